This is an optimization exercise on Yosys and OpenROAD, whose aim is small area and a short achievable clock period, not a production implementation. Function was checked by simulation only, so behaviour that the tests miss may differ from the original. The runs stand in the order in which they began. Some may have run side by side, so a run need not build on the results above it, and the first need not be the original design. Not every run is shown, and edits may drop behaviour that the tests do not exercise. Power figures rest on the tool's default switching activity, not on a simulated workload.

$ cat design/flow/constraint.sdc
create_clock -name core_clock -period 8.5 [get_ports {clock}]
set_input_delay 1.7000 -clock core_clock [delete_from_list [all_inputs] [get_ports {clock}]]
set_output_delay 1.7000 -clock core_clock [all_outputs]
set_load 0.01 [all_outputs]
$ cat design/flow/design.v
package rmsd_pkg;
   localparam int RMSD_COLUMNS   = 32;
   localparam int RMSD_SCAN_ROWS = 16;
   localparam int ROW_SEL_W      = 4;
   localparam logic OP_WRITE = 1'b0;
   localparam logic OP_TICK  = 1'b1;
   typedef struct packed {
      logic       operation;
      logic [4:0] pixel_row;
      logic [4:0] pixel_column;
      logic [2:0] pixel_color;
   } req_type;
   typedef struct packed {
      logic [ROW_SEL_W-1:0] row_select;
      logic [2:0]           upper_rgb;
      logic [2:0]           lower_rgb;
      logic                 shift_pulse;
      logic                 latch_pulse;
      logic                 output_enable;
      logic                 frame_end;
   } rsp_type;
   typedef struct packed {
      logic [ROW_SEL_W-1:0] row_sel;
      logic                 shift;
      logic                 latch;
      logic                 frame_end;
   } scan_ctrl_type;
   typedef struct packed {
      logic       upper_en;
      logic       lower_en;
      logic       clearing;
      logic [2:0] data;
   } wr_ctrl_type;
endpackage
import rmsd_pkg::*;
module rmsd_ram
#(
   parameter int COLUMNS   = RMSD_COLUMNS,
   parameter int SCAN_ROWS = RMSD_SCAN_ROWS
) (
   input  logic                         clock,
   input  logic                         clr,       
   input  logic                         shift,     
   input  logic                         wr_en,     
   input  logic                         half,
   input  logic [$clog2(SCAN_ROWS)-1:0] ring,
   input  logic [$clog2(COLUMNS)-1:0]   place,
   input  logic [2:0]                   color,
   input  logic                         tail,      
   output logic [2:0]                   upper_rd,
   output logic [2:0]                   lower_rd
);
   localparam int WORDS = 2 * SCAN_ROWS * COLUMNS;
   logic [3*WORDS-1:0]    q;
   logic [2*SCAN_ROWS-1:0] row_en;
   logic [COLUMNS-1:0]     col_en;
   logic                   a;
   logic [5:0]             b;
   logic [2:0]             cdata;
   always_comb begin
      for (int h = 0; h < 2; h++) begin
         for (int r = 0; r < SCAN_ROWS; r++) begin
            row_en[h*SCAN_ROWS+r] = clr || ((ring == r) && (shift || (wr_en && (half == h))));
         end
      end
      for (int j = 0; j < COLUMNS; j++) begin
         col_en[j] = clr || shift || (wr_en && (place == j));
      end
      cdata = clr ? 3'd0 : color;
      a = !shift;
      for (int p = 0; p < 2; p++) begin
         for (int i = 0; i < 3; i++) begin
            b[3*p+i] = shift || !(cdata[i] ^ (p != 0));
         end
      end
   end
   for (genvar h = 0; h < 2; h++) begin : g_half
      for (genvar r = 0; r < SCAN_ROWS; r++) begin : g_ring
         for (genvar j = 0; j < COLUMNS; j++) begin : g_place
            localparam int W = (h * SCAN_ROWS + r) * COLUMNS + j;
            localparam int N = (h * SCAN_ROWS + r) * COLUMNS + ((j + 1) % COLUMNS);
            logic [2:0] word;
            logic [2:0] d;
            always_comb begin
               for (int i = 0; i < 3; i++) begin
                  d[i] = !((q[3*N+i] || a) && b[3*(j%2)+i]);
               end
            end
            always_ff @(posedge clock) begin
               if (row_en[h*SCAN_ROWS+r] && col_en[j]) begin
                  word <= d;
               end
            end
            assign q[3*W +: 3] = word;
         end
      end
   end
   logic [2:0] u_head [SCAN_ROWS];
   logic [2:0] u_tail [SCAN_ROWS];
   logic [2:0] l_head [SCAN_ROWS];
   logic [2:0] l_tail [SCAN_ROWS];
   for (genvar r = 0; r < SCAN_ROWS; r++) begin : g_rd
      assign u_head[r] = q[3*((0*SCAN_ROWS + r)*COLUMNS) +: 3];
      assign u_tail[r] = q[3*((0*SCAN_ROWS + r)*COLUMNS + COLUMNS - 1) +: 3];
      assign l_head[r] = q[3*((1*SCAN_ROWS + r)*COLUMNS) +: 3];
      assign l_tail[r] = q[3*((1*SCAN_ROWS + r)*COLUMNS + COLUMNS - 1) +: 3];
   end
   assign upper_rd = tail ? ~u_tail[ring] : u_head[ring];
   assign lower_rd = tail ? ~l_tail[ring] : l_head[ring];
endmodule
import rmsd_pkg::*;
module rmsd_write
#(
   parameter int COLUMNS   = RMSD_COLUMNS,
   parameter int SCAN_ROWS = RMSD_SCAN_ROWS
) (
   input  logic [4:0]                   pixel_row,
   input  logic [4:0]                   pixel_column,
   input  logic [$clog2(SCAN_ROWS)-1:0] scan_row,
   input  logic [$clog2(COLUMNS)-1:0]   scan_col,
   output logic                         half,
   output logic [$clog2(SCAN_ROWS)-1:0] ring,
   output logic [$clog2(COLUMNS)-1:0]   place
);
   always_comb begin
      half  = pixel_row[4];
      ring  = pixel_row[3:0];
      place = pixel_column;
      if (scan_row == ring) begin
         place = pixel_column - scan_col;
      end
   end
endmodule
import rmsd_pkg::*;
module rmsd_scan
#(
   parameter int COLUMNS   = RMSD_COLUMNS,
   parameter int SCAN_ROWS = RMSD_SCAN_ROWS
) (
   input  logic                         clock,
   input  logic                         reset,
   input  logic                         tick,
   output logic [$clog2(SCAN_ROWS)-1:0] row,       
   output logic [$clog2(COLUMNS)-1:0]   col,       
   output logic                         at_latch,  
   output logic                         at_end     
);
   localparam int ROW_W = $clog2(SCAN_ROWS);
   localparam int COL_W = $clog2(COLUMNS);
   always_ff @(posedge clock) begin
      if (reset) begin
         row      <= '0;
         col      <= '0;
         at_latch <= 1'b0;
         at_end   <= 1'b0;
      end else if (tick) begin
         if (at_end) begin
            at_end <= 1'b0;
            row    <= '0;
         end else if (at_latch) begin
            at_latch <= 1'b0;
            if (row == ROW_W'(SCAN_ROWS - 1)) begin
               at_end <= 1'b1;
            end else begin
               row <= row + 1'b1;
            end
         end else begin
            col <= col + 1'b1;
            if (col == COL_W'(COLUMNS - 1)) begin
               at_latch <= 1'b1;
            end
         end
      end
   end
endmodule
import rmsd_pkg::*;
module rgb_matrix_scan_driver
#(
   parameter int COLUMNS   = RMSD_COLUMNS,
   parameter int SCAN_ROWS = RMSD_SCAN_ROWS
) (
   input  logic                 clock,
   input  logic                 reset,
   input  logic                 req_valid,
   output logic                 req_ready,
   input  logic                 req_operation,
   input  logic [4:0]           req_pixel_row,
   input  logic [4:0]           req_pixel_column,
   input  logic [2:0]           req_pixel_color,
   output logic                 rsp_valid,
   input  logic                 rsp_ready,
   output logic [ROW_SEL_W-1:0] rsp_row_select,
   output logic [2:0]           rsp_upper_rgb,
   output logic [2:0]           rsp_lower_rgb,
   output logic                 rsp_shift_pulse,
   output logic                 rsp_latch_pulse,
   output logic                 rsp_output_enable,
   output logic                 rsp_frame_end
);
   localparam int ROW_W     = $clog2(SCAN_ROWS);
   localparam int COL_W     = $clog2(COLUMNS);
   localparam int RSP_SLOTS = 4;    
   localparam int CNT_W     = $clog2(RSP_SLOTS + 1);
   logic             req_ready_ff;
   logic             s0_valid;
   logic             s0_op;
   logic [4:0]       s0_row;
   logic [4:0]       s0_col;
   logic [2:0]       s0_color;
   always_ff @(posedge clock) begin
      s0_valid <= !reset && req_valid && req_ready_ff;
      s0_op    <= req_operation;
      s0_row   <= req_pixel_row;
      s0_col   <= req_pixel_column;
      s0_color <= req_pixel_color;
   end
   logic             s0_tick;
   logic [ROW_W-1:0] scan_row;
   logic [COL_W-1:0] scan_col;
   logic             scan_latch;
   logic             scan_end;
   logic             wr_half;
   logic [ROW_W-1:0] wr_ring;
   logic [COL_W-1:0] wr_place;
   assign s0_tick = s0_valid && (s0_op == OP_TICK);
   rmsd_scan #(
      .COLUMNS   (COLUMNS),
      .SCAN_ROWS (SCAN_ROWS)
   ) u_scan (
      .clock    (clock),
      .reset    (reset),
      .tick     (s0_tick),
      .row      (scan_row),
      .col      (scan_col),
      .at_latch (scan_latch),
      .at_end   (scan_end)
   );
   rmsd_write #(
      .COLUMNS   (COLUMNS),
      .SCAN_ROWS (SCAN_ROWS)
   ) u_write (
      .pixel_row    (s0_row),
      .pixel_column (s0_col),
      .scan_row     (scan_row),
      .scan_col     (scan_col),
      .half         (wr_half),
      .ring         (wr_ring),
      .place        (wr_place)
   );
   logic             s1_clr;
   logic             s1_wr;
   logic             s1_shift;
   logic             s1_tick;
   logic             s1_tail;
   logic             s1_half;
   logic [ROW_W-1:0] s1_ring;
   logic [COL_W-1:0] s1_place;
   logic [2:0]       s1_color;
   always_ff @(posedge clock) begin
      if (reset) begin
         s1_clr   <= 1'b1;
         s1_wr    <= 1'b0;
         s1_shift <= 1'b0;
         s1_tick  <= 1'b0;
      end else begin
         s1_clr   <= 1'b0;
         s1_wr    <= s0_valid && (s0_op == OP_WRITE);
         s1_shift <= s0_tick && !scan_latch && !scan_end;
         s1_tick  <= s0_tick;
      end
      s1_tail  <= scan_latch || scan_end;
      s1_half  <= wr_half;
      s1_ring  <= (s0_op == OP_TICK) ? scan_row : wr_ring;
      s1_place <= wr_place;
      s1_color <= s0_color;
   end
   logic [2:0] upper_rd;
   logic [2:0] lower_rd;
   rmsd_ram #(
      .COLUMNS   (COLUMNS),
      .SCAN_ROWS (SCAN_ROWS)
   ) u_ram (
      .clock    (clock),
      .clr      (s1_clr),
      .shift    (s1_shift),
      .wr_en    (s1_wr),
      .half     (s1_half),
      .ring     (s1_ring),
      .place    (s1_place),
      .color    (s1_color),
      .tail     (s1_tail),
      .upper_rd (upper_rd),
      .lower_rd (lower_rd)
   );
   logic [5:0]       q_data [RSP_SLOTS];
   logic [CNT_W-1:0] q_count;
   logic             rsp_valid_ff;
   logic             pop;
   logic [CNT_W-1:0] wr_slot;
   logic [CNT_W-1:0] q_count_in;
   assign pop        = rsp_valid_ff && rsp_ready;
   assign wr_slot    = q_count - CNT_W'(pop);
   assign q_count_in = q_count + CNT_W'(s1_tick) - CNT_W'(pop);
   always_ff @(posedge clock) begin
      for (int i = 0; i < RSP_SLOTS; i++) begin
         if (s1_tick && (wr_slot == CNT_W'(i))) begin
            q_data[i] <= {upper_rd, lower_rd};
         end else if (pop) begin
            q_data[i] <= (i + 1 < RSP_SLOTS) ? q_data[(i + 1) % RSP_SLOTS] : q_data[i];
         end
      end
      if (reset) begin
         q_count      <= '0;
         rsp_valid_ff <= 1'b0;
      end else begin
         q_count      <= q_count_in;
         rsp_valid_ff <= (q_count_in != '0);
      end
   end
   logic [CNT_W-1:0] pending;
   logic [CNT_W-1:0] pending_in;
   assign pending_in = pending + CNT_W'(req_valid && req_ready_ff && (req_operation == OP_TICK))
                       - CNT_W'(pop);
   always_ff @(posedge clock) begin
      if (reset) begin
         pending      <= '0;
         req_ready_ff <= 1'b0;
      end else begin
         pending      <= pending_in;
         req_ready_ff <= (pending_in < CNT_W'(RSP_SLOTS));
      end
   end
   logic [ROW_W-1:0] o_row;
   logic [COL_W-1:0] o_col;
   logic             o_shift;
   logic             o_latch;
   logic             o_end;
   always_ff @(posedge clock) begin
      if (reset) begin
         o_row   <= '0;
         o_col   <= '0;
         o_shift <= 1'b1;
         o_latch <= 1'b0;
         o_end   <= 1'b0;
      end else if (pop) begin
         if (o_end) begin
            o_end   <= 1'b0;
            o_shift <= 1'b1;
            o_row   <= '0;
         end else if (o_latch) begin
            o_latch <= 1'b0;
            if (o_row == ROW_W'(SCAN_ROWS - 1)) begin
               o_end <= 1'b1;
            end else begin
               o_shift <= 1'b1;
               o_row   <= o_row + 1'b1;
            end
         end else begin
            o_col <= o_col + 1'b1;
            if (o_col == COL_W'(COLUMNS - 1)) begin
               o_shift <= 1'b0;
               o_latch <= 1'b1;
            end
         end
      end
   end
   assign req_ready         = req_ready_ff;
   assign rsp_valid         = rsp_valid_ff;
   assign rsp_row_select    = o_row;
   assign rsp_upper_rgb     = q_data[0][5:3];
   assign rsp_lower_rgb     = q_data[0][2:0];
   assign rsp_shift_pulse   = o_shift;
   assign rsp_latch_pulse   = o_latch;
   assign rsp_output_enable = o_end;
   assign rsp_frame_end     = o_end;
endmodule
$ cat design/flow/config.mk
export PLATFORM = sky130hd
export DESIGN_NAME = rgb_matrix_scan_driver
export DESIGN_NICKNAME = rgb_matrix_scan_driver
export VERILOG_FILES = /design/flow/design.v
export SDC_FILE = /design/flow/constraint.sdc
export NUM_CORES = 4
export LEC_CHECK = 0
export CAP_MARGIN = 20
export CORE_MARGIN = 2
export CORE_UTILIZATION = 40
export SLEW_MARGIN = 20
$ cat design/flow/run.sh
#!/bin/bash
# synth_recipe.tcl (not shown) runs the flow's synth.tcl, then flattens the netlist and writes it again
# the make line also repeats each setting of config.mk as NAME=value (left out here)
make -C /OpenROAD-flow-scripts/flow DESIGN_CONFIG=/design/flow/config.mk WORK_HOME=/design/flow/orfs CLKGATE_MAP_FILE= SYNTH_SCRIPT=/design/flow/synth_recipe.tcl finish
==> impl_metrics.json, run 1 <==
{
  "critPathSlowestCell": "dfxtp_4",
  "cts_tree": "done",
  "postCtsSetupBuffers": 0,
  "totalWireLength_um": 312600,
  "grt_pass1_vias": 73889,
  "initial_core_util_pct": 40.23,
  "drive_above_1_share_pct": 8.405,
  "synth_top_cell_area_share_pct": 76.95,
  "htreeDepth": 5,
  "setup-violations-final": 0,
  "critical-path-top-delay-family": "buffers and inverters",
  "antenna_found_initial": 2,
  "vdd_ir_drop_max_uv": 147.0,
  "path_class": "reg2reg",
  "drtIter0Drc": 8564,
  "grt_setup_unrepaired": "no",
  "cap_violations": 0,
  "grt_max_degree": 298,
  "cts_buffers": 315,
  "place_hpwl_um": 163200,
  "whs_ns": 0.3250,
  "status": "no timing/DRC/antenna violations",
  "crit_path_cell_trace": "buf_12, or2_2, buf_4, a21oi_4, buf_4, nor2_1",
  "ys_seq_area_share_pct": 78.01,
  "finalNonFillerCells": 12503,
  "synth-seq-cells": 3160,
  "rows": 201,
  "critical_path_buf_inv_count": 3,
  "grtUsageTotal_pct": 19.64,
  "clock_skew_ns": 0.03695,
  "syn-instance-count": 8740,
  "clkLatencyLatePin_ns": 0.88,
  "yosys_warnings": 9,
  "leakagePower_nw": 43.61,
  "synth_top_flop_cell": "edfxtp_1",
  "fin_ws_ns": 4.251,
  "place_area_um2": 124600,
  "drtPass1Iterations": 8,
  "min_path_type": "reg2reg",
  "hold_viol": 0,
  "start_kind": "flip-flop",
  "grt_first_pass_wirelength_um": 464800,
  "drc": 0,
  "synth_area_leaders": "edfxtp_1 (77%), a21oi_1 (13%), nor2_1 (3.4%)",
  "post-route-cell-area_um2": 135100,
  "async_reset_ff_share_pct": 0,
  "crit_arrival_ns": 4.77,
  "dpl_worst_slack_ns": 3.863,
  "fin_crit_ns": 4.249,
  "path_max_fanout": 223,
  "worst_slew_pin_slew_ns": 1.223,
  "avgSynthCellArea_um2": 13.82,
  "ant_nets": 0,
  "viasPerCell": 5.883,
  "cts_root_buf": "clkbuf_16",
  "finalSetupTns_ns": 0,
  "wire_per_inst_um": 25.00,
  "slew_headroom_pct": 18.46,
  "finish.utilization_pct": 44.99,
  "clkSlewWorstSetupHoldPaths_ns": 0.06,
  "core_area_um2": 300300,
  "p_total_mw": 34.84,
  "critical_path_required_ns": 9.02,
  "cp_common_cell": "buf_4",
  "ctsHoldBuffers": 0,
  "syn-num-nets": 8777,
  "max_stage_delay_ns": 0.82,
  "fin_crit_sh_pct": 49.99,
  "die-area_um2": 306500,
  "overflow": 0,
  "cts.repair.resized": 0,
  "die-height_um": 553.6,
  "io_pins": 34,
  "slew_violations": 0,
  "cts.path.max_buffers": 4,
  "end_kind": "flip-flop",
  "globalplace.congestion": 0.9103,
  "netlist_area_um2": 120800,
  "die_w_um": 553.6,
  "timing.fmax_ghz": 0.2354,
  "vias": 73555,
  "dp_cells": 11928,
  "syn_to_final_growth_pct": 11.83,
  "final_nets": 8337,
  "power.density_nw_per_um2": 257.8,
  "port-buffer-count": 33,
  "cts_sinks": 3160,
  "synth_cell_types": 72,
  "yosysTopAreaCell": "edfxtp_1",
  "synth_edf_count": 3096
}
-- registers in the layout (all words and copies together) (netlist names), 3 cells and up --
register,flops
u_ram.g_half.g_ring.g_place.word,3072
q_data,24
o_col,5
s0_col,5
s0_row,5
s1_place,5
u_scan.col,5
o_row,4
s1_ring,4
u_scan.row,4
pending,3
q_count,3
s0_color,3
s1_color,3
-- layer usage --
| metal | GRT usage [%] | vias up | wire length (um) |
|---|---|---|---|
| met5 | 0 | - | 243 |
| met1 | 27.22 | 38050 | 131500 |
| met2 | 31.99 | 3203 | 148300 |
| li1 | - | 31792 | - |
| met4 | 5.679 | 2 | 9072 |
| met3 | 3.120 | 508 | 23440 |
-- cells in the final DEF (no fill, tap or decap), types with 10 or more instances in the layout --
cell type / count
a21oi_1: 3096
edfxtp_1: 3096
nor2_1: 1077
clkbuf_16: 324
buf_4: 104
clkinv_1: 63
clkbuf_1: 59
dfxtp_1: 59
clkinv_2: 56
a21oi_4: 53
nand2_1: 34
mux2_2: 34
bufinv_16: 33
clkdlybuf4s50_1: 33
inv_1: 21
buf_12: 21
o21ai_0: 20
nand3_1: 20
mux2i_1: 16
ha_1: 16
xnor2_1: 15
buf_16: 14
a22oi_1: 13
nor3_1: 13
nand2b_1: 12
a31oi_4: 12
a31oi_1: 11
nor2b_1: 11
a32oi_1: 11
nand4_1: 10
nand3b_1: 10
and3_1: 10
-- cells in the mapped netlist, types with 16 or more instances --
cell	instances
inv_1	21
nand3_1	20
nor2_1	1080
o21ai_0	20
buf_2	21
a31oi_1	23
edfxtp_1	3096
dfxtp_1	64
ha_1	16
clkbuf_1	900
mux2_2	34
a21oi_1	3149
mux2i_1	16
nand2_1	34
-- layout make-up --
| type | instances | area, um^2 |
|---|---|---|
| Clock inverter | 175 | 1787 |
| Clock buffer | 385 | 8357 |
| Antenna cell | 2 | 5.005 |
| Sequential cell | 3160 | 94260 |
| Fill cell | 26376 | 165200 |
| Tap cell | 3958 | 4952 |
| Inverter | 22 | 82.58 |
| Timing Repair Buffer | 178 | 1992 |
| Multi-Input combinational cell | 4623 | 23670 |
-- logic make-up (layout without fill, tap and decap cells) --
group	count (synthesis)	after routing	synth area share, %
AO/OA/AOI/OAI	3276	3276	13.86
other	0	2	0
flip-flops	3160	3160	78.01
buffers and inverters	957	760	3.067
adder cells (fa/ha/maj)	19	19	0.2154
XOR/XNOR	24	24	0.1740
AND/OR/NAND/NOR	1253	1253	4.205
multiplexers	51	51	0.4681
-- power breakdown --
group | switching [mW] | total [mW] | internal [mW]
sequential | 0.326 | 18.6 | 18.2
combinational | 1.85 | 2.44 | 0.583
clock | 5.82 | 13.8 | 8.02
-- worst paths after layout --
check                           start                                                      end  slack (ns)  depth (start not counted)
setup reg to reg  s1_shift$_SDFF_PP0_  u_ram.g_half[0].g_ring[7].g_place[15].word[0]$_DFFE_PP_        4.25                          6
hold reg to reg     s0_row[4]$_DFF_P_                                          s1_half$_DFF_P_        0.33                          0
hold / removal      s0_row[4]$_DFF_P_                                          s1_half$_DFF_P_        0.33                          0
setup / recovery  s1_shift$_SDFF_PP0_  u_ram.g_half[0].g_ring[7].g_place[15].word[0]$_DFFE_PP_        4.25                          6
==> run 2: changes to the inputs <==
--- a/design/flow/design.v
+++ b/design/flow/design.v
@@ -39,46 +39,42 @@
    parameter int SCAN_ROWS = RMSD_SCAN_ROWS
 ) (
    input  logic                         clock,
-   input  logic                         clr,       
+   input  logic [2*SCAN_ROWS-1:0]       row_ld,    
+   input  logic [COLUMNS-1:0]           col_ld,    
+   input  logic [SCAN_ROWS-1:0]         ring_sh,   
    input  logic                         shift,     
-   input  logic                         wr_en,     
-   input  logic                         half,
-   input  logic [$clog2(SCAN_ROWS)-1:0] ring,
-   input  logic [$clog2(COLUMNS)-1:0]   place,
-   input  logic [2:0]                   color,
-   input  logic                         tail,      
+   input  logic [2:0]                   color,     
+   input  logic [$clog2(SCAN_ROWS)-1:0] rd_ring,
+   input  logic                         rd_tail,   
    output logic [2:0]                   upper_rd,
    output logic [2:0]                   lower_rd
 );
    localparam int WORDS = 2 * SCAN_ROWS * COLUMNS;
-   logic [3*WORDS-1:0]    q;
+   logic [3*WORDS-1:0]     q;
    logic [2*SCAN_ROWS-1:0] row_en;
    logic [COLUMNS-1:0]     col_en;
    logic                   a;
    logic [5:0]             b;
-   logic [2:0]             cdata;
    always_comb begin
-      for (int h = 0; h < 2; h++) begin
-         for (int r = 0; r < SCAN_ROWS; r++) begin
-            row_en[h*SCAN_ROWS+r] = clr || ((ring == r) && (shift || (wr_en && (half == h))));
-         end
+      for (int k = 0; k < 2 * SCAN_ROWS; k++) begin
+         row_en[k] = row_ld[k] || ring_sh[k % SCAN_ROWS];
       end
       for (int j = 0; j < COLUMNS; j++) begin
-         col_en[j] = clr || shift || (wr_en && (place == j));
+         col_en[j] = col_ld[j] || shift;
       end
-      cdata = clr ? 3'd0 : color;
       a = !shift;
       for (int p = 0; p < 2; p++) begin
          for (int i = 0; i < 3; i++) begin
-            b[3*p+i] = shift || !(cdata[i] ^ (p != 0));
+            b[3*p+i] = shift || !(color[i] ^ (p != 0));
          end
       end
    end
    for (genvar h = 0; h < 2; h++) begin : g_half
       for (genvar r = 0; r < SCAN_ROWS; r++) begin : g_ring
          for (genvar j = 0; j < COLUMNS; j++) begin : g_place
-            localparam int W = (h * SCAN_ROWS + r) * COLUMNS + j;
-            localparam int N = (h * SCAN_ROWS + r) * COLUMNS + ((j + 1) % COLUMNS);
+            localparam int K = h * SCAN_ROWS + r;
+            localparam int W = K * COLUMNS + j;
+            localparam int N = K * COLUMNS + ((j + 1) % COLUMNS);
             logic [2:0] word;
             logic [2:0] d;
             always_comb begin
@@ -87,7 +83,7 @@
                end
             end
             always_ff @(posedge clock) begin
-               if (row_en[h*SCAN_ROWS+r] && col_en[j]) begin
+               if (row_en[K] && col_en[j]) begin
                   word <= d;
                end
             end
@@ -105,8 +101,8 @@
       assign l_head[r] = q[3*((1*SCAN_ROWS + r)*COLUMNS) +: 3];
       assign l_tail[r] = q[3*((1*SCAN_ROWS + r)*COLUMNS + COLUMNS - 1) +: 3];
    end
-   assign upper_rd = tail ? ~u_tail[ring] : u_head[ring];
-   assign lower_rd = tail ? ~l_tail[ring] : l_head[ring];
+   assign upper_rd = rd_tail ? ~u_tail[rd_ring] : u_head[rd_ring];
+   assign lower_rd = rd_tail ? ~l_tail[rd_ring] : l_head[rd_ring];
 endmodule
 import rmsd_pkg::*;
 module rmsd_write
@@ -200,7 +196,6 @@
    localparam int ROW_W     = $clog2(SCAN_ROWS);
    localparam int COL_W     = $clog2(COLUMNS);
    localparam int RSP_SLOTS = 4;    
-   localparam int CNT_W     = $clog2(RSP_SLOTS + 1);
    logic             req_ready_ff;
    logic             s0_valid;
    logic             s0_op;
@@ -247,32 +242,42 @@
       .ring         (wr_ring),
       .place        (wr_place)
    );
-   logic             s1_clr;
-   logic             s1_wr;
-   logic             s1_shift;
-   logic             s1_tick;
-   logic             s1_tail;
-   logic             s1_half;
-   logic [ROW_W-1:0] s1_ring;
-   logic [COL_W-1:0] s1_place;
-   logic [2:0]       s1_color;
+   logic [2*SCAN_ROWS-1:0] s1_row_ld;
+   logic [COLUMNS-1:0]     s1_col_ld;
+   logic [SCAN_ROWS-1:0]   s1_ring_sh;
+   logic                   s1_shift;
+   logic [2:0]             s1_color;
+   logic                   s1_tick;
+   logic                   s1_tail;
+   logic [ROW_W-1:0]       s1_rd_ring;
+   logic                   s0_wr;
+   logic                   s0_shift;
+   assign s0_wr    = s0_valid && (s0_op == OP_WRITE);
+   assign s0_shift = s0_tick && !scan_latch && !scan_end;
    always_ff @(posedge clock) begin
       if (reset) begin
-         s1_clr   <= 1'b1;
-         s1_wr    <= 1'b0;
-         s1_shift <= 1'b0;
-         s1_tick  <= 1'b0;
+         s1_row_ld  <= '1;
+         s1_col_ld  <= '1;
+         s1_ring_sh <= '0;
+         s1_shift   <= 1'b0;
+         s1_color   <= 3'd0;
+         s1_tick    <= 1'b0;
       end else begin
-         s1_clr   <= 1'b0;
-         s1_wr    <= s0_valid && (s0_op == OP_WRITE);
-         s1_shift <= s0_tick && !scan_latch && !scan_end;
+         for (int k = 0; k < 2 * SCAN_ROWS; k++) begin
+            s1_row_ld[k] <= s0_wr && ({wr_half, wr_ring} == k);
+         end
+         for (int j = 0; j < COLUMNS; j++) begin
+            s1_col_ld[j] <= s0_wr && (wr_place == j);
+         end
+         for (int r = 0; r < SCAN_ROWS; r++) begin
+            s1_ring_sh[r] <= s0_shift && (scan_row == r);
+         end
+         s1_shift <= s0_shift;
+         s1_color <= s0_color;
          s1_tick  <= s0_tick;
       end
-      s1_tail  <= scan_latch || scan_end;
-      s1_half  <= wr_half;
-      s1_ring  <= (s0_op == OP_TICK) ? scan_row : wr_ring;
-      s1_place <= wr_place;
-      s1_color <= s0_color;
+      s1_tail    <= scan_latch || scan_end;
+      s1_rd_ring <= scan_row;
    end
    logic [2:0] upper_rd;
    logic [2:0] lower_rd;
@@ -281,53 +286,57 @@
       .SCAN_ROWS (SCAN_ROWS)
    ) u_ram (
       .clock    (clock),
-      .clr      (s1_clr),
+      .row_ld   (s1_row_ld),
+      .col_ld   (s1_col_ld),
+      .ring_sh  (s1_ring_sh),
       .shift    (s1_shift),
-      .wr_en    (s1_wr),
-      .half     (s1_half),
-      .ring     (s1_ring),
-      .place    (s1_place),
       .color    (s1_color),
-      .tail     (s1_tail),
+      .rd_ring  (s1_rd_ring),
+      .rd_tail  (s1_tail),
       .upper_rd (upper_rd),
       .lower_rd (lower_rd)
    );
-   logic [5:0]       q_data [RSP_SLOTS];
-   logic [CNT_W-1:0] q_count;
-   logic             rsp_valid_ff;
-   logic             pop;
-   logic [CNT_W-1:0] wr_slot;
-   logic [CNT_W-1:0] q_count_in;
-   assign pop        = rsp_valid_ff && rsp_ready;
-   assign wr_slot    = q_count - CNT_W'(pop);
-   assign q_count_in = q_count + CNT_W'(s1_tick) - CNT_W'(pop);
+   logic [5:0]           q_data [RSP_SLOTS];
+   logic [RSP_SLOTS-1:0] q_full;
+   logic [RSP_SLOTS-1:0] q_kept;    
+   logic                 pop;
+   assign pop    = q_full[0] && rsp_ready;
+   assign q_kept = pop ? (q_full >> 1) : q_full;
    always_ff @(posedge clock) begin
       for (int i = 0; i < RSP_SLOTS; i++) begin
-         if (s1_tick && (wr_slot == CNT_W'(i))) begin
+         if (s1_tick && !q_kept[i] && (i == 0 || q_kept[(i + RSP_SLOTS - 1) % RSP_SLOTS])) begin
             q_data[i] <= {upper_rd, lower_rd};
          end else if (pop) begin
-            q_data[i] <= (i + 1 < RSP_SLOTS) ? q_data[(i + 1) % RSP_SLOTS] : q_data[i];
+            q_data[i] <= q_data[(i + 1) % RSP_SLOTS];
          end
       end
       if (reset) begin
-         q_count      <= '0;
-         rsp_valid_ff <= 1'b0;
+         q_full <= '0;
       end else begin
-         q_count      <= q_count_in;
-         rsp_valid_ff <= (q_count_in != '0);
+         for (int i = 0; i < RSP_SLOTS; i++) begin
+            q_full[i] <= q_kept[i] || (s1_tick && (i == 0 || q_kept[(i + RSP_SLOTS - 1) % RSP_SLOTS]));
+         end
+      end
+   end
+   logic [RSP_SLOTS-1:0] pending;
+   logic [RSP_SLOTS-1:0] pending_in;
+   logic                 acc_tick;
+   assign acc_tick = req_valid && req_ready_ff && (req_operation == OP_TICK);
+   always_comb begin
+      pending_in = pending;
+      if (acc_tick && !pop) begin
+         pending_in = {pending[RSP_SLOTS-2:0], 1'b1};
+      end else if (pop && !acc_tick) begin
+         pending_in = {1'b0, pending[RSP_SLOTS-1:1]};
       end
    end
-   logic [CNT_W-1:0] pending;
-   logic [CNT_W-1:0] pending_in;
-   assign pending_in = pending + CNT_W'(req_valid && req_ready_ff && (req_operation == OP_TICK))
-                       - CNT_W'(pop);
    always_ff @(posedge clock) begin
       if (reset) begin
          pending      <= '0;
          req_ready_ff <= 1'b0;
       end else begin
          pending      <= pending_in;
-         req_ready_ff <= (pending_in < CNT_W'(RSP_SLOTS));
+         req_ready_ff <= !pending_in[RSP_SLOTS-1];
       end
    end
    logic [ROW_W-1:0] o_row;
@@ -365,7 +374,7 @@
       end
    end
    assign req_ready         = req_ready_ff;
-   assign rsp_valid         = rsp_valid_ff;
+   assign rsp_valid         = q_full[0];
    assign rsp_row_select    = o_row;
    assign rsp_upper_rgb     = q_data[0][5:3];
    assign rsp_lower_rgb     = q_data[0][2:0];
--- a/design/flow/config.mk
+++ b/design/flow/config.mk
@@ -8,4 +8,9 @@
 export CAP_MARGIN = 20
 export CORE_MARGIN = 2
 export CORE_UTILIZATION = 40
+export CTS_BUF_LIST = sky130_fd_sc_hd__clkbuf_16
+export CTS_CLUSTER_DIAMETER = 80
+export CTS_CLUSTER_SIZE = 30
+export PLACE_DENSITY = 0.5
+export SETUP_SLACK_MARGIN = 5
 export SLEW_MARGIN = 20
==> run 2 against run 1 <==
  * First-iteration DRC count down 12%
  * Global-route usage up 1.5 points
  * Critical path depth down 5
  * Synthesized cell count up 2.9%
  * Maximum frequency up 25%
  * Synthesized area up 1.9%
  * Register-to-register slack better by 0.87 ns
  * Die area up 1.9%
  * Clock power down 34%
  * Clock skew up 0.0022 ns
  * Largest cell class unchanged
  * Final cell count up 0.75%
==> impl_metrics.json, run 2 <==
{
  "power.density_nw_per_um2": 223.3,
  "drtIter0Drc": 7572,
  "synth_cell_types": 74,
  "largest-register": "u_ram.g_half.g_ring.g_place.word",
  "die_w_um": 558.8,
  "overflow": 0,
  "yosys_warnings": 9,
  "max_stage_delay_ns": 0.53,
  "drtPass1Iterations": 6,
  "crit_path_cell_trace": "clkdlybuf4s15_1",
  "grt_pass1_vias": 74503,
  "worst_slew_pin_slew_ns": 1.194,
  "globalplace.congestion": 0.8724,
  "slew_violations": 0,
  "synthTopCellsByCount": "edfxtp_1 (3096), a21oi_1 (3021), nor2_1 (1169)",
  "cts_tree": "done",
  "synth_area_leaders": "edfxtp_1 (75%), a21oi_1 (12%), nor2_1 (3.6%)",
  "path_class": "reg2out",
  "syn_to_final_growth_pct": 7.529,
  "htreeDepth": 4,
  "io_pins": 34,
  "cap_violations": 0,
  "critical_path_required_ns": 6.80,
  "slew_headroom_pct": 20.42,
  "port-buffer-count": 33,
  "fillerInstances": 27846,
  "grt_max_degree": 261,
  "die-height_um": 558.8,
  "ctsHoldBuffers": 0,
  "critical_path_buf_inv_count": 1,
  "fin_crit_ns": 3.403,
  "async_reset_ff_share_pct": 0,
  "start_kind": "flip-flop",
  "core_area_um2": 306100,
  "totalWireLength_um": 340400,
  "cts_sinks": 3233,
  "rr_worst_depth": 5,
  "largestRegisters": "u_ram.g_half.g_ring.g_place.word: 3072 flops, s1_col_ld: 32 flops, s1_row_ld: 32 flops",
  "clkSlewWorstSetupHoldPaths_ns": 0.11,
  "hold_viol": 0,
  "initial_core_util_pct": 40.23,
  "clkLatencyLatePin_ns": 0.89,
  "whs_ns": 0.4834,
  "synth-seq-cells": 3233,
  "leakagePower_nw": 42.24,
  "rows": 203,
  "wire_per_inst_um": 27.02,
  "seq_area_um2": 95730,
  "avgSynthCellArea_um2": 13.70,
  "grt_setup_unrepaired": "no",
  "crit_arrival_ns": 1.70,
  "p_total_mw": 29.57,
  "clock_skew_ns": 0.03912,
  "multi_input_area_um2": 24340,
  "critical-path-top-delay-family": "flip-flops",
  "viasPerCell": 5.833,
  "cts.path.max_buffers": 4,
  "layout_common_cells": "edfxtp_1 (3096), a21oi_1 (3021), nor2_1 (1101)",
  "vias": 73474,
  "end_kind": "output port",
  "setup-violations-final": 0,
  "cts_buffers": 153,
  "path_max_fanout": 2,
  "grt_first_pass_wirelength_um": 496200,
  "rrSetupSlack_ns": 5.12,
  "yosysTopAreaCell": "edfxtp_1",
  "holdPathStages": 1,
  "drive_above_1_share_pct": 6.087,
  "synth_edf_count": 3096,
  "netlist_area_um2": 123100,
  "grtUsageTotal_pct": 21.16,
  "timing.fmax_ghz": 0.2939,
  "min_path_type": "reg2reg",
  "place_hpwl_um": 185900,
  "place_area_um2": 126900,
  "largest_reg_flops": 3072,
  "syn-instance-count": 8990,
  "antenna_found_initial": 6,
  "synth_top_flop_cell": "edfxtp_1",
  "yosysMostFrequentCell": "edfxtp_1",
  "fin_crit_sh_pct": 40.03,
  "post-route-cell-area_um2": 132400,
  "ys_seq_area_share_pct": 77.73,
  "syn-num-nets": 9024,
  "drc": 0,
  "ant_nets": 0,
  "worstSetupPathDepth": 1,
  "final_common_cell": "edfxtp_1",
  "status": "no timing/DRC/antenna violations",
  "critPathSlowestCell": "edfxtp_1",
  "synth_top_cell_area_share_pct": 75.50,
  "final_nets": 8416,
  "die-area_um2": 312300,
  "finalSetupTns_ns": 0,
  "cts_root_buf": "clkbuf_16",
  "vdd_ir_drop_max_uv": 144.2
}
==> run 2: cell count changes after synthesis, moves of 12 or more <==
cell,change
nor2_1,+89
buf_1,+12
mux2_2,-16
nor2b_1,+12
dfxtp_1,+73
o211ai_1,+26
o21ai_0,+83
a21oi_1,-128
a21o_1,+25
nand2_1,+32
o21bai_1,+17
a41o_1,+16
==> run 2: per-layer routing <==
metal,wire length (um),track usage (%),up-vias
li1,-,-,32208
met1,149800,29.60,38757
met2,165400,35.59,2174
met3,18150,2.329,333
met4,7026,4.655,2
met5,12,0,-
==> run 2: through the flow <==
stage | util, % | worst slack (ns) | cells
final | 43.26 | 5.097 | 12597
after global routing | 43.26 | 5.030 | 12595
after CTS | 43.19 | 4.756 | 12586
after detailed placement | 41.46 | 4.163 | 12313
after global placement | 41.39 | 4.064 | 12305
after floorplan | - | 5.545 | 8990
==> run 2: area by class of cell <==
cell class                      instances  share of cell area, %
Clock inverter                        109                 0.8996
Multi-Input combinational cell       4802                  18.38
Antenna cell                            3               0.005670
Timing Repair Buffer                  170                  1.488
Clock buffer                          158                  2.986
Inverter                               22                0.06237
Tap cell                             4100                  3.874
Sequential cell                      3233                  72.30
==> run 2: timing repair <==
| item | CTS | global route |
|---|---|---|
| gates cloned | 3 | 3 |
| setup buffers | 3 | 3 |
| setup endpoints to repair | 2246 | 975 |
| resized for setup | 79 | 12 |
==> run 2: report_power, final <==
group	switching [mW]	total (mW)	internal [mW]
registers	0.280	18.6	18.3
logic	1.43	1.83	0.397
clock network	5.32	9.12	3.81
total	7.03	29.6	22.5
==> run 2: cells by family (layout without fill, tap and decap cells) <==
group	after synthesis	after routing	synth area share, %
xor+xnor	16	16	0.1138
compound gates	3338	3338	14.12
simple gates	1392	1394	4.592
other cells	0	3	0
flops	3233	3233	77.73
buf+inv	957	459	2.941
fa+ha+maj	16	16	0.1687
mux	38	38	0.3414
==> run 2: path summary, 6_finish.rpt <==
kind | to | from
worst max-delay path | rsp_lower_rgb[1] | q_data[0][1]$_DFFE_PP_
worst min-delay path | s1_color[2]$_SDFF_PP0_ | s0_color[2]$_DFF_P_
worst max register to register | u_ram.g_half[0].g_ring[10].g_place[2].word[1]$_DFFE_PP_ | s1_shift$_SDFF_PP0_
worst min register to register | s1_color[2]$_SDFF_PP0_ | s0_color[2]$_DFF_P_
==> run 3: changes to the inputs <==
==> design/flow/flow/run.sh (new file) <==
#!/bin/bash
set -euo pipefail
bash standard.sh SETUP_SLACK_MARGIN=5.7 MATCH_CELL_FOOTPRINT=0 finish > flow.log 2>&1
==> design/flow/standard.sh (new file) <==
#!/bin/bash
# synth_recipe.tcl (not shown) runs the flow's synth.tcl, then flattens the netlist and writes it again
# the make line also repeats each setting of config.mk as NAME=value (left out here)
make -C /OpenROAD-flow-scripts/flow DESIGN_CONFIG=/design/flow/config.mk WORK_HOME=/design/flow/orfs CLKGATE_MAP_FILE= SYNTH_SCRIPT=/design/flow/synth_recipe.tcl "${@:-finish}"
removed: design/flow/run.sh
==> run 3 against run 2 <==
  * Count of clock-buffer cells in the layout rose by 3
  * Non-clock buffer count rose by 37
  * Sequential cell count did not move
  * First-iteration DRC count rose by 5.0%
  * Via count rose by 0.50%
  * Largest cell class unchanged
  * Clock power rose by 0.8%
  * Design area rose by 0.62%
  * Hold slack got worse by 0.0018 ns
  * Clock skew rose by 0.0084 ns
  * Sequential share of layout area fell by 0.43 points
==> impl_metrics.json, run 3 <==
{
  "critPathSlowestCell": "edfxtp_1",
  "rr_worst_depth": 6,
  "synth_top_flop_cell": "edfxtp_1",
  "async_reset_ff_share_pct": 0,
  "final_common_cell": "edfxtp_1",
  "fin_crit_ns": 3.275,
  "grt_pass1_vias": 75013,
  "grtUsageTotal_pct": 21.55,
  "final_nets": 8456,
  "grt_setup_unrepaired": "yes",
  "layout_common_cells": "edfxtp_1 (3096), a21oi_1 (3021), nor2_1 (1098)",
  "totalWireLength_um": 346000,
  "ant_nets": 0,
  "finalNonFillerCells": 12629,
  "rows": 203,
  "syn-instance-count": 8990,
  "largest_reg_flops": 3072,
  "hold_viol": 0,
  "seq_area_um2": 95750,
  "vdd_ir_drop_max_uv": 171.9,
  "core_area_um2": 306100,
  "globalplace.congestion": 0.8645,
  "wl_met2_um": 166500,
  "p_clk_share_pct": 31.0,
  "timing.fmax_ghz": 0.3053,
  "fillerInstances": 27571,
  "pwr-share-seq_pct": 62.8,
  "largest-register": "u_ram.g_half.g_ring.g_place.word",
  "syn_to_final_growth_pct": 8.194,
  "path_max_fanout": 2,
  "critical-path-top-delay-family": "flip-flops",
  "synth_top_cell_area_share_pct": 75.50,
  "p_int_mw": 22.53,
  "place_hpwl_um": 182400,
  "holdPathStages": 1,
  "netlist_area_um2": 123100,
  "synth_compound_area_share_pct": 14.12,
  "multi_input_area_um2": 24420,
  "crit_arrival_ns": 1.58,
  "routed.top_layer": "met5",
  "slew_headroom_pct": 24.89,
  "power_switching_share_pct": 24.01,
  "drtPass1Iterations": 5,
  "clkSlewWorstSetupHoldPaths_ns": 0.10,
  "synth-seq-cells": 3233,
  "dp_cells": 12304,
  "wire_per_inst_um": 27.40,
  "synth.area.mux_share_pct": 0.3414,
  "synthAdderAreaFrac_pct": 0.1687,
  "drive_above_1_share_pct": 6.825,
  "die-height_um": 558.8,
  "synthTopCellsByCount": "edfxtp_1 (3096), a21oi_1 (3021), nor2_1 (1169)",
  "synth_cell_types": 74,
  "leakagePower_nw": 42.61,
  "drtIter0Drc": 7954,
  "initial_core_util_pct": 40.23,
  "p_sw_mw": 7.120,
  "start_kind": "flip-flop",
  "max_stage_delay_ns": 0.53,
  "cap_violations": 0,
  "worstSetupPathDepth": 1,
  "synth_edf_count": 3096,
  "vias": 73838,
  "die_w_um": 558.8,
  "drt-met1-wl_um": 152900,
  "yosysMostFrequentCell": "edfxtp_1",
  "yosysTopAreaCell": "edfxtp_1",
  "drc": 0,
  "antenna_found_initial": 12,
  "cts.path.max_buffers": 4,
  "htreeDepth": 4,
  "syn-num-nets": 9024,
  "synth_area_leaders": "edfxtp_1 (75%), a21oi_1 (12%), nor2_1 (3.6%)",
  "combPwrFrac_pct": 6.3,
  "cts_tree": "done",
  "end_kind": "output port",
  "p_total_mw": 29.65,
  "critical_path_required_ns": 6.80,
  "status": "no timing/DRC/antenna violations",
  "cts_root_buf": "clkbuf_16",
  "worst_slew_pin_slew_ns": 1.127,
  "port-buffer-count": 33,
  "power.density_nw_per_um2": 222.6,
  "grt_first_pass_wirelength_um": 503100,
  "avgSynthCellArea_um2": 13.70,
  "ys_seq_area_share_pct": 77.73,
  "ctsHoldBuffers": 0,
  "path_class": "reg2out",
  "largestRegisters": "u_ram.g_half.g_ring.g_place.word: 3072 flops, s1_col_ld: 32 flops, s1_row_ld: 32 flops",
  "finalSetupTns_ns": 0,
  "overflow": 0,
  "synth-simple-area-share_pct": 4.592,
  "fin_crit_sh_pct": 38.53,
  "finish.utilization_pct": 43.53,
  "min_path_type": "reg2reg",
  "slew_violations": 0,
  "crit_path_cell_trace": "clkbuf_2",
  "io_pins": 34,
  "die-area_um2": 312300,
  "clkLatencyLatePin_ns": 0.89,
  "cts_buffers": 156,
  "critical_path_buf_inv_count": 1,
  "setup-violations-final": 0,
  "synth_comb_area_leader": "compound AO/OA/AOI/OAI gates",
  "yosys_warnings": 9,
  "synth_xor_area_share_pct": 0.1138,
  "viasPerCell": 5.847,
  "grt_max_degree": 282,
  "clock_skew_ns": 0.04756,
  "cts_sinks": 3233,
  "wl_met3_um": 18960
}
run 3: what timing repair did:
| action | 4_1_cts | 5_1_grt |
|---|---|---|
| endpoints found under the hold margin | 0 | 0 |
| gates resized for setup | 202 | 25 |
| setup buffers | 39 | 3 |
| gates cloned | 9 | 3 |
| endpoints found under the setup margin | 5018 | 656 |
| pin swaps | 9 | 0 |
run 3: final cells by class:
cell class                      count  share of cell area [%]
Antenna cell                        1                0.001878
Clock buffer                      161                   3.024
Clock inverter                    103                  0.8715
Inverter                           22                 0.06480
Multi-Input combinational cell   4802                   18.33
Sequential cell                  3233                   71.87
Tap cell                         4100                   3.850
Timing Repair Buffer              207                   1.990
run 3: worst paths after layout:
path | endpoint | slack, ns | startpoint
max | rsp_lower_rgb[1] | 5.22 | q_data[0][1]$_DFFE_PP_
min | s1_color[2]$_SDFF_PP0_ | 0.48 | s0_color[2]$_DFF_P_
max reg2reg | u_ram.g_half[1].g_ring[4].g_place[20].word[2]$_DFFE_PP_ | 5.72 | s1_shift$_SDFF_PP0_
min reg2reg | s1_color[2]$_SDFF_PP0_ | 0.48 | s0_color[2]$_DFF_P_
run 3: logic make-up (layout without fill, tap and decap cells):
| kind of cell | count (synthesis) | after routing |
|---|---|---|
| compound gates | 3338 | 3338 |
| flops | 3233 | 3233 |
| simple gates | 1392 | 1394 |
| buf+inv | 957 | 493 |
| mux | 38 | 38 |
| fa+ha+maj | 16 | 16 |
| xor+xnor | 16 | 16 |
| other cells | 0 | 1 |
run 3: power by group through the flow:
stage / clock network, mW / logic [mW] / registers (mW)
finish: 9.19 / 1.86 / 18.6
global route: 9.92 / 2.02 / 18.7
CTS: 9.41 / 1.86 / 18.6
detailed placement: 0 / 1.81 / 19.0
global placement: 0 / 1.76 / 19.0
floorplan: 0 / 1.09 / 18.8
run 3: per-layer routing:
| layer | GRT usage (%) | vias up |
|---|---|---|
| met2 | 35.82 | 2383 |
| met3 | 2.257 | 365 |
| li1 | - | 32282 |
| met1 | 30.50 | 38800 |
| met4 | 5.025 | 8 |
| met5 | 0 | - |
run 3: stage by stage:
stage	setup WS, ns	hold slack, ns	area [um^2]
after floorplan	5.706	0.3621	123100
after detailed placement	4.236	0.4773	126700
after global placement	4.261	0.4733	126700
final	5.225	0.4817	133200
after CTS	5.127	0.4834	132900
after global routing	5.178	0.4929	133200
==> run 4: changes to the inputs <==
--- a/design/flow/design.v
+++ b/design/flow/design.v
@@ -242,42 +242,51 @@
       .ring         (wr_ring),
       .place        (wr_place)
    );
-   logic [2*SCAN_ROWS-1:0] s1_row_ld;
-   logic [COLUMNS-1:0]     s1_col_ld;
-   logic [SCAN_ROWS-1:0]   s1_ring_sh;
+   logic                   s1_clr;
+   logic                   s1_wr;
    logic                   s1_shift;
+   logic                   s1_half;
+   logic [ROW_W-1:0]       s1_ring;     
+   logic [COL_W-1:0]       s1_place;
    logic [2:0]             s1_color;
    logic                   s1_tick;
    logic                   s1_tail;
-   logic [ROW_W-1:0]       s1_rd_ring;
    logic                   s0_wr;
    logic                   s0_shift;
    assign s0_wr    = s0_valid && (s0_op == OP_WRITE);
    assign s0_shift = s0_tick && !scan_latch && !scan_end;
    always_ff @(posedge clock) begin
       if (reset) begin
-         s1_row_ld  <= '1;
-         s1_col_ld  <= '1;
-         s1_ring_sh <= '0;
-         s1_shift   <= 1'b0;
-         s1_color   <= 3'd0;
-         s1_tick    <= 1'b0;
+         s1_clr   <= 1'b1;
+         s1_wr    <= 1'b0;
+         s1_shift <= 1'b0;
+         s1_tick  <= 1'b0;
+         s1_color <= 3'd0;
       end else begin
-         for (int k = 0; k < 2 * SCAN_ROWS; k++) begin
-            s1_row_ld[k] <= s0_wr && ({wr_half, wr_ring} == k);
-         end
-         for (int j = 0; j < COLUMNS; j++) begin
-            s1_col_ld[j] <= s0_wr && (wr_place == j);
-         end
-         for (int r = 0; r < SCAN_ROWS; r++) begin
-            s1_ring_sh[r] <= s0_shift && (scan_row == r);
-         end
+         s1_clr   <= 1'b0;
+         s1_wr    <= s0_wr;
          s1_shift <= s0_shift;
-         s1_color <= s0_color;
          s1_tick  <= s0_tick;
+         s1_color <= s0_color;
+      end
+      s1_half  <= wr_half;
+      s1_ring  <= (s0_op == OP_TICK) ? scan_row : wr_ring;
+      s1_place <= wr_place;
+      s1_tail  <= scan_latch || scan_end;
+   end
+   logic [2*SCAN_ROWS-1:0] s1_row_ld;
+   logic [COLUMNS-1:0]     s1_col_ld;
+   logic [SCAN_ROWS-1:0]   s1_ring_sh;
+   always_comb begin
+      for (int k = 0; k < 2 * SCAN_ROWS; k++) begin
+         s1_row_ld[k] = s1_clr || (s1_wr && ({s1_half, s1_ring} == k));
+      end
+      for (int j = 0; j < COLUMNS; j++) begin
+         s1_col_ld[j] = s1_clr || (s1_wr && (s1_place == j));
+      end
+      for (int r = 0; r < SCAN_ROWS; r++) begin
+         s1_ring_sh[r] = s1_shift && (s1_ring == r);
       end
-      s1_tail    <= scan_latch || scan_end;
-      s1_rd_ring <= scan_row;
    end
    logic [2:0] upper_rd;
    logic [2:0] lower_rd;
@@ -291,31 +300,43 @@
       .ring_sh  (s1_ring_sh),
       .shift    (s1_shift),
       .color    (s1_color),
-      .rd_ring  (s1_rd_ring),
+      .rd_ring  (s1_ring),
       .rd_tail  (s1_tail),
       .upper_rd (upper_rd),
       .lower_rd (lower_rd)
    );
-   logic [5:0]           q_data [RSP_SLOTS];
-   logic [RSP_SLOTS-1:0] q_full;
-   logic [RSP_SLOTS-1:0] q_kept;    
-   logic                 pop;
-   assign pop    = q_full[0] && rsp_ready;
-   assign q_kept = pop ? (q_full >> 1) : q_full;
+   localparam int PTR_W = $clog2(RSP_SLOTS);
+   logic [5:0]       q_data [RSP_SLOTS];
+   logic [PTR_W-1:0] q_head;
+   logic [PTR_W-1:0] q_tail;
+   logic [PTR_W:0]   q_count;
+   logic [PTR_W-1:0] q_head_in;
+   logic [PTR_W:0]   q_left;      
+   logic             rsp_valid_ff;
+   logic [5:0]       rsp_rgb_ff;
+   logic             pop;
+   assign pop       = rsp_valid_ff && rsp_ready;
+   assign q_head_in = q_head + PTR_W'(pop);
+   assign q_left    = q_count - (PTR_W+1)'(pop);
    always_ff @(posedge clock) begin
-      for (int i = 0; i < RSP_SLOTS; i++) begin
-         if (s1_tick && !q_kept[i] && (i == 0 || q_kept[(i + RSP_SLOTS - 1) % RSP_SLOTS])) begin
-            q_data[i] <= {upper_rd, lower_rd};
-         end else if (pop) begin
-            q_data[i] <= q_data[(i + 1) % RSP_SLOTS];
-         end
+      if (s1_tick) begin
+         q_data[q_tail] <= {upper_rd, lower_rd};
+      end
+      if (s1_tick && (q_left == '0)) begin
+         rsp_rgb_ff <= {upper_rd, lower_rd};
+      end else begin
+         rsp_rgb_ff <= q_data[q_head_in];
       end
       if (reset) begin
-         q_full <= '0;
+         q_head       <= '0;
+         q_tail       <= '0;
+         q_count      <= '0;
+         rsp_valid_ff <= 1'b0;
       end else begin
-         for (int i = 0; i < RSP_SLOTS; i++) begin
-            q_full[i] <= q_kept[i] || (s1_tick && (i == 0 || q_kept[(i + RSP_SLOTS - 1) % RSP_SLOTS]));
-         end
+         q_head       <= q_head_in;
+         q_tail       <= q_tail + PTR_W'(s1_tick);
+         q_count      <= q_left + (PTR_W+1)'(s1_tick);
+         rsp_valid_ff <= (q_left != '0) || s1_tick;
       end
    end
    logic [RSP_SLOTS-1:0] pending;
@@ -374,10 +395,10 @@
       end
    end
    assign req_ready         = req_ready_ff;
-   assign rsp_valid         = q_full[0];
+   assign rsp_valid         = rsp_valid_ff;
    assign rsp_row_select    = o_row;
-   assign rsp_upper_rgb     = q_data[0][5:3];
-   assign rsp_lower_rgb     = q_data[0][2:0];
+   assign rsp_upper_rgb     = rsp_rgb_ff[5:3];
+   assign rsp_lower_rgb     = rsp_rgb_ff[2:0];
    assign rsp_shift_pulse   = o_shift;
    assign rsp_latch_pulse   = o_latch;
    assign rsp_output_enable = o_end;
==> run 4 against run 3 <==
  * Critical path type unchanged
  * Sequential power is 2% lower
  * Clock power decreased by 2.7%
  * Synthesized area decreased by 1.6%
  * Hold slack got worse by 0.10 ns
  * Highest routed layer is now met4
  * Via count shrank 3.0%
==> impl_metrics.json, run 4 <==
{
  "status": "no timing/DRC/antenna violations",
  "ant_nets": 0,
  "port-buffer-count": 33,
  "p_total_mw": 29.23,
  "critPathSlowestCell": "dfxtp_4",
  "drtPass1Iterations": 8,
  "drc": 0,
  "async_reset_ff_share_pct": 0,
  "overflow": 0,
  "drtIter0Drc": 6968,
  "syn-num-nets": 8797,
  "power.density_nw_per_um2": 223.3,
  "setup-violations-final": 0,
  "synth_area_leaders": "edfxtp_1 (77%), a21oi_1 (13%), nor2_1 (3.4%)",
  "synthTopCellsByCount": "edfxtp_1 (3096), a21oi_1 (3039), nor2_1 (1088)",
  "core_area_um2": 302000,
  "synth-seq-cells": 3171,
  "die-area_um2": 307200,
  "grt_max_degree": 137,
  "io_pins": 34,
  "drive_above_1_share_pct": 7.107,
  "initial_core_util_pct": 40.10,
  "synth_cell_types": 82,
  "largest-register": "u_ram.g_half.g_ring.g_place.word",
  "path_class": "reg2out",
  "fin_crit_sh_pct": 36.23,
  "routed.top_layer": "met4",
  "critical_path_buf_inv_count": 1,
  "rows": 202,
  "globalplace.congestion": 0.9247,
  "synth_top_cell_area_share_pct": 76.76,
  "grtUsageTotal_pct": 20.34,
  "die-height_um": 554.3,
  "place_hpwl_um": 165000,
  "cts.path.max_buffers": 4,
  "largestRegisters": "u_ram.g_half.g_ring.g_place.word: 3072 flops, q_data: 24 flops, rsp_rgb_ff: 6 flops",
  "timing.fmax_ghz": 0.3247,
  "worst_slew_pin_slew_ns": 1.059,
  "cap_violations": 0,
  "totalWireLength_um": 321500,
  "yosys_warnings": 8,
  "yosysMostFrequentCell": "edfxtp_1",
  "critical-path-top-delay-family": "flip-flops",
  "antenna_found_initial": 6,
  "cts_tree": "done",
  "cts_buffers": 155,
  "vias": 71597,
  "wl_met3_um": 15310,
  "fillerInstances": 27235,
  "critical_path_required_ns": 6.80,
  "grt_pass1_vias": 73135,
  "leakagePower_nw": 41.55,
  "largest_reg_flops": 3072,
  "clkSlewWorstSetupHoldPaths_ns": 0.11,
  "avgSynthCellArea_um2": 13.83,
  "slew_headroom_pct": 29.38,
  "crit_arrival_ns": 1.38,
  "fin_crit_ns": 3.080,
  "grt_setup_unrepaired": "yes",
  "clock_skew_ns": 0.07242,
  "viasPerCell": 5.821,
  "min_path_type": "reg2reg",
  "htreeDepth": 4,
  "finalSetupTns_ns": 0,
  "synth_top_flop_cell": "edfxtp_1",
  "syn_to_final_growth_pct": 8.078,
  "path_max_fanout": 3,
  "netlist_area_um2": 121100,
  "hold_viol": 0,
  "max_stage_delay_ns": 0.38,
  "cts_sinks": 3171,
  "layout_common_cells": "edfxtp_1 (3096), a21oi_1 (3015), nor2_1 (1082)",
  "final_common_cell": "edfxtp_1",
  "synth_edf_count": 3096,
  "die_w_um": 554.3,
  "drt-met1-wl_um": 143600,
  "final_nets": 8257,
  "ys_seq_area_share_pct": 78.00,
  "cts_root_buf": "clkbuf_16",
  "wire_per_inst_um": 26.14,
  "syn-instance-count": 8760,
  "grt_first_pass_wirelength_um": 477900,
  "start_kind": "flip-flop",
  "yosysTopAreaCell": "edfxtp_1",
  "end_kind": "output port",
  "crit_path_cell_trace": "buf_6",
  "seq_area_um2": 94510,
  "vdd_ir_drop_max_uv": 206.2,
  "slew_violations": 0,
  "clkLatencyLatePin_ns": 0.88,
  "wl_met2_um": 155400,
  "multi_input_area_um2": 23660
}
-- run 4: changes by cell type in the layout (fill, tap and decap cells not counted), sizes merged, moves of 12 or more --
cell | before | now
nor2 | 1169 | 1090
dfxtp | 137 | 75
o211ai | 27 | 1
buf | 175 | 200
inv | 80 | 59
a21oi | 3021 | 3039
a21o | 30 | 14
a41o | 16 | 0
mux2i | 18 | 34
clkinv | 34 | 46
o21bai | 17 | 5
-- run 4: metrics by stage --
step	setup WS (ns)	cells	hold slack (ns)	area, um^2	util (%)
detailed placement	4.617	11990	0.3784	124800	41.30
global placement	4.613	11990	0.3873	124800	41.30
finish	5.420	12299	0.3787	130900	43.34
CTS	5.336	12283	0.3934	130700	43.27
floorplan	5.460	8760	0.3096	121200	-
global route	5.357	12296	0.3864	130900	43.34
-- run 4: kinds of logic (layout without fill, tap and decap cells) --
kind of cell,after synthesis,after routing,share of synthesized area [%]
flops,3171,3171,78.00
mux,59,59,0.5723
fa+ha+maj,19,19,0.2025
simple gates,1267,1270,4.182
xor+xnor,21,21,0.1519
buf+inv,949,502,3.039
compound gates,3274,3274,13.85
other cells,0,5,0
-- run 4: report_power, final --
| part | switching [mW] | internal [mW] |
|---|---|---|
| combinational | 1.60 | 0.542 |
| sequential | 0.239 | 17.9 |
| clock | 5.18 | 3.75 |
| total | 7.02 | 22.2 |
-- run 4: what timing repair did --
action                                  4_1_cts  5_1_grt
hold buffers                                  0        0
pin swaps                                     5        2
hold endpoints to repair                      0        0
setup buffers                                29       10
gates resized for setup                     176       20
endpoints found under the setup margin     5266      584
gates cloned                                 11        1
-- run 4: path summary, 6_finish.rpt --
check	start	endpoint	slack, ns	cells after the start
worst max-delay path	o_end$_SDFFE_PP0P_	rsp_output_enable	5.42	1
worst min-delay path	s0_row[4]$_DFF_P_	s1_half$_DFF_P_	0.38	0
worst min register to register	s0_row[4]$_DFF_P_	s1_half$_DFF_P_	0.38	0
worst max register to register	s1_ring[3]$_DFF_P_	rsp_rgb_ff[5]$_DFF_P_	5.73	7
-- run 4: area by class of cell --
class                      instances  area share, %
sequential                      3171          72.20
clock buffer                     156          2.982
tap                             3978          3.802
clock inverter                    97         0.8803
timing repair buffer             227          1.989
antenna                            5       0.009558
multi-input combinational       4643          18.07
inverter                          22        0.06882
-- run 4: routing by layer --
metal / global-route usage, % / up-vias
met4: 4.801 / 0
met5: 0 / -
met2: 33.91 / 2038
met1: 28.69 / 37771
met3: 2.086 / 317
li1: - / 31471
==> run 5: changes to the inputs <==
--- a/design/flow/design.v
+++ b/design/flow/design.v
@@ -242,51 +242,42 @@
       .ring         (wr_ring),
       .place        (wr_place)
    );
-   logic                   s1_clr;
-   logic                   s1_wr;
+   logic [2*SCAN_ROWS-1:0] s1_row_ld;
+   logic [COLUMNS-1:0]     s1_col_ld;
+   logic [SCAN_ROWS-1:0]   s1_ring_sh;
    logic                   s1_shift;
-   logic                   s1_half;
-   logic [ROW_W-1:0]       s1_ring;     
-   logic [COL_W-1:0]       s1_place;
    logic [2:0]             s1_color;
    logic                   s1_tick;
    logic                   s1_tail;
+   logic [ROW_W-1:0]       s1_rd_ring;
    logic                   s0_wr;
    logic                   s0_shift;
    assign s0_wr    = s0_valid && (s0_op == OP_WRITE);
    assign s0_shift = s0_tick && !scan_latch && !scan_end;
    always_ff @(posedge clock) begin
       if (reset) begin
-         s1_clr   <= 1'b1;
-         s1_wr    <= 1'b0;
-         s1_shift <= 1'b0;
-         s1_tick  <= 1'b0;
-         s1_color <= 3'd0;
+         s1_row_ld  <= '1;
+         s1_col_ld  <= '1;
+         s1_ring_sh <= '0;
+         s1_shift   <= 1'b0;
+         s1_color   <= 3'd0;
+         s1_tick    <= 1'b0;
       end else begin
-         s1_clr   <= 1'b0;
-         s1_wr    <= s0_wr;
+         for (int k = 0; k < 2 * SCAN_ROWS; k++) begin
+            s1_row_ld[k] <= s0_wr && ({wr_half, wr_ring} == k);
+         end
+         for (int j = 0; j < COLUMNS; j++) begin
+            s1_col_ld[j] <= s0_wr && (wr_place == j);
+         end
+         for (int r = 0; r < SCAN_ROWS; r++) begin
+            s1_ring_sh[r] <= s0_shift && (scan_row == r);
+         end
          s1_shift <= s0_shift;
-         s1_tick  <= s0_tick;
          s1_color <= s0_color;
+         s1_tick  <= s0_tick;
       end
-      s1_half  <= wr_half;
-      s1_ring  <= (s0_op == OP_TICK) ? scan_row : wr_ring;
-      s1_place <= wr_place;
-      s1_tail  <= scan_latch || scan_end;
-   end
-   logic [2*SCAN_ROWS-1:0] s1_row_ld;
-   logic [COLUMNS-1:0]     s1_col_ld;
-   logic [SCAN_ROWS-1:0]   s1_ring_sh;
-   always_comb begin
-      for (int k = 0; k < 2 * SCAN_ROWS; k++) begin
-         s1_row_ld[k] = s1_clr || (s1_wr && ({s1_half, s1_ring} == k));
-      end
-      for (int j = 0; j < COLUMNS; j++) begin
-         s1_col_ld[j] = s1_clr || (s1_wr && (s1_place == j));
-      end
-      for (int r = 0; r < SCAN_ROWS; r++) begin
-         s1_ring_sh[r] = s1_shift && (s1_ring == r);
-      end
+      s1_tail    <= scan_latch || scan_end;
+      s1_rd_ring <= scan_row;
    end
    logic [2:0] upper_rd;
    logic [2:0] lower_rd;
@@ -300,7 +291,7 @@
       .ring_sh  (s1_ring_sh),
       .shift    (s1_shift),
       .color    (s1_color),
-      .rd_ring  (s1_ring),
+      .rd_ring  (s1_rd_ring),
       .rd_tail  (s1_tail),
       .upper_rd (upper_rd),
       .lower_rd (lower_rd)
==> run 5 against run 4 <==
  * Final cell count rose by 2.2%
  * Register-to-register slack worse by 0.05 ns
  * Sequential power grew 3%
  * Largest power group unchanged
  * Still clean on timing, DRC and antenna
  * Critical path depth is the same
  * Maximum frequency barely moved
  * Hold slack better by 0.060 ns
  * Clock skew increased by 0.00075 ns
  * Count of clock-buffer cells in the layout rose by 3
  * Combinational power down 7%
  * Global-route usage increased by 0.64 points
==> impl_metrics.json, run 5 <==
{
  "antenna_found_initial": 5,
  "wire_per_inst_um": 26.79,
  "setup-violations-final": 0,
  "rows": 203,
  "dp_cells": 12251,
  "timing.fmax_ghz": 0.3248,
  "syn-num-nets": 8963,
  "grt_max_degree": 274,
  "final_nets": 8402,
  "ctsHoldBuffers": 0,
  "viasPerCell": 5.821,
  "yosys_warnings": 8,
  "crit_arrival_ns": 1.38,
  "fin_crit_sh_pct": 36.22,
  "largest-register": "u_ram.g_half.g_ring.g_place.word",
  "end_kind": "output port",
  "totalWireLength_um": 336700,
  "path_class": "reg2out",
  "netlist_area_um2": 123000,
  "critPathSlowestCell": "dfxtp_4",
  "port-buffer-count": 33,
  "vias": 73176,
  "critical_path_buf_inv_count": 1,
  "r2r_start": "s1_color[1]$_SDFF_PP0_",
  "initial_core_util_pct": 40.23,
  "worst_slew_pin_slew_ns": 1.128,
  "synth_edf_count": 3096,
  "globalplace.congestion": 0.9469,
  "rr_worst_depth": 4,
  "die_w_um": 558.6,
  "clkSlewWorstSetupHoldPaths_ns": 0.10,
  "finalSetupTns_ns": 0,
  "leakagePower_nw": 42.61,
  "drive_above_1_share_pct": 6.931,
  "synth_top_cell_area_share_pct": 75.57,
  "die-height_um": 558.6,
  "drc": 0,
  "ant_nets": 0,
  "grt_first_pass_wirelength_um": 492000,
  "synth_top_flop_cell": "edfxtp_1",
  "final_common_cell": "edfxtp_1",
  "drtPass1Iterations": 8,
  "path_max_fanout": 3,
  "fin_crit_ns": 3.079,
  "power.density_nw_per_um2": 224.5,
  "critical_path_required_ns": 6.80,
  "largest_reg_flops": 3072,
  "synth-seq-cells": 3243,
  "critPathLaunch": "o_end$_SDFFE_PP0P_",
  "rrSetupSlack_ns": 5.68,
  "slew_headroom_pct": 24.82,
  "worstSetupPathDepth": 1,
  "crit_path_cell_trace": "buf_6",
  "finalNonFillerCells": 12572,
  "syn-instance-count": 8923,
  "cts_buffers": 158,
  "async_reset_ff_share_pct": 0,
  "cap_violations": 0,
  "cts.path.max_buffers": 4,
  "io_pins": 34,
  "syn_to_final_growth_pct": 8.262,
  "crit_end": "rsp_frame_end",
  "grtUsageTotal_pct": 20.98,
  "grt_pass1_vias": 74130,
  "clock_skew_ns": 0.07318,
  "whs_ns": 0.4383,
  "die-area_um2": 312000,
  "min_path_type": "reg2reg",
  "timing.rr.end": "u_ram.g_half[1].g_ring[5].g_place[25].word[1]$_DFFE_PP_",
  "yosysMostFrequentCell": "edfxtp_1",
  "overflow": 0,
  "ys_seq_area_share_pct": 77.97,
  "cts_root_buf": "clkbuf_16",
  "cts_sinks": 3243,
  "largestRegisters": "u_ram.g_half.g_ring.g_place.word: 3072 flops, s1_col_ld: 32 flops, s1_row_ld: 32 flops",
  "grt_setup_unrepaired": "yes",
  "avgSynthCellArea_um2": 13.79,
  "htreeDepth": 4,
  "slew_violations": 0,
  "synth_area_leaders": "edfxtp_1 (76%), a21oi_1 (12%), nor2_1 (3.5%)",
  "layout_common_cells": "edfxtp_1 (3096), a21oi_1 (3029), nor2_1 (1091)",
  "max_stage_delay_ns": 0.37,
  "yosysTopAreaCell": "edfxtp_1",
  "critical-path-top-delay-family": "flip-flops",
  "synth_cell_types": 73,
  "drtIter0Drc": 7480,
  "synthTopCellsByCount": "edfxtp_1 (3096), a21oi_1 (3029), nor2_1 (1158)",
  "vdd_ir_drop_max_uv": 172.9,
  "core_area_um2": 305800,
  "start_kind": "flip-flop",
  "hold_viol": 0,
  "place_hpwl_um": 172200,
  "cts_tree": "done",
  "clkLatencyLatePin_ns": 0.90,
  "status": "no timing/DRC/antenna violations"
}
run 5: changes by cell type after synthesis, sizes merged, moves of 12 or more:
cell | before | now
dfxtp | 75 | 147
nor2 | 1090 | 1160
buf | 83 | 43
clkbuf | 844 | 883
a21o | 14 | 45
nand2 | 64 | 51
o21bai | 5 | 17
run 5: per-stage QoR:
step                      util (%)  setup WS (ns)  instance area, um^2  power, mW
final                        43.55          5.421               133200      29.90
after global routing         43.55          5.342               133200      30.89
after CTS                    43.46          5.349               132900      30.16
after detailed placement     41.45          4.498               126800      20.97
after global placement       41.43          4.509               126700      20.93
after floorplan                  -          5.440               123100      20.07
run 5: how the worst min path moves through the flow:
stage | end | cells past startpoint | slack [ns] | startpoint
6_report | s1_color[2]$_SDFF_PP0_ | 1 | 0.44 | s0_color[2]$_DFF_P_
5_1_grt | s1_color[2]$_SDFF_PP0_ | 1 | 0.46 | s0_color[2]$_DFF_P_
4_1_cts | s1_color[1]$_SDFF_PP0_ | 1 | 0.45 | s0_color[1]$_DFF_P_
3_5_place_dp | s1_color[1]$_SDFF_PP0_ | 1 | 0.43 | s0_color[1]$_DFF_P_
3_3_place_gp | s1_color[2]$_SDFF_PP0_ | 1 | 0.43 | s0_color[2]$_DFF_P_
2_1_floorplan | s1_rd_ring[3]$_DFF_P_ | 0 | 0.36 | u_scan.row[3]$_SDFFE_PP0P_
run 5: cells by family after synthesis:
kind of cell	share of synthesized area, %
compound gates	13.83
xor+xnor	0.1556
fa+ha+maj	0.2299
buf+inv	2.946
flops	77.97
mux	0.4913
simple gates	4.385
run 5: layer usage:
layer	GRT usage [%]	part of all wire (%)	vias to the layer above
met4	4.856	2.3	6
met2	34.71	48	2238
met1	29.81	45	38587
met3	2.213	5.1	364
met5	0	0.014	-
li1	-	-	31981
run 5: repair_timing:
item	CTS	global route
gates resized for setup	157	14
setup buffers	27	1
gates cloned	15	2
setup endpoints to repair	3638	186
pin swaps	7	0
run 5: report_power, final:
part           internal, mW  total [mW]  switching (mW)
Sequential             18.4        18.7           0.302
Clock                  3.87        9.19            5.33
Combinational         0.498        2.00            1.51
run 5: cell type report:
type	instances	area, um^2
clock inverter	108	1271
inverter	23	91.34
antenna	3	7.507
sequential	3243	95950
fill	27738	172600
tap	4100	5130
multi-input combinational	4734	24150
timing repair buffer	202	2609
clock buffer	159	3979
==> run 6: changes to the inputs <==
==> design/flow/design.v: back to that of run 4 <==
--- a/design/flow/config.mk
+++ b/design/flow/config.mk
@@ -7,10 +7,10 @@
 export LEC_CHECK = 0
 export CAP_MARGIN = 20
 export CORE_MARGIN = 2
-export CORE_UTILIZATION = 40
+export CORE_UTILIZATION = 55
 export CTS_BUF_LIST = sky130_fd_sc_hd__clkbuf_16
 export CTS_CLUSTER_DIAMETER = 80
 export CTS_CLUSTER_SIZE = 30
-export PLACE_DENSITY = 0.5
+export PLACE_DENSITY = 0.65
 export SETUP_SLACK_MARGIN = 5
 export SLEW_MARGIN = 20
==> run 6 against run 5 <==
  * Critical endpoint is now rsp_output_enable
  * Sequential cell count decreased by 72
  * Critical path depth unchanged
  * Critical path type unchanged
  * Largest cell class unchanged
  * Global-route usage increased by 5.1 points
  * Sequential share of layout area increased by 1.5 points
==> impl_metrics.json, run 6 <==
{
  "path_max_fanout": 3,
  "synth_area_leaders": "edfxtp_1 (77%), a21oi_1 (13%), nor2_1 (3.4%)",
  "multi_input_area_um2": 23680,
  "largestRegisters": "u_ram.g_half.g_ring.g_place.word: 3072 flops, q_data: 24 flops, rsp_rgb_ff: 6 flops",
  "die-area_um2": 224000,
  "vdd_ir_drop_max_uv": 149.8,
  "hold_viol": 0,
  "async_reset_ff_share_pct": 0,
  "yosys_warnings": 8,
  "fin_crit_ns": 3.042,
  "r2r_start": "s1_place[0]$_DFF_P_",
  "totalWireLength_um": 299400,
  "core_area_um2": 219300,
  "crit_arrival_ns": 1.34,
  "rr_worst_depth": 5,
  "cap_violations": 0,
  "hold_path_startpoint": "s0_row[4]$_DFF_P_",
  "yosysMostFrequentCell": "edfxtp_1",
  "die-height_um": 473.3,
  "initial_core_util_pct": 55.23,
  "rrSetupSlack_ns": 5.68,
  "place_hpwl_um": 157600,
  "cts.path.max_buffers": 3,
  "cts_sinks": 3171,
  "synth_cell_types": 82,
  "place_area_um2": 123300,
  "timing.fmax_ghz": 0.3287,
  "ys_seq_area_share_pct": 78.00,
  "synthTopCellsByCount": "edfxtp_1 (3096), a21oi_1 (3039), nor2_1 (1088)",
  "status": "no timing/DRC/antenna violations",
  "syn_to_final_growth_pct": 6.027,
  "end_kind": "output port",
  "htreeDepth": 4,
  "overflow": 0,
  "power.density_nw_per_um2": 219.3,
  "finalSetupTns_ns": 0,
  "clkSlewWorstSetupHoldPaths_ns": 0.11,
  "syn-num-nets": 8797,
  "slew_violations": 0,
  "min_path_type": "reg2reg",
  "wire_per_inst_um": 26.91,
  "ant_nets": 0,
  "worst_slew_pin_slew_ns": 1.189,
  "fillerInstances": 16923,
  "start_kind": "flip-flop",
  "yosysTopAreaCell": "edfxtp_1",
  "largest-register": "u_ram.g_half.g_ring.g_place.word",
  "synth-seq-cells": 3171,
  "port-buffer-count": 33,
  "clkLatencyLatePin_ns": 0.85,
  "leakagePower_nw": 41.08,
  "antenna_found_initial": 5,
  "drtIter0Drc": 8725,
  "drc": 0,
  "finish.utilization_pct": 58.56,
  "grt_first_pass_wirelength_um": 444800,
  "avgSynthCellArea_um2": 13.83,
  "seq_area_um2": 94510,
  "critical_path_required_ns": 6.80,
  "slew_headroom_pct": 20.72,
  "drtPass1Iterations": 6,
  "timing.rr.end": "u_ram.g_half[1].g_ring[14].g_place[9].word[2]$_DFFE_PP_",
  "syn-instance-count": 8760,
  "min_to": "s1_half$_DFF_P_",
  "worstSetupPathDepth": 1,
  "synth_edf_count": 3096,
  "largest_reg_flops": 3072,
  "critPathSlowestCell": "dfxtp_4",
  "grt_pass1_vias": 71404,
  "viasPerCell": 6.499,
  "critical-path-top-delay-family": "flip-flops",
  "synth_top_flop_cell": "edfxtp_1",
  "max_stage_delay_ns": 0.38,
  "clock_skew_ns": 0.04181,
  "cts_buffers": 132,
  "cts_root_buf": "clkbuf_16",
  "synth_top_cell_area_share_pct": 76.76,
  "globalplace.congestion": 0.9487,
  "cts_tree": "done",
  "final_common_cell": "edfxtp_1",
  "io_pins": 34,
  "rows": 172,
  "path_class": "reg2out",
  "grt_setup_unrepaired": "yes",
  "critical_path_buf_inv_count": 1,
  "grt_max_degree": 251,
  "netlist_area_um2": 121100,
  "drive_above_1_share_pct": 6.288,
  "layout_common_cells": "edfxtp_1 (3096), a21oi_1 (3015), nor2_1 (1083)",
  "holdPathStages": 0,
  "die_w_um": 473.3,
  "grtUsageTotal_pct": 26.04,
  "fin_crit_sh_pct": 35.79,
  "setup-violations-final": 0,
  "crit_path_cell_trace": "buf_6",
  "post-route-cell-area_um2": 128400,
  "final_nets": 8222,
  "vias": 72319
}
## run 6: changes by cell type after synthesis, sizes merged, moves of 8 or more
cell / previous run / this run
o21bai: 17 / 5
a21o: 45 / 14
nor2: 1160 / 1090
nand2: 51 / 64
buf: 43 / 83
o21ai: 103 / 112
dfxtp: 147 / 75
clkbuf: 883 / 844
a31oi: 6 / 14
a21oi: 3029 / 3039
mux2: 11 / 19
## run 6: worst max path at each step
stage / from / endpoint
detailed placement: s1_shift$_SDFF_PP0_ / u_ram.g_half[0].g_ring[6].g_place[20].word[0]$_DFFE_PP_
floorplan: rsp_ready / rsp_rgb_ff[0]$_DFF_P_
finish: o_end$_SDFFE_PP0P_ / rsp_output_enable
global placement: s1_shift$_SDFF_PP0_ / u_ram.g_half[0].g_ring[4].g_place[5].word[0]$_DFFE_PP_
global route: o_end$_SDFFE_PP0P_ / rsp_frame_end
CTS: o_end$_SDFFE_PP0P_ / rsp_output_enable
## run 6: per-layer routing
| metal | track usage, % | vias to the layer above | wire [um] | part of all wire (%) |
|---|---|---|---|---|
| met1 | 37.02 | 37388 | 124200 | 41 |
| met4 | 7.334 | 2 | 8481 | 2.8 |
| met5 | 0 | - | 18 | 0.0060 |
| met3 | 3.884 | 431 | 22280 | 7.4 |
| met2 | 42.23 | 3160 | 144400 | 48 |
| li1 | - | 31338 | - | - |
## run 6: cell families (layout without fill, tap and decap cells)
| family | Yosys count | in the layout | synth area share (%) |
|---|---|---|---|
| AO/OA/AOI/OAI | 3274 | 3274 | 13.85 |
| flip-flops | 3171 | 3171 | 78.00 |
| AND/OR/NAND/NOR | 1267 | 1270 | 4.182 |
| buffers and inverters | 949 | 440 | 3.039 |
| multiplexers | 59 | 59 | 0.5723 |
| XOR/XNOR | 21 | 21 | 0.1519 |
| adder cells (fa/ha/maj) | 19 | 19 | 0.2025 |
| other | 0 | 3 | 0 |
## run 6: metrics by stage
stage,cells,setup WS [ns],hold WS (ns),power (mW)
after floorplan,8760,5.460,0.3096,19.66
after global placement,10881,4.071,0.3539,20.44
after detailed placement,10881,3.895,0.3647,20.51
after CTS,11108,5.396,0.3918,28.25
after global routing,11128,5.398,0.3938,28.99
final,11128,5.458,0.3842,28.16
## run 6: cell type report
cell class	count	area share, %
clock inverters	64	0.4735
clock buffers	139	2.709
well taps	2871	2.797
inverters	22	0.07210
diodes	3	0.005846
flip-flops and latches	3171	73.59
multi-input cells	4643	18.44
repair buffers	215	1.915
## run 6: report_power, final
group          switching (mW)  leakage, nW  internal (mW)
clock network            4.73         2.07           3.17
logic                    1.57         10.1          0.539
registers               0.236         28.9           17.9
## run 6: repair_timing
item	4_1_cts	5_1_grt
cloned	10	2
resized for setup	178	23
hold buffers	0	0
setup endpoints to repair	6014	1294
setup buffers	14	15
pin swaps	6	1
==> run 7: changes to the inputs <==
==> design/flow/flow/run.sh (replaced) <==
#!/bin/bash
set -euo pipefail
bash standard.sh SETUP_SLACK_MARGIN=5.7 MATCH_CELL_FOOTPRINT=0 \
  "CTS_ARGS=-sink_clustering_enable -repair_clock_nets -sink_clustering_size 30 -sink_clustering_max_diameter 80 -buf_list sky130_fd_sc_hd__clkbuf_16 -dont_use_dummy_load" \
  finish > flow.log 2>&1
==> run 7 against run 6 <==
  * Largest cell class unchanged
  * Wire length up 0.10%
  * First-iteration DRC count down 0.45%
  * Critical path type unchanged
  * Count of clock-buffer cells in the layout down 7
==> impl_metrics.json, run 7 <==
{
  "synthTopCellsByCount": "edfxtp_1 (3096), a21oi_1 (3039), nor2_1 (1088)",
  "finalSetupTns_ns": 0,
  "largestRegisters": "u_ram.g_half.g_ring.g_place.word: 3072 flops, q_data: 24 flops, rsp_rgb_ff: 6 flops",
  "synth_edf_count": 3096,
  "p_int_mw": 21.26,
  "largest-register": "u_ram.g_half.g_ring.g_place.word",
  "status": "no timing/DRC/antenna violations",
  "drtPass1Iterations": 6,
  "synth_area_leaders": "edfxtp_1 (77%), a21oi_1 (13%), nor2_1 (3.4%)",
  "die-height_um": 473.3,
  "crit_arrival_ns": 1.34,
  "vias": 72402,
  "cts.path.max_buffers": 3,
  "leakagePower_nw": 40.67,
  "critical_path_buf_inv_count": 1,
  "grtUsageTotal_pct": 25.99,
  "combPwrFrac_pct": 7.6,
  "final_common_cell": "edfxtp_1",
  "cts_buffers": 132,
  "layout_common_cells": "edfxtp_1 (3096), a21oi_1 (3015), nor2_1 (1083)",
  "grt_first_pass_wirelength_um": 443900,
  "grt_setup_unrepaired": "yes",
  "io_pins": 34,
  "slew_headroom_pct": 17.13,
  "fin_ws_ns": 5.456,
  "drive_above_1_share_pct": 5.803,
  "totalWireLength_um": 299800,
  "fin_crit_ns": 3.044,
  "yosys_warnings": 8,
  "async_reset_ff_share_pct": 0,
  "max_stage_delay_ns": 0.38,
  "overflow": 0,
  "dp_cells": 10881,
  "grt_max_degree": 251,
  "yosysMostFrequentCell": "edfxtp_1",
  "critPathLaunch": "o_end$_SDFFE_PP0P_",
  "ctsHoldBuffers": 0,
  "cts_root_buf": "clkbuf_16",
  "pwr-share-seq_pct": 66.0,
  "critical-path-top-delay-family": "flip-flops",
  "globalplace.congestion": 0.9487,
  "cap_violations": 0,
  "final_nets": 8225,
  "p_sw_mw": 6.239,
  "netlist_area_um2": 121100,
  "crit_path_cell_trace": "buf_6",
  "hold_path_startpoint": "s0_row[4]$_DFF_P_",
  "rows": 172,
  "largest_reg_flops": 3072,
  "grt_pass1_vias": 71322,
  "die-area_um2": 224000,
  "avgSynthCellArea_um2": 13.83,
  "clkLatencyLatePin_ns": 0.84,
  "ant_nets": 0,
  "clkSlewWorstSetupHoldPaths_ns": 0.11,
  "end_kind": "output port",
  "syn-instance-count": 8760,
  "p_total_mw": 27.50,
  "synth_top_flop_cell": "edfxtp_1",
  "dpl_worst_slack_ns": 3.895,
  "path_max_fanout": 3,
  "worst_slew_pin_slew_ns": 1.243,
  "port-buffer-count": 33,
  "fin_crit_sh_pct": 35.81,
  "yosysTopAreaCell": "edfxtp_1",
  "power_switching_share_pct": 22.69,
  "hold_viol": 0,
  "cts_tree": "done",
  "place_hpwl_um": 157600,
  "antenna_found_initial": 6,
  "syn_to_final_growth_pct": 5.426,
  "path_class": "reg2out",
  "ys_seq_area_share_pct": 78.00,
  "wire_per_inst_um": 27.10,
  "slew_violations": 0,
  "timing.fmax_ghz": 0.3285,
  "min_path_type": "reg2reg",
  "initial_core_util_pct": 55.23,
  "finalNonFillerCells": 11061,
  "core_area_um2": 219300,
  "viasPerCell": 6.546,
  "drtIter0Drc": 8686,
  "synth-seq-cells": 3171,
  "synth_top_cell_area_share_pct": 76.76,
  "drc": 0,
  "vdd_ir_drop_max_uv": 151.0,
  "start_kind": "flip-flop",
  "power.density_nw_per_um2": 215.3,
  "p_clk_share_pct": 26.3,
  "r2r_start": "s1_ring[1]$_DFF_P_",
  "clock_skew_ns": 0.09637,
  "setup-violations-final": 0,
  "htreeDepth": 4,
  "critical_path_required_ns": 6.80,
  "syn-num-nets": 8797,
  "synth_cell_types": 82,
  "cts_sinks": 3171,
  "critPathSlowestCell": "dfxtp_4",
  "whs_ns": 0.4017,
  "die_w_um": 473.3
}
-- run 7: cell count changes in the layout (fill, tap and decap cells not counted), sizes merged --
| cell | change |
|---|---|
| dlymetal6s2s | +1 |
| clkinv | -19 |
| clkinvlp | -2 |
| inv | -40 |
| clkdlybuf4s50 | -1 |
| bufinv | -3 |
| buf | +1 |
| clkbuf | -5 |
| diode | +1 |
-- run 7: per-layer routing --
layer  global-route usage [%]  vias to the layer above  wire (um)
met5                        0                        -         18
met4                    7.281                        2       8622
met1                    36.83                    37488     123300
met3                    3.726                      426      22590
li1                         -                    31262          -
met2                    42.43                     3224     145300
-- run 7: kinds of logic (layout without fill, tap and decap cells) --
family / count (synthesis) / after routing / synth area share [%]
AO/OA/AOI/OAI: 3274 / 3274 / 13.85
XOR/XNOR: 21 / 21 / 0.1519
adder cells (fa/ha/maj): 19 / 19 / 0.2025
buffers and inverters: 949 / 372 / 3.039
flip-flops: 3171 / 3171 / 78.00
multiplexers: 59 / 59 / 0.5723
other: 0 / 4 / 0
AND/OR/NAND/NOR: 1267 / 1270 / 4.182
-- run 7: worst paths after layout --
path,endpoint,slack (ns),depth (start not counted)
max,rsp_output_enable,5.46,1
min,s1_half$_DFF_P_,0.40,0
max reg2reg,rsp_rgb_ff[3]$_DFF_P_,5.67,7
min reg2reg,s1_half$_DFF_P_,0.40,0
-- run 7: repair_timing --
| item | CTS | global route |
|---|---|---|
| pin swaps | 5 | 2 |
| endpoints found under the hold margin | 0 | 0 |
| cloned | 10 | 4 |
| setup buffers | 14 | 16 |
| resized for setup | 179 | 26 |
| setup endpoints to repair | 6008 | 1173 |
-- run 7: area by class of cell --
type	instances	area, um^2
Tap cell	2871	3592
Sequential cell	3171	94510
Inverter	22	92.59
Clock buffer	132	3303
Multi-Input combinational cell	4643	23670
Antenna cell	4	10.01
Timing Repair Buffer	218	2520
Fill cell	16969	91600
-- run 7: power by group through the flow --
stage | logic (mW) | registers, mW | clock network (mW)
CTS | 2.07 | 18.1 | 7.36
global placement | 1.95 | 18.5 | 0
detailed placement | 2.02 | 18.5 | 0
global route | 2.27 | 18.2 | 7.83
floorplan | 1.28 | 18.4 | 0
finish | 2.10 | 18.1 | 7.24
-- run 7: stage by stage --
step / util, % / instance area (um^2)
floorplan: - / 121200
global placement: 56.24 / 123300
detailed placement: 56.24 / 123300
CTS: 58.07 / 127300
global route: 58.23 / 127700
finish: 58.23 / 127700
==> run 8: changes to the inputs <==
--- a/design/flow/config.mk
+++ b/design/flow/config.mk
@@ -7,10 +7,10 @@
 export LEC_CHECK = 0
 export CAP_MARGIN = 20
 export CORE_MARGIN = 2
-export CORE_UTILIZATION = 55
+export CORE_UTILIZATION = 62
 export CTS_BUF_LIST = sky130_fd_sc_hd__clkbuf_16
 export CTS_CLUSTER_DIAMETER = 80
 export CTS_CLUSTER_SIZE = 30
-export PLACE_DENSITY = 0.65
+export PLACE_DENSITY = 0.7
 export SETUP_SLACK_MARGIN = 5
 export SLEW_MARGIN = 20
==> run 8 against run 7 <==
  * Sequential cell count is the same
  * Synthesized area is the same
  * Die area shrank 11%
  * Clock power is essentially flat
  * First-iteration DRC count grew 21%
  * Wire length grew 4.5%
  * Register-to-register slack lost 0.07 ns
  * Synthesized cell count is the same
  * Total power grew 0.26%
  * Global-route usage grew 4.6 points
  * Hold slack lost 0.054 ns
  * Critical path type unchanged
==> impl_metrics.json, run 8 <==
{
  "power.density_nw_per_um2": 215.6,
  "synth_cell_types": 82,
  "grt_pass1_vias": 71906,
  "largest_reg_flops": 3072,
  "antenna_found_initial": 11,
  "yosysTopAreaCell": "edfxtp_1",
  "critPathSlowestCell": "dfxtp_4",
  "async_reset_ff_share_pct": 0,
  "synth_compound_area_share_pct": 13.85,
  "critical-path-top-delay-family": "flip-flops",
  "core_area_um2": 194600,
  "viasPerCell": 6.863,
  "yosysMostFrequentCell": "edfxtp_1",
  "status": "no timing/DRC/antenna violations",
  "drtIter0Drc": 10499,
  "cts.path.max_buffers": 3,
  "setup-violations-final": 0,
  "place_hpwl_um": 161300,
  "drtPass1Iterations": 7,
  "globalplace.congestion": 0.9876,
  "critical_path_buf_inv_count": 1,
  "synth_edf_count": 3096,
  "slew_violations": 0,
  "vias": 73762,
  "cts_buffers": 133,
  "cts_sinks": 3171,
  "cap_violations": 0,
  "fin_crit_ns": 3.006,
  "die-height_um": 446.0,
  "drc": 0,
  "vdd_ir_drop_max_uv": 197.3,
  "yosys_warnings": 8,
  "rows": 162,
  "synth.area.mux_share_pct": 0.5723,
  "syn_to_final_growth_pct": 5.586,
  "critical_path_required_ns": 6.80,
  "largestRegisters": "u_ram.g_half.g_ring.g_place.word: 3072 flops, q_data: 24 flops, rsp_rgb_ff: 6 flops",
  "cts_tree": "done",
  "clock_skew_ns": 0.08216,
  "syn-num-nets": 8797,
  "synthAdderAreaFrac_pct": 0.2025,
  "clkSlewWorstSetupHoldPaths_ns": 0.11,
  "path_class": "reg2out",
  "min_path_type": "reg2reg",
  "timing.fmax_ghz": 0.3327,
  "die_w_um": 446.0,
  "final_common_cell": "edfxtp_1",
  "end_kind": "output port",
  "io_pins": 34,
  "synth-seq-cells": 3171,
  "totalWireLength_um": 313200,
  "drive_above_1_share_pct": 6.024,
  "port-buffer-count": 33,
  "grt_max_degree": 236,
  "max_stage_delay_ns": 0.37,
  "wire_per_inst_um": 29.15,
  "cts_root_buf": "clkbuf_16",
  "multi_input_area_um2": 23710,
  "netlist_area_um2": 121100,
  "htreeDepth": 4,
  "fin_ws_ns": 5.494,
  "whs_ns": 0.3475,
  "synth_top_flop_cell": "edfxtp_1",
  "synth_area_leaders": "edfxtp_1 (77%), a21oi_1 (13%), nor2_1 (3.4%)",
  "layout_common_cells": "edfxtp_1 (3096), a21oi_1 (3015), nor2_1 (1081)",
  "ant_nets": 0,
  "finalNonFillerCells": 10747,
  "largest-register": "u_ram.g_half.g_ring.g_place.word",
  "crit_arrival_ns": 1.31,
  "slew_headroom_pct": 26.27,
  "seq_area_um2": 94510,
  "clkLatencyLatePin_ns": 0.83,
  "grt_first_pass_wirelength_um": 455200,
  "final_nets": 8240,
  "worst_slew_pin_slew_ns": 1.102,
  "die-area_um2": 198900,
  "overflow": 0,
  "synth-simple-area-share_pct": 4.182,
  "path_max_fanout": 5,
  "synth_xor_area_share_pct": 0.1519,
  "leakagePower_nw": 40.93,
  "synthTopCellsByCount": "edfxtp_1 (3096), a21oi_1 (3039), nor2_1 (1088)",
  "fin_crit_sh_pct": 35.37,
  "ys_seq_area_share_pct": 78.00,
  "grt_setup_unrepaired": "yes",
  "syn-instance-count": 8760,
  "dp_cells": 10537,
  "crit_path_cell_trace": "buf_6",
  "avgSynthCellArea_um2": 13.83,
  "start_kind": "flip-flop",
  "hold_viol": 0,
  "finalSetupTns_ns": 0,
  "synth_comb_area_leader": "compound AO/OA/AOI/OAI gates",
  "grtUsageTotal_pct": 30.61,
  "synth_top_cell_area_share_pct": 76.76,
  "fillerInstances": 13714,
  "dpl_worst_slack_ns": 4.055,
  "initial_core_util_pct": 62.24
}
[run 8: repair_timing]
| action | 4_1_cts | 5_1_grt |
|---|---|---|
| hold buffers | 0 | 0 |
| setup buffers | 34 | 11 |
| setup endpoints to repair | 6061 | 1631 |
| pin swaps | 12 | 4 |
| gates resized for setup | 198 | 34 |
| gates cloned | 20 | 8 |
[run 8: cell type report]
cell class / count / share of cell area, %
inverters: 22 / 0.07044
flip-flops and latches: 3171 / 73.90
clock buffers: 133 / 2.603
repair buffers: 232 / 2.391
diodes: 4 / 0.007827
well taps: 2542 / 2.487
multi-input cells: 4643 / 18.54
[run 8: power breakdown]
group / leakage, nW / internal [mW] / switching (mW)
Combinational: 10.4 / 0.563 / 1.64
Clock: 1.64 / 2.82 / 4.38
Sequential: 28.9 / 17.9 / 0.244
Total: 40.9 / 21.3 / 6.27
[run 8: cells by family after synthesis]
logic type / Yosys count
flip-flops: 3171
AO/OA/AOI/OAI: 3274
AND/OR/NAND/NOR: 1267
XOR/XNOR: 21
adder cells (fa/ha/maj): 19
multiplexers: 59
buffers and inverters: 949
[run 8: per-stage QoR]
| step | total power, mW | utilization (%) | area (um^2) |
|---|---|---|---|
| 4_1_cts | 27.58 | 65.51 | 127500 |
| 5_1_grt | 28.31 | 65.72 | 127900 |
| 3_3_place_gp | 20.46 | 63.12 | 122800 |
| 2_1_floorplan | 19.66 | - | 121200 |
| 6_report | 27.57 | 65.72 | 127900 |
| 3_5_place_dp | 20.53 | 63.15 | 122900 |
[run 8: metal layers]
layer | wire length [um] | up-vias | global-route usage (%) | part of all wire [%]
met1 | 123700 | 37702 | 44.16 | 39
met3 | 30900 | 491 | 4.837 | 9.9
li1 | - | 31346 | - | -
met5 | 13 | - | 0 | 0.0042
met2 | 147800 | 4221 | 48.45 | 47
met4 | 10850 | 2 | 9.997 | 3.5
[run 8: worst paths after layout]
kind         cells past startpoint                start  slack (ns)                                                endpoint
max                              1   o_end$_SDFFE_PP0P_        5.49                                       rsp_output_enable
min                              0    s0_row[4]$_DFF_P_        0.35                                         s1_half$_DFF_P_
max reg2reg                      5  s1_shift$_SDFF_PP0_        5.60  u_ram.g_half[1].g_ring[8].g_place[1].word[2]$_DFFE_PP_
min reg2reg                      0    s0_row[4]$_DFF_P_        0.35                                         s1_half$_DFF_P_

## separate check: timing with driven ports
The results above use ideal ports. As a check the final layouts listed here were re-extracted and re-timed, cells and wires unchanged.
Step 1 assumes that a clkbuf_16 drives the clock port and a buf_2 every other input.
Step 2 adds t to the input delays and takes it off the output delays; t is the mean of the earliest and latest rising clock arrival at the registers after step 1. Input paths then give back, and output paths get back, about the clock's delay inside the block.
a / b / c = ideal / step 1 / step 2; a / b = the first two.
run | t (ns) | slack for setup (ns) | worst slew at a driven data input, ns
run 1 | 0.965 | 4.251 / 4.251 / 3.750 | 0.05
run 2 | 0.964 | 5.097 / 5.003 / 4.253 | 0.22
run 3 | 0.965 | 5.225 / 5.128 / 4.981 | 0.24
run 4 | 0.949 | 5.420 / 5.321 / 4.870 | 0.04
run 5 | 0.966 | 5.421 / 5.322 / 4.852 | 0.10
run 6 | 0.922 | 5.458 / 5.365 / 4.866 | 0.08
run 7 | 0.891 | 5.456 / 5.365 / 5.229 | 0.08
run 8 | 0.883 | 5.494 / 5.408 / 5.212 | 0.06
After both steps setup and hold are still met in every run listed. For run 2, which loses most, drivers alone change the setup slack by -0.094 ns; drivers and shift together by -0.844 ns.
